Source: an optimization exercise on an open RTL-to-GDS flow (aim: small area). Production flows keep margins and buffers that such runs may drop. At most, simulation tests tie the RTL to the original design; equivalence was not proved. The runs stand in the order in which they began. Some may have run side by side, so a run need not build on the results above it, and the first need not be the original design. Some runs may be left out. An edit can pass the tests and still lose a function that they never use. The RTL of runs 1 and 2 was laid out without a check of its function. Power and IR drop assume default switching activity.

### flow/design.v
package dpram_pkg;
   typedef logic [7:0] byte_t;
   typedef enum logic [1:0] {RESET, CLEAR, READY} state_t;
endpackage
module dpram_clr_seq
#(
   parameter int LOG2_L = 4
) (
   input  logic clk,
   input  logic rst_n,
   output logic ready
);
   logic [LOG2_L:0] cnt;
   always_ff @(posedge clk)
      if (!rst_n)          cnt <= '0;
      else if (!cnt[LOG2_L]) cnt <= cnt + 1'b1;
   assign ready = cnt[LOG2_L];
endmodule
module dpram_be
#(
   parameter int LOG2_L   = 4,
   parameter int W_BYTES  = 16,
   parameter int RD_REG   = 1,
   parameter int WR_FIRST = 1
) (
   input  logic                       clk,
   input  logic                       rst_n,
   output logic                       ready,
   input  logic                       we,
   input  logic [W_BYTES-1:0]         wbe,
   input  logic [LOG2_L-1:0]          d_a,
   input  dpram_pkg::byte_t [W_BYTES-1:0] d,
   input  logic                       re,
   input  logic [LOG2_L-1:0]          q_a,
   output dpram_pkg::byte_t [W_BYTES-1:0] q,
   output logic                       q_valid
);
   localparam int L = 2 ** LOG2_L;
   dpram_clr_seq #(.LOG2_L(LOG2_L)) u_clr (
      .clk   (clk),
      .rst_n (rst_n),
      .ready (ready)
   );
   logic [L-1:0]       wsel;     
   logic [W_BYTES-1:0] bsel;     
   logic [L-1:0]       rsel;     
   logic               rd;       
   logic               hold;     
   logic [W_BYTES-1:0] fwd;      
   logic [W_BYTES-1:0][7:0] wdata;
   assign rd   = rst_n && re && ready;
   assign hold = rst_n && !(re && ready);
   always_comb
      for (int w = 0; w < L; w++) begin
         wsel[w] = (we && d_a == w) || !ready;
         rsel[w] = rd && q_a == w;
      end
   always_comb
      for (int i = 0; i < W_BYTES; i++) begin
         bsel[i]  = wbe[i] || !ready;
         fwd[i]   = rd && we && d_a == q_a && wbe[i];
         wdata[i] = ready ? d[i] : 8'h00;
      end
   localparam int W = 8 * W_BYTES;
   logic [L*W-1:0] mem;       
   logic [L*W-1:0] rword;     
   logic [W-1:0]   qn;
   for (genvar w = 0; w < L; w++) begin : g_w
      for (genvar i = 0; i < W_BYTES; i++) begin : g_b
         wire en = wsel[w] && bsel[i];
         always_ff @(posedge clk)
            if (en) mem[w*W + 8*i +: 8] <= wdata[i];
         assign rword[w*W + 8*i +: 8] = mem[w*W + 8*i +: 8] & {8{rsel[w] && !en}};
      end
   end
   always_comb begin
      for (int i = 0; i < W_BYTES; i++) qn[8*i +: 8] = (q[i] & {8{hold}}) | (d[i] & {8{fwd[i]}});
      for (int w = 0; w < L; w++) qn = qn | rword[w*W +: W];
   end
   always_ff @(posedge clk) begin
      q       <= qn;
      q_valid <= rd;
   end
endmodule
### flow/run.sh
#!/bin/bash
# synth_recipe.tcl (not shown) runs the flow's synth.tcl, then flattens the netlist and writes it again
# the make line also repeats each setting of config.mk as NAME=value (left out here)
make -C /OpenROAD-flow-scripts/flow DESIGN_CONFIG=/design/flow/config.mk WORK_HOME=/design/flow/orfs CLKGATE_MAP_FILE= SYNTH_SCRIPT=/design/flow/synth_recipe.tcl finish
### flow/config.mk
export PLATFORM = sky130hd
export DESIGN_NAME = dpram_be
export DESIGN_NICKNAME = dpram_be
export VERILOG_FILES = /design/flow/design.v
export SDC_FILE = /design/flow/constraint.sdc
export NUM_CORES = 4
export LEC_CHECK = 0
export CAP_MARGIN = 20
export CORE_MARGIN = 2
export CORE_UTILIZATION = 40
export SLEW_MARGIN = 20
### flow/constraint.sdc
create_clock -name core_clock -period 4.0 [get_ports {clk}]
set_input_delay 0.8000 -clock core_clock [delete_from_list [all_inputs] [get_ports {clk}]]
set_output_delay 0.8000 -clock core_clock [all_outputs]
set_load 0.01 [all_outputs]
==> tab_implementation.tex, run 1 <==
\begin{tabular}{lr}
\hline
Metric & Value \\
\hline
\multicolumn{2}{l}{\textbf{Synth}} \\
\quad Number of synthesized flops with an enable pin & 2048 \\
\quad Number of distinct library cell variants in the gate-level netlist after synthesis & 67 \\
\quad Mapped Nets & 5413 \\
\quad Async SR Flop Fraction & 0\% \\
\quad Share of the yosys chip area belonging to registers & 75.9\% \\
\quad Netlist Area Pre-Place & 0.0846 mm² \\
\quad Average footprint of a synthesized cell & 16.1 µm² \\
\quad FF+latch count, synth & 2182 \\
\quad Total number of yosys warnings & 2 \\
\quad Top\_reg\_cell synth & sky130\_fd\_sc\_hd\_\_edfxtp\_1 \\
\quad Post-synthesis cell count & 5256 \\
\multicolumn{2}{l}{\textbf{Worst setup path}} \\
\quad Startpoint types & flip-flop \\
\quad Largest fanout on the critical path & 43 \\
\quad Terminus of the critical flop-to-flop path & q[88]\$\_DFF\_P\_ \\
\quad Worst Path Required & 3200 ps \\
\quad Path type of the worst setup path & flip-flop to primary output \\
\quad CP endpoint kind & primary output \\
\quad Worst r2r path cells & 7 \\
\quad Launching point of the worst reg2reg path & u\_clr.cnt[4]\$\_SDFF\_PN0\_ \\
\quad Arrival time at the worst endpoint & 2580 ps \\
\quad Reg-to-reg slack, setup & 810 ps \\
\multicolumn{2}{l}{\textbf{Global route}} \\
\quad Remaining global-route overflow & 0 \\
\quad Vias in the first global route & 55700 \\
\quad Initial antenna violation count & 17 \\
\quad Global-route wire length before repair & 418000 µm \\
\quad Aggregate global-route resource usage & 26.8\% \\
\quad Maximum number of pins on one net before global-route repair & 176 \\
\multicolumn{2}{l}{\textbf{Floorplan}} \\
\quad Width of the die & 464 µm \\
\quad Starting density of the core & 40.3\% \\
\quad Die outline height & 464 µm \\
\quad Top-level port count & 286 \\
\quad Core area & 0.210 mm² \\
\quad Core Rows & 168 \\
\quad Die area & 0.215 mm² \\
\multicolumn{2}{l}{\textbf{Drt}} \\
\quad Detail-routed via count per cell & 6.44 \\
\quad Total via count after detailed routing & 58200 \\
\quad Final WL & 298000 µm \\
\quad Remaining routing DRC violations & 0 \\
\quad Post-detailed-route wirelength per cell & 33.1 µm \\
\quad Number of nets with antenna violations after routing & 0 \\
\quad DRC violation total after the first TritonRoute iteration & 9229 \\
\quad Detailed Routing Iterations Pass 1 & 9 \\
\multicolumn{2}{l}{\textbf{Place}} \\
\quad Cell area after placement & 0.0952 mm² \\
\quad Detailed Place HPWL & 204000 µm \\
\quad Placer's final routability congestion estimate & 0.937 \\
\quad Buffers on Ports & 285 \\
\multicolumn{2}{l}{\textbf{Min path}} \\
\quad Cells on Worst Hold Path & 2 \\
\quad Capture endpoint of the worst hold path & q[10]\$\_DFF\_P\_ \\
\quad Worst hold start & mem[1034]\$\_DFFE\_PP\_ \\
\quad Min-Delay Path Class & flip-flop to flip-flop \\
\multicolumn{2}{l}{\textbf{Finish}} \\
\quad Commonest cells after routing, fill and taps aside & sky130\_fd\_sc\_hd\_\_edfxtp\_1 (2048), sky130\_fd\_sc\_hd\_\_buf\_4 (583), sky130\_fd\_sc\_hd\_\_a22oi\_1 (379) \\
\quad Share of cells above drive strength 1 & 17.0\% \\
\quad Sequential cell area & 0.0642 mm² \\
\quad Net count of the finished layout & 6187 \\
\quad Cell area after layout & 0.102 mm² \\
\quad P\&R area growth vs syn & 21.0\% \\
\quad Most common cell after layout, fill and taps aside & sky130\_fd\_sc\_hd\_\_edfxtp\_1 \\
\quad Fillers & 17600 \\
\quad Footprint of the multi-input gates & 0.0193 mm² \\
\multicolumn{2}{l}{\textbf{Clock network}} \\
\quad Worst skew pair latency & 870 ps \\
\quad Hold buffer count at cts & 0 \\
\quad Total clock buffers created by CTS & 214 \\
\quad CTS clock-pin slew for the worst setup and hold paths & 70 ps \\
\quad Resized Gates After CTS & 0 \\
\quad Total number of H-tree levels & 4 \\
\quad Clock Tree Buf Depth & 3 \\
\quad Post-CTS setup buffer count & 0 \\
\quad Clock tree sinks & 2182 \\
\quad Clock tree from TritonCTS & done \\
\quad Clk root buf & sky130\_fd\_sc\_hd\_\_clkbuf\_16 \\
\multicolumn{2}{l}{\textbf{STA}} \\
\quad Largest clock skew in the final design & 35.1 ps \\
\quad Post-route minimum period & 3380 ps \\
\quad Max-slew violation count & 0 \\
\quad Share of the clock period used by the worst path & 84.5\% \\
\quad Final setup vio count & 0 \\
\quad Final Hold Fails & 0 \\
\quad Unrepaired setup endpoints after global routing & false \\
\quad Slew at the pin closest to its max-slew limit & 1220 ps \\
\quad Relative max-transition margin & 17.9\% \\
\quad Maximum operating frequency & 0.296 GHz \\
\multicolumn{2}{l}{\textbf{Power and ir drop}} \\
\quad Power per cell area & 448 mW/mm² \\
\quad Worst vdd ir & 468 µV \\
\quad LEAKAGE & 38.2 nW \\
\quad Power, Total & 45.9 mW \\
\multicolumn{2}{l}{\textbf{Status}} \\
\quad Outcome & no timing/DRC/antenna violations \\
\multicolumn{2}{l}{\textbf{Run}} \\
\quad Max capacitance violation total & 0 \\
\hline
\end{tabular}
==> metrics by stage <==
| step | std cells | setup slack [ps] | TNS [ps] | utilization (%) | hold WS [ps] |
|---|---|---|---|---|---|
| floorplan | 5256 | 1070 | 0 | - | 429 |
| global placement | 8614 | -146 | -213 | 45.3 | 451 |
| detailed placement | 8615 | 10.9 | 0 | 45.3 | 459 |
| CTS | 9014 | 570 | 0 | 48.7 | 473 |
| global route | 9019 | 575 | 0 | 48.7 | 495 |
| finish | 9026 | 620 | 0 | 48.7 | 452 |
==> report_power, final <==
part,switching [mW],total (mW),internal (mW)
logic,0.671,0.960,0.290
clock network,8.86,20.3,11.5
registers,0.00304,24.6,24.6
total,9.53,45.9,36.3
==> synth_stat cells (12+ instances only) <==
| cell type | number | area share, % |
|---|---|---|
| sky130_fd_sc_hd__edfxtp_1 | 2048 | 73 |
| sky130_fd_sc_hd__a22oi_1 | 379 | 3.4 |
| sky130_fd_sc_hd__o21ai_0 | 348 | 2.1 |
| sky130_fd_sc_hd__nand2_1 | 275 | 1.2 |
| sky130_fd_sc_hd__a211oi_1 | 233 | 2.1 |
| sky130_fd_sc_hd__clkbuf_1 | 231 | 1.0 |
| sky130_fd_sc_hd__a222oi_1 | 177 | 2.1 |
| sky130_fd_sc_hd__nand4_1 | 160 | 1.2 |
| sky130_fd_sc_hd__and2_1 | 159 | 1.2 |
| sky130_fd_sc_hd__dfxtp_1 | 134 | 3.2 |
| sky130_fd_sc_hd__a32oi_1 | 92 | 0.95 |
| sky130_fd_sc_hd__buf_2 | 89 | 0.53 |
| sky130_fd_sc_hd__a22o_1 | 87 | 0.90 |
| sky130_fd_sc_hd__and3_1 | 71 | 0.53 |
| sky130_fd_sc_hd__o2111a_1 | 64 | 0.85 |
| sky130_fd_sc_hd__o211ai_1 | 63 | 0.56 |
| sky130_fd_sc_hd__nand3_1 | 62 | 0.37 |
| sky130_fd_sc_hd__and4_1 | 59 | 0.61 |
| sky130_fd_sc_hd__a221oi_1 | 55 | 0.57 |
| sky130_fd_sc_hd__a21oi_1 | 47 | 0.28 |
| sky130_fd_sc_hd__o2111ai_1 | 44 | 0.46 |
| sky130_fd_sc_hd__nor2b_1 | 41 | 0.30 |
| sky130_fd_sc_hd__nor2_1 | 35 | 0.16 |
| sky130_fd_sc_hd__buf_1 | 27 | 0.12 |
| sky130_fd_sc_hd__a32o_1 | 26 | 0.31 |
| sky130_fd_sc_hd__o22ai_1 | 25 | 0.18 |
| sky130_fd_sc_hd__nand2b_1 | 22 | 0.16 |
| sky130_fd_sc_hd__buf_4 | 16 | 0.14 |
| sky130_fd_sc_hd__a2111oi_0 | 15 | 0.16 |
| sky130_fd_sc_hd__a221o_1 | 13 | 0.15 |
| sky130_fd_sc_hd__nand3b_1 | 13 | 0.12 |
| sky130_fd_sc_hd__or3_1 | 13 | 0.096 |
| sky130_fd_sc_hd__nand4b_1 | 12 | 0.12 |
| sky130_fd_sc_hd__nor3_1 | 12 | 0.071 |
==> how the worst max path moves through the flow <==
stage / end / from / depth (start not counted) / slack (ps)
final: ready / u_clr.cnt[4]$_SDFF_PN0_ / 2 / 620
after global routing: ready / u_clr.cnt[4]$_SDFF_PN0_ / 2 / 570
after CTS: ready / u_clr.cnt[4]$_SDFF_PN0_ / 2 / 570
after detailed placement: q[103]$_DFF_P_ / wbe[12] / 7 / 10
after global placement: q[99]$_DFF_P_ / d_a[1] / 9 / -150
after floorplan: mem[1088]$_DFFE_PP_ / d_a[3] / 9 / 1070
==> area by class of cell <==
class | count | share of cell area, %
flip-flops and latches | 2182 | 62.7
multi-input cells | 2710 | 18.8
repair buffers | 922 | 8.08
clock buffers | 277 | 5.69
well taps | 2805 | 3.43
clock inverters | 122 | 1.21
diodes | 8 | 0.0196
==> critical path, cell delays in order, from the launching register on <==
cell and delay [ps]:
sky130_fd_sc_hd__dfxtp_4 770, sky130_fd_sc_hd__buf_4 320, sky130_fd_sc_hd__clkdlybuf4s50_1 600
==> logic make-up (layout without fill, tap and decap cells) <==
kind of cell               count (synthesis)  after routing  synth area share [%]
DFF                                     2182           2182                  75.9
xor gates and xnor gates                   7              7                0.0725
and+or+nand+nor                          989            989                  6.73
buffers and inverters                    364           1321                  1.83
muxes                                      1              1                0.0118
adders and majority gates                  1              1                0.0148
other                                      0              8                     0
AOI/OAI and AO/OA                       1712           1712                  15.5
==> state kept, by name (all words and copies together), names as in the netlist <==
register and flops:
mem 2048, q 128, u_clr.cnt 5, q_valid 1
==> layer usage <==
metal	share of wire (%)	track usage (%)	vias to the layer above
met1	38	36.0	29500
met5	0.017	0	-
met2	46	41.6	4104
li1	-	-	23800
met3	11	6.08	700
met4	5.1	12.2	8
==> inputs of run 2 (changes only) <==
--- a/flow/config.mk
+++ b/flow/config.mk
@@ -8,4 +8,5 @@
 export CAP_MARGIN = 20
 export CORE_MARGIN = 2
 export CORE_UTILIZATION = 40
+export CTS_BUF_LIST = sky130_fd_sc_hd__clkbuf_4 sky130_fd_sc_hd__clkbuf_8
 export SLEW_MARGIN = 20
==> run 2 against run 1 <==
Still clean; synthesized cell count did not move; non-clock buffer count did not move; final area about the same; wire length is 0.83% higher; critical endpoint unchanged.
==> tab_implementation.tex, run 2 <==
\begin{tabular}{lr}
\hline
Metric & Value \\
\hline
\multicolumn{2}{l}{\textbf{Place}} \\
\quad Pre-CTS setup slack & 10.9 ps \\
\quad Buffers on Ports & 285 \\
\quad Detailed Place HPWL & 204000 µm \\
\quad Placer's final routability congestion estimate & 0.937 \\
\multicolumn{2}{l}{\textbf{Synth}} \\
\quad Top post-synthesis cells by area & sky130\_fd\_sc\_hd\_\_edfxtp\_1 (73\%), sky130\_fd\_sc\_hd\_\_a22oi\_1 (3.4\%), sky130\_fd\_sc\_hd\_\_dfxtp\_1 (3.2\%) \\
\quad Post-synthesis cell count & 5256 \\
\quad Most frequent cell after synthesis & sky130\_fd\_sc\_hd\_\_edfxtp\_1 \\
\quad Async SR Flop Fraction & 0\% \\
\quad Top post-synthesis cells by count & sky130\_fd\_sc\_hd\_\_edfxtp\_1 (2048), sky130\_fd\_sc\_hd\_\_a22oi\_1 (379), sky130\_fd\_sc\_hd\_\_o21ai\_0 (348) \\
\quad Average footprint of a synthesized cell & 16.1 µm² \\
\quad Number of synthesized flops with an enable pin & 2048 \\
\quad Mapped Nets & 5413 \\
\quad Netlist Area Pre-Place & 0.0846 mm² \\
\quad Fraction of post-synthesis cell area in the top cell type by area & 72.7\% \\
\quad FF+latch count, synth & 2182 \\
\quad Total number of yosys warnings & 2 \\
\quad Post-synthesis cell type with the largest combined area & sky130\_fd\_sc\_hd\_\_edfxtp\_1 \\
\quad Top\_reg\_cell synth & sky130\_fd\_sc\_hd\_\_edfxtp\_1 \\
\quad Number of distinct library cell variants in the gate-level netlist after synthesis & 67 \\
\quad Share of the yosys chip area belonging to registers & 75.9\% \\
\multicolumn{2}{l}{\textbf{Worst setup path}} \\
\quad Terminus of the critical flop-to-flop path & q[88]\$\_DFF\_P\_ \\
\quad Worst Path Required & 3200 ps \\
\quad Reg-to-reg slack, setup & 840 ps \\
\quad Startpoint types & flip-flop \\
\quad Launching point of the worst reg2reg path & u\_clr.cnt[4]\$\_SDFF\_PN0\_ \\
\quad Family of cells with the greatest summed delay on the critical path & buffers and inverters \\
\quad Critical Path Max Stage Delay & 780 ps \\
\quad WP depth & 2 \\
\quad Arrival time at the worst endpoint & 2740 ps \\
\quad Slowest library cell on the worst path & sky130\_fd\_sc\_hd\_\_dfxtp\_4 \\
\quad CP endpoint kind & primary output \\
\quad Termination of the worst setup path & ready \\
\quad Number of buffer and inverter stages on the critical path & 2 \\
\quad Path type of the worst setup path & flip-flop to primary output \\
\quad Critical Path Source & u\_clr.cnt[4]\$\_SDFF\_PN0\_ \\
\quad Worst r2r path cells & 7 \\
\quad Cell breakdown of the critical path & buf\_4, clkdlybuf4s50\_1 \\
\quad Largest fanout on the critical path & 43 \\
\multicolumn{2}{l}{\textbf{Clock network}} \\
\quad Post-CTS setup buffer count & 0 \\
\quad CTS clock-pin slew for the worst setup and hold paths & 60 ps \\
\quad Clk root buf & sky130\_fd\_sc\_hd\_\_clkbuf\_8 \\
\quad Hold buffer count at cts & 0 \\
\quad Worst skew pair latency & 1050 ps \\
\quad Resized Gates After CTS & 0 \\
\quad Clock tree sinks & 2182 \\
\quad Total number of H-tree levels & 5 \\
\quad Clock tree from TritonCTS & done \\
\quad Total clock buffers created by CTS & 360 \\
\quad Clock Tree Buf Depth & 4 \\
\multicolumn{2}{l}{\textbf{Power and ir drop}} \\
\quad Worst vdd ir & 390 µV \\
\quad Net switching power figure & 9.54 mW \\
\quad Part of the power in combinational logic & 2.1\% \\
\quad Share of total power in sequential cells & 54.7\% \\
\quad Power per cell area & 439 mW/mm² \\
\quad Proportion of power drawn by the clock network & 43.1\% \\
\quad Switching Share & 21.2\% \\
\quad Power, Total & 44.9 mW \\
\quad LEAKAGE & 38.5 nW \\
\quad Pint & 35.4 mW \\
\multicolumn{2}{l}{\textbf{Floorplan}} \\
\quad Die outline height & 464 µm \\
\quad Core area & 0.210 mm² \\
\quad Top-level port count & 286 \\
\quad Width of the die & 464 µm \\
\quad Core Rows & 168 \\
\quad Die area & 0.215 mm² \\
\quad Starting density of the core & 40.3\% \\
\multicolumn{2}{l}{\textbf{STA}} \\
\quad Max-slew violation count & 0 \\
\quad Least setup slack across all paths after layout & 465 ps \\
\quad Final Hold Fails & 0 \\
\quad Relative max-transition margin & 19.4\% \\
\quad Maximum operating frequency & 0.283 GHz \\
\quad Share of the clock period used by the worst path & 88.4\% \\
\quad Slew at the pin closest to its max-slew limit & 1200 ps \\
\quad Final setup vio count & 0 \\
\quad Worst hold margin & 356 ps \\
\quad Post-route minimum period & 3540 ps \\
\quad Unrepaired setup endpoints after global routing & false \\
\quad Largest clock skew in the final design & 70.6 ps \\
\multicolumn{2}{l}{\textbf{Min path}} \\
\quad Min-Delay Path Class & primary input to flip-flop \\
\multicolumn{2}{l}{\textbf{Global route}} \\
\quad Vias in the first global route & 57000 \\
\quad Initial antenna violation count & 18 \\
\quad Global-route wire length before repair & 422000 µm \\
\quad Maximum number of pins on one net before global-route repair & 176 \\
\quad Aggregate global-route resource usage & 27.0\% \\
\quad Remaining global-route overflow & 0 \\
\multicolumn{2}{l}{\textbf{Finish}} \\
\quad Fillers & 17700 \\
\quad Regs by FF count & mem (2048), q (128), u\_clr.cnt (5) \\
\quad Sequential cell area & 0.0642 mm² \\
\quad Footprint of the multi-input gates & 0.0193 mm² \\
\quad Register containing the most flip-flops in the final layout & mem \\
\quad P\&R area growth vs syn & 20.9\% \\
\quad Commonest cells after routing, fill and taps aside & sky130\_fd\_sc\_hd\_\_edfxtp\_1 (2048), sky130\_fd\_sc\_hd\_\_buf\_4 (583), sky130\_fd\_sc\_hd\_\_clkbuf\_8 (394) \\
\quad Number of flip-flops in the largest register & 2048 \\
\quad Share of cells above drive strength 1 & 20.2\% \\
\quad Net count of the finished layout & 6333 \\
\quad Most common cell after layout, fill and taps aside & sky130\_fd\_sc\_hd\_\_edfxtp\_1 \\
\multicolumn{2}{l}{\textbf{Status}} \\
\quad Outcome & no timing/DRC/antenna violations \\
\multicolumn{2}{l}{\textbf{Drt}} \\
\quad DRC violation total after the first TritonRoute iteration & 9144 \\
\quad Number of nets with antenna violations after routing & 0 \\
\quad Detailed Routing Iterations Pass 1 & 9 \\
\quad Detail-routed via count per cell & 6.36 \\
\quad Total via count after detailed routing & 59000 \\
\quad Post-detailed-route wirelength per cell & 32.4 µm \\
\quad Final WL & 301000 µm \\
\quad Remaining routing DRC violations & 0 \\
\multicolumn{2}{l}{\textbf{Run}} \\
\quad Max capacitance violation total & 0 \\
\hline
\end{tabular}
-- run 2: worst min path at each step --
stage	startpoint	endpoint	slack, ps	cells after the start
global placement	mem[1804]$_DFFE_PP_	q[12]$_DFF_P_	450	2
finish	d[109]	q[109]$_DFF_P_	360	3
floorplan	mem[44]$_DFFE_PP_	q[44]$_DFF_P_	430	2
detailed placement	mem[371]$_DFFE_PP_	q[115]$_DFF_P_	460	1
CTS	q_a[0]	q[108]$_DFF_P_	260	4
global route	d[109]	q[109]$_DFF_P_	330	3
-- run 2: cell families (layout without fill, tap and decap cells) --
kind of cell,after synthesis,in the layout,share of synthesized area (%)
buf+inv,364,1563,1.83
xor+xnor,7,7,0.0725
flops,2182,2182,75.9
simple gates,989,989,6.73
compound gates,1712,1712,15.5
mux,1,1,0.0118
other cells,0,14,0
fa+ha+maj,1,1,0.0148
-- run 2: per-layer routing --
metal	routed length (µm)	vias up	global-route usage [%]
li1	-	24200	-
met2	137000	4241	41.5
met1	115000	29800	35.9
met3	33500	787	6.28
met5	39	-	0
met4	15700	6	13.5
-- run 2: worst register-to-register path, stage by stage, from the launching register on --
cell and delay (ps):
sky130_fd_sc_hd__dfxtp_4 780, sky130_fd_sc_hd__nand3b_1 410, sky130_fd_sc_hd__buf_4 370, sky130_fd_sc_hd__buf_4 210, sky130_fd_sc_hd__a211oi_1 820, sky130_fd_sc_hd__a22oi_1 200
sky130_fd_sc_hd__and4_1 240, sky130_fd_sc_hd__nand4_1 80
-- run 2: cell type report --
cell class	instances	share of cell area [%]
Clock buffer	527	6.28
Sequential cell	2182	62.7
Timing Repair Buffer	922	8.08
Antenna cell	14	0.0342
Tap cell	2805	3.43
Multi-Input combinational cell	2710	18.8
Clock inverter	114	0.594
-- run 2: stage by stage --
step | cells | utilization, % | TNS [ps] | area, µm²
global placement | 8614 | 45.3 | -213 | 95000
floorplan | 5256 | - | 0 | 84600
finish | 9274 | 48.7 | 0 | 102000
CTS | 9256 | 48.7 | 0 | 102000
detailed placement | 8615 | 45.3 | 0 | 95200
global route | 9267 | 48.7 | 0 | 102000
-- run 2: power by group through the flow --
| stage | sequential [mW] | clock [mW] | combinational, mW |
|---|---|---|---|
| final | 24.6 | 19.4 | 0.963 |
| after global routing | 24.6 | 20.5 | 0.966 |
| after floorplan | 25.1 | 0 | 0.313 |
| after detailed placement | 25.1 | 0 | 0.923 |
| after CTS | 24.6 | 19.6 | 0.926 |
| after global placement | 25.1 | 0 | 0.914 |
==> inputs of run 3 (changes only) <==
==> flow/design.v (replaced) <==
package dpram_pkg;
   typedef logic [7:0] byte_t;
   typedef enum logic [1:0] {RESET, CLEAR, READY} state_t;
endpackage
module dpram_clr_seq
#(
   parameter int LOG2_L = 4
) (
   input  logic clk,
   input  logic rst_n,
   output logic ready
);
   logic [LOG2_L:0] cnt;
   always_ff @(posedge clk)
      if (!rst_n)          cnt <= '0;
      else if (!cnt[LOG2_L]) cnt <= cnt + 1'b1;
   assign ready = cnt[LOG2_L];
endmodule
module dpram_aoi222 (
   input  logic [2:0] a,
   input  logic [2:0] b,
   output logic       y
);
   assign y = ~|(a & b);
endmodule
module dpram_and3 (
   input  logic [2:0] a,
   output logic       y
);
   assign y = &a;
endmodule
module dpram_nand4 (
   input  logic [3:0] a,
   output logic       y
);
   assign y = ~&a;
endmodule
module dpram_nor2 (
   input  logic a,
   input  logic b,
   output logic y
);
   assign y = ~(a | b);
endmodule
module dpram_rd_bit (
   input  logic [17:0] a,
   input  logic [17:0] b,
   output logic        y
);
   logic [5:0] n;
   logic       h;
   for (genvar k = 0; k < 6; k++) begin : g_a
      dpram_aoi222 u_aoi (.a(a[3*k +: 3]), .b(b[3*k +: 3]), .y(n[k]));
   end
   dpram_and3  u_and  (.a(n[5:3]), .y(h));
   dpram_nand4 u_nand (.a({h, n[2:0]}), .y(y));
endmodule
module dpram_a21oi (
   input  logic a,
   input  logic b,
   input  logic c,
   output logic y
);
   assign y = ~((a & b) | c);
endmodule
module dpram_nand2 (
   input  logic a,
   input  logic b,
   output logic y
);
   assign y = ~(a & b);
endmodule
module dpram_and2 (
   input  logic a,
   input  logic b,
   output logic y
);
   assign y = a & b;
endmodule
module dpram_dec2 (
   input  logic       en,
   input  logic [1:0] a,
   output logic [3:0] y
);
   always_comb
      for (int k = 0; k < 4; k++) y[k] = en && a == k;
endmodule
module dpram_dec2n (
   input  logic [1:0] a,
   output logic [3:0] y
);
   always_comb
      for (int k = 0; k < 4; k++) y[k] = a == k;
endmodule
module dpram_wdata (
   input  logic       ready,    
   input  logic [7:0] d,
   output logic [7:0] y
);
   assign y = d & {8{ready}};
endmodule
module dpram_ctl #(
   parameter int LOG2_L = 4
) (
   input  logic              ready,
   input  logic              rst_n,
   input  logic              run,       
   input  logic              re,
   input  logic              we,
   input  logic [LOG2_L-1:0] d_a,
   input  logic [LOG2_L-1:0] q_a,
   output logic              clr,       
   output logic              nrst,      
   output logic              wr,        
   output logic              rd,        
   output logic              re_ok,     
   output logic              rd_any,    
   output logic              we_eq,     
   output logic              rd_we_eq   
);
   assign clr      = !run;
   assign nrst     = !rst_n;
   assign wr       = we && ready;
   assign rd       = rst_n && re && ready;
   assign re_ok    = re && run;
   assign rd_any   = rst_n && re_ok;
   assign we_eq    = we && d_a == q_a;
   assign rd_we_eq = rd && we_eq;
endmodule
module dpram_be
#(
   parameter int LOG2_L   = 4,
   parameter int W_BYTES  = 16,
   parameter int RD_REG   = 1,
   parameter int WR_FIRST = 1
) (
   input  logic                       clk,
   input  logic                       rst_n,
   output logic                       ready,
   input  logic                       we,
   input  logic [W_BYTES-1:0]         wbe,
   input  logic [LOG2_L-1:0]          d_a,
   input  dpram_pkg::byte_t [W_BYTES-1:0] d,
   input  logic                       re,
   input  logic [LOG2_L-1:0]          q_a,
   output dpram_pkg::byte_t [W_BYTES-1:0] q,
   output logic                       q_valid
);
   localparam int L = 2 ** LOG2_L;
   localparam int W = 8 * W_BYTES;
   dpram_clr_seq #(.LOG2_L(LOG2_L)) u_clr (
      .clk   (clk),
      .rst_n (rst_n),
      .ready (ready)
   );
   logic               run;      
   logic               clr, nrst, wr, rd, re_ok, rd_any, we_eq, rd_we_eq;
   logic [3:0]         wlo, whi, rlo, rhi;   
   logic [L-1:0]       wsel_n;   
   logic [L-1:0]       rsel_n;   
   logic [W_BYTES-1:0] bsel_n;   
   logic [W_BYTES-1:0] coll;     
   logic [W_BYTES-1:0] fwd;      
   logic [W_BYTES-1:0] hold;     
   logic [W-1:0]       wdata;
   always_ff @(posedge clk) run <= rst_n;
   dpram_ctl #(.LOG2_L(LOG2_L)) u_ctl (
      .ready(ready), .rst_n(rst_n), .run(run), .re(re), .we(we), .d_a(d_a), .q_a(q_a),
      .clr(clr), .nrst(nrst), .wr(wr), .rd(rd), .re_ok(re_ok), .rd_any(rd_any),
      .we_eq(we_eq), .rd_we_eq(rd_we_eq));
   dpram_dec2  u_wlo (.en(wr),     .a(d_a[1:0]), .y(wlo));
   dpram_dec2n u_whi (.a(d_a[3:2]), .y(whi));
   dpram_dec2  u_rlo (.en(rd_any), .a(q_a[1:0]), .y(rlo));
   dpram_dec2n u_rhi (.a(q_a[3:2]), .y(rhi));
   for (genvar w = 0; w < L; w++) begin : g_wc
      dpram_a21oi u_ws (.a(wlo[w % 4]), .b(whi[w / 4]), .c(clr), .y(wsel_n[w]));
      dpram_nand2 u_rs (.a(rlo[w % 4]), .b(rhi[w / 4]), .y(rsel_n[w]));
   end
   for (genvar i = 0; i < W_BYTES; i++) begin : g_bc
      dpram_nor2  u_bs (.a(wbe[i]), .b(clr), .y(bsel_n[i]));
      dpram_and2  u_co (.a(wbe[i]), .b(we_eq), .y(coll[i]));
      dpram_and2  u_fw (.a(wbe[i]), .b(rd_we_eq), .y(fwd[i]));
      dpram_nor2  u_ho (.a(re_ok), .b(nrst), .y(hold[i]));
      dpram_wdata u_wd (.ready(run), .d(d[i]), .y(wdata[8*i +: 8]));
   end
   logic [L*W-1:0]       mem;   
   logic [L*W_BYTES-1:0] rs;    
   for (genvar w = 0; w < L; w++) begin : g_w
      for (genvar i = 0; i < W_BYTES; i++) begin : g_b
         logic en;
         dpram_nor2 u_en (.a(wsel_n[w]), .b(bsel_n[i]), .y(en));
         always_ff @(posedge clk)
            if (en) mem[w*W + 8*i +: 8] <= wdata[8*i +: 8];
         dpram_nor2 u_rs (.a(rsel_n[w]), .b(coll[i]), .y(rs[w*W_BYTES + i]));
      end
   end
   logic [W-1:0] qn;
   for (genvar i = 0; i < W_BYTES; i++) begin : g_rb
      for (genvar j = 0; j < 8; j++) begin : g_rbit
         dpram_rd_bit u_rd (
            .a({hold[i], fwd[i],
                rs[15*W_BYTES + i], rs[14*W_BYTES + i], rs[13*W_BYTES + i], rs[12*W_BYTES + i],
                rs[11*W_BYTES + i], rs[10*W_BYTES + i], rs[ 9*W_BYTES + i], rs[ 8*W_BYTES + i],
                rs[ 7*W_BYTES + i], rs[ 6*W_BYTES + i], rs[ 5*W_BYTES + i], rs[ 4*W_BYTES + i],
                rs[ 3*W_BYTES + i], rs[ 2*W_BYTES + i], rs[ 1*W_BYTES + i], rs[ 0*W_BYTES + i]}),
            .b({q[i][j], d[i][j],
                mem[15*W + 8*i + j], mem[14*W + 8*i + j], mem[13*W + 8*i + j], mem[12*W + 8*i + j],
                mem[11*W + 8*i + j], mem[10*W + 8*i + j], mem[ 9*W + 8*i + j], mem[ 8*W + 8*i + j],
                mem[ 7*W + 8*i + j], mem[ 6*W + 8*i + j], mem[ 5*W + 8*i + j], mem[ 4*W + 8*i + j],
                mem[ 3*W + 8*i + j], mem[ 2*W + 8*i + j], mem[ 1*W + 8*i + j], mem[ 0*W + 8*i + j]}),
            .y(qn[8*i + j]));
      end
   end
   always_ff @(posedge clk) begin
      q       <= qn;
      q_valid <= rd;
   end
endmodule
==> flow/config.mk (replaced) <==
export PLATFORM = sky130hd
export DESIGN_NAME = dpram_be
export DESIGN_NICKNAME = dpram_be
export VERILOG_FILES = /design/flow/design.v
export SDC_FILE = /design/flow/constraint.sdc
export NUM_CORES = 4
export LEC_CHECK = 0
export CAP_MARGIN = 5
export CORE_MARGIN = 2
export CORE_UTILIZATION = 50
export CTS_BUF_LIST = sky130_fd_sc_hd__clkbuf_16
export CTS_CLUSTER_DIAMETER = 100
export CTS_CLUSTER_SIZE = 25
export GPL_TIMING_DRIVEN = 0
export SLEW_MARGIN = 5
export SYNTH_HIERARCHICAL = 1
==> run 3 against run 2 <==
First-iteration DRC count is 0.89% lower; still clean; via count is 24% lower; clock skew is 34 ps lower; combinational power is 130% higher; final area is 15% lower; die area is 27% lower; sequential cell count is 1 higher; critical path type is now primary input to flip-flop; register-to-register slack worse by 460 ps; largest power group unchanged; sequential power is 9.3% higher; clock power is 41% lower.
==> tab_implementation.tex, run 3 <==
\begin{tabular}{lr}
\hline
Metric & Value \\
\hline
\multicolumn{2}{l}{\textbf{Finish}} \\
\quad Share of cells above drive strength 1 & 4.56\% \\
\quad Regs by FF count & mem (2048), q (128), u\_clr.cnt (5) \\
\quad Non-filler instance count after layout & 6565 \\
\quad Number of flip-flops in the largest register & 2048 \\
\quad Most common cell after layout, fill and taps aside & sky130\_fd\_sc\_hd\_\_edfxtp\_1 \\
\quad Register containing the most flip-flops in the final layout & mem \\
\quad Sequential cell area & 0.0642 mm² \\
\quad Commonest cells after routing, fill and taps aside & sky130\_fd\_sc\_hd\_\_edfxtp\_1 (2048), sky130\_fd\_sc\_hd\_\_a222oi\_1 (768), sky130\_fd\_sc\_hd\_\_nor2\_1 (546) \\
\quad P\&R area growth vs syn & 12.4\% \\
\quad Net count of the finished layout & 4574 \\
\quad Footprint of the multi-input gates & 0.0130 mm² \\
\quad Fillers & 11700 \\
\multicolumn{2}{l}{\textbf{Synth}} \\
\quad Top post-synthesis cells by count & sky130\_fd\_sc\_hd\_\_edfxtp\_1 (2048), sky130\_fd\_sc\_hd\_\_a222oi\_1 (768), sky130\_fd\_sc\_hd\_\_nor2\_1 (547) \\
\quad FF+latch count, synth & 2183 \\
\quad Most frequent cell after synthesis & sky130\_fd\_sc\_hd\_\_edfxtp\_1 \\
\quad Number of distinct library cell variants in the gate-level netlist after synthesis & 25 \\
\quad Number of synthesized flops with an enable pin & 2048 \\
\quad Average footprint of a synthesized cell & 19.3 µm² \\
\quad Async SR Flop Fraction & 0\% \\
\quad Fraction of post-synthesis cell area in the top cell type by area & 79.8\% \\
\quad Share of the yosys chip area belonging to registers & 83.3\% \\
\quad Top post-synthesis cells by area & sky130\_fd\_sc\_hd\_\_edfxtp\_1 (80\%), sky130\_fd\_sc\_hd\_\_a222oi\_1 (10\%), sky130\_fd\_sc\_hd\_\_dfxtp\_1 (3.5\%) \\
\quad Total number of yosys warnings & 10 \\
\quad Netlist Area Pre-Place & 0.0771 mm² \\
\quad Mapped Nets & 4144 \\
\quad Post-synthesis cell type with the largest combined area & sky130\_fd\_sc\_hd\_\_edfxtp\_1 \\
\quad Top\_reg\_cell synth & sky130\_fd\_sc\_hd\_\_edfxtp\_1 \\
\quad Post-synthesis cell count & 3987 \\
\multicolumn{2}{l}{\textbf{STA}} \\
\quad Maximum operating frequency & 0.271 GHz \\
\quad Relative max-transition margin & 12.9\% \\
\quad Final setup vio count & 0 \\
\quad Post-route minimum period & 3690 ps \\
\quad Largest clock skew in the final design & 36.7 ps \\
\quad Share of the clock period used by the worst path & 92.3\% \\
\quad Least setup slack across all paths after layout & 307 ps \\
\quad Aggregate negative setup slack & 0 ps \\
\quad Unrepaired setup endpoints after global routing & false \\
\quad Slew at the pin closest to its max-slew limit & 1300 ps \\
\quad Final Hold Fails & 0 \\
\quad Worst hold margin & 480 ps \\
\quad Max-slew violation count & 0 \\
\multicolumn{2}{l}{\textbf{Power and ir drop}} \\
\quad Net switching power figure & 8.79 mW \\
\quad Pint & 31.7 mW \\
\quad Power per cell area & 468 mW/mm² \\
\quad Power, Total & 40.5 mW \\
\quad Worst vdd ir & 411 µV \\
\quad Switching Share & 21.7\% \\
\quad Share of total power in sequential cells & 66.4\% \\
\quad Part of the power in combinational logic & 5.6\% \\
\quad LEAKAGE & 28.9 nW \\
\quad Proportion of power drawn by the clock network & 28.0\% \\
\multicolumn{2}{l}{\textbf{Clock network}} \\
\quad Clock tree sinks & 2183 \\
\quad Clock tree from TritonCTS & done \\
\quad Clock Tree Buf Depth & 3 \\
\quad CTS clock-pin slew for the worst setup and hold paths & 100 ps \\
\quad Worst skew pair latency & 740 ps \\
\quad Total clock buffers created by CTS & 97 \\
\quad Clk root buf & sky130\_fd\_sc\_hd\_\_clkbuf\_16 \\
\quad Total number of H-tree levels & 3 \\
\multicolumn{2}{l}{\textbf{Worst setup path}} \\
\quad Reg-to-reg slack, setup & 380 ps \\
\quad Worst Path Required & 4650 ps \\
\quad Startpoint types & primary input \\
\quad Largest fanout on the critical path & 9 \\
\quad Path type of the worst setup path & primary input to flip-flop \\
\quad Arrival time at the worst endpoint & 4350 ps \\
\quad Worst r2r path cells & 8 \\
\quad Termination of the worst setup path & q[1]\$\_DFF\_P\_ \\
\quad Launching point of the worst reg2reg path & run\$\_DFF\_P\_ \\
\quad Terminus of the critical flop-to-flop path & q[1]\$\_DFF\_P\_ \\
\quad CP endpoint kind & flip-flop \\
\quad Critical Path Source & rst\_n \\
\multicolumn{2}{l}{\textbf{Place}} \\
\quad Placed Cells & 6361 \\
\quad Buffers on Ports & 285 \\
\quad Pre-CTS setup slack & -729 ps \\
\quad Placer's final routability congestion estimate & 0.819 \\
\quad Detailed Place HPWL & 143000 µm \\
\multicolumn{2}{l}{\textbf{Floorplan}} \\
\quad Starting density of the core & 50.2\% \\
\quad Die area & 0.157 mm² \\
\quad Top-level port count & 286 \\
\quad Core Rows & 144 \\
\quad Die outline height & 397 µm \\
\quad Core area & 0.154 mm² \\
\quad Width of the die & 397 µm \\
\multicolumn{2}{l}{\textbf{Drt}} \\
\quad Final WL & 224000 µm \\
\quad Post-detailed-route wirelength per cell & 34.1 µm \\
\quad DRC violation total after the first TritonRoute iteration & 9063 \\
\quad Remaining routing DRC violations & 0 \\
\quad Total via count after detailed routing & 44600 \\
\quad Number of nets with antenna violations after routing & 0 \\
\quad Detailed Routing Iterations Pass 1 & 8 \\
\quad Detail-routed via count per cell & 6.80 \\
\multicolumn{2}{l}{\textbf{Status}} \\
\quad Outcome & no timing/DRC/antenna violations \\
\multicolumn{2}{l}{\textbf{Global route}} \\
\quad Aggregate global-route resource usage & 27.6\% \\
\quad Vias in the first global route & 42400 \\
\quad Initial antenna violation count & 25 \\
\quad Remaining global-route overflow & 0 \\
\quad Maximum number of pins on one net before global-route repair & 61 \\
\quad Global-route wire length before repair & 307000 µm \\
\multicolumn{2}{l}{\textbf{Min path}} \\
\quad Min-Delay Path Class & flip-flop to flip-flop \\
\multicolumn{2}{l}{\textbf{Run}} \\
\quad Max capacitance violation total & 0 \\
\hline
\end{tabular}
==> run 3: area by class of cell <==
class	count	share of cell area [%]
Sequential cell	2183	74.1
Multi-Input combinational cell	1802	15.0
Timing Repair Buffer	331	4.49
Tap cell	2044	2.95
Clock buffer	101	2.92
Clock inverter	80	0.371
Antenna cell	22	0.0636
Inverter	2	0.0116
==> run 3: power groups by stage <==
stage / Combinational (mW) / Clock (mW) / Sequential (mW)
floorplan: 0.908 / 0 / 27.3
global placement: 2.07 / 0 / 27.4
detailed placement: 2.22 / 0 / 27.4
CTS: 2.23 / 11.5 / 26.9
global route: 2.35 / 12.3 / 27.0
finish: 2.25 / 11.4 / 26.9
==> run 3: worst max-delay path, cell delays in order <==
cell and delay [ps]:
sky130_fd_sc_hd__clkdlybuf4s50_1 650, sky130_fd_sc_hd__and3_2 260, sky130_fd_sc_hd__nor3b_2 410, sky130_fd_sc_hd__nand2_2 580, sky130_fd_sc_hd__buf_12 390, sky130_fd_sc_hd__nor2_1 480, sky130_fd_sc_hd__a222oi_1 260, sky130_fd_sc_hd__and3_1 240
sky130_fd_sc_hd__nand4_1 220
==> run 3: cell families after synthesis <==
group / Yosys count / synth area share, %
and+or+nand+nor: 1008 / 6.40
DFF: 2183 / 83.3
adders and majority gates: 1 / 0.0162
AOI/OAI and AO/OA: 785 / 10.2
muxes: 1 / 0.0130
xor gates and xnor gates: 7 / 0.0796
buffers and inverters: 2 / 0.00975
==> run 3: metrics by stage <==
stage / cell area [µm²] / util (%)
floorplan: 77100 / -
global placement: 82500 / 53.7
detailed placement: 83700 / 54.5
CTS: 86500 / 56.4
global route: 86600 / 56.4
finish: 86600 / 56.4
==> run 3: per-layer routing <==
metal / global-route usage [%] / wire, µm
met1: 39.3 / 85400
met5: 0.400 / 266
met4: 10.2 / 7790
met3: 8.43 / 29700
met2: 40.4 / 101000
==> run 3: Yosys stat by module, one instance, submodules excluded, excerpt <==
module        cell area [µm²]  copies in the design  flip-flops and latches
dpram_dec2               37.5                     2                       0
dpram_wdata              50.0                    16                       0
dpram_be                64100                     1                    2178
dpram_nand2              3.75                    16                       0
dpram_dec2n              26.3                     2                       0
dpram_and3               6.26                   128                       0
dpram_and2               6.26                    32                       0
dpram_nor2               3.75                   544                       0
dpram_a21oi              8.76                    16                       0
dpram_aoi222             10.0                   768                       0
dpram_nand4              6.26                   128                       0
==> run 3: worst min path at each step <==
stage / startpoint / end / cells past startpoint
after floorplan: mem[512]$_DFFE_PP_ / q[0]$_DFF_P_ / 2
after global placement: mem[563]$_DFFE_PP_ / q[51]$_DFF_P_ / 2
after detailed placement: mem[578]$_DFFE_PP_ / q[66]$_DFF_P_ / 2
after CTS: mem[524]$_DFFE_PP_ / q[12]$_DFF_P_ / 2
after global routing: mem[229]$_DFFE_PP_ / q[101]$_DFF_P_ / 2
final: mem[226]$_DFFE_PP_ / q[98]$_DFF_P_ / 2
==> run 3: what timing repair did <==
| action | in CTS | in global routing |
|---|---|---|
| hold buffers | 0 | 0 |
| gates resized for setup | 0 | 4 |
| setup buffers | 0 | 1 |
| endpoints found under the setup margin | 0 | 52 |
==> inputs of run 4 (changes only) <==
==> flow/flow/run.sh (new file) <==
#!/bin/bash
# Layout flow: the standard ORFS flow (standard.sh, unchanged synthesis and
# steps), except that buffer_ports puts the smallest buffer, buf_1, on each port.
# make's full output goes to standard_flow.log; ORFS's per-step logs stay under orfs/logs.
set -euo pipefail
export BUFFER_PORTS_ARGS="-buffer_cell sky130_fd_sc_hd__buf_1"
bash standard.sh > standard_flow.log 2>&1
==> flow/standard.sh (new file) <==
#!/bin/bash
# synth_recipe.tcl (not shown) runs the flow's synth.tcl, then flattens the netlist and writes it again
# the make line also repeats each setting of config.mk as NAME=value (left out here)
make -C /OpenROAD-flow-scripts/flow DESIGN_CONFIG=/design/flow/config.mk WORK_HOME=/design/flow/orfs CLKGATE_MAP_FILE= SYNTH_SCRIPT=/design/flow/synth_recipe.tcl "${@:-finish}"
removed: flow/run.sh
==> run 4 against run 3 <==
Area after synthesis unchanged; wire length down 1.1%; fmax down 3.8%; die area unchanged; critical path depth up 1; via count about the same.
==> tab_implementation.tex, run 4 <==
\begin{tabular}{lr}
\hline
Metric & Value \\
\hline
\multicolumn{2}{l}{\textbf{Clock network}} \\
\quad Clock tree sinks & 2183 \\
\quad Clock tree from TritonCTS & done \\
\quad Clk root buf & sky130\_fd\_sc\_hd\_\_clkbuf\_16 \\
\quad Total clock buffers created by CTS & 97 \\
\quad Resized Gates After CTS & 0 \\
\quad Post-CTS setup buffer count & 0 \\
\quad Worst skew pair latency & 750 ps \\
\quad Total number of H-tree levels & 3 \\
\quad Hold buffer count at cts & 0 \\
\quad Clock Tree Buf Depth & 3 \\
\quad CTS clock-pin slew for the worst setup and hold paths & 90 ps \\
\multicolumn{2}{l}{\textbf{Place}} \\
\quad Placer's final routability congestion estimate & 0.838 \\
\quad Placed Cells & 6362 \\
\quad Buffers on Ports & 285 \\
\quad Pre-CTS setup slack & -420 ps \\
\quad Detailed Place HPWL & 143000 µm \\
\multicolumn{2}{l}{\textbf{Power and ir drop}} \\
\quad Worst vdd ir & 344 µV \\
\quad LEAKAGE & 28.2 nW \\
\quad Pint & 31.5 mW \\
\quad Net switching power figure & 8.75 mW \\
\quad Part of the power in combinational logic & 5.0\% \\
\quad Share of total power in sequential cells & 66.8\% \\
\quad Proportion of power drawn by the clock network & 28.2\% \\
\quad Power per cell area & 475 mW/mm² \\
\quad Switching Share & 21.7\% \\
\multicolumn{2}{l}{\textbf{STA}} \\
\quad Max-slew violation count & 0 \\
\quad Largest clock skew in the final design & 26.1 ps \\
\quad Share of the clock period used by the worst path & 96.0\% \\
\quad Post-route minimum period & 3840 ps \\
\quad Maximum operating frequency & 0.260 GHz \\
\quad Least setup slack across all paths after layout & 160 ps \\
\quad Slew at the pin closest to its max-slew limit & 1250 ps \\
\quad Relative max-transition margin & 16.6\% \\
\quad Final setup vio count & 0 \\
\quad Final Hold Fails & 0 \\
\quad Unrepaired setup endpoints after global routing & false \\
\multicolumn{2}{l}{\textbf{Finish}} \\
\quad Share of cells above drive strength 1 & 4.47\% \\
\quad Commonest cells after routing, fill and taps aside & sky130\_fd\_sc\_hd\_\_edfxtp\_1 (2048), sky130\_fd\_sc\_hd\_\_a222oi\_1 (768), sky130\_fd\_sc\_hd\_\_nor2\_1 (546) \\
\quad Register containing the most flip-flops in the final layout & mem \\
\quad Net count of the finished layout & 4574 \\
\quad Fillers & 11800 \\
\quad Footprint of the multi-input gates & 0.0130 mm² \\
\quad Non-filler instance count after layout & 6572 \\
\quad Sequential cell area & 0.0642 mm² \\
\quad Number of flip-flops in the largest register & 2048 \\
\quad P\&R area growth vs syn & 10.1\% \\
\quad Regs by FF count & mem (2048), q (128), u\_clr.cnt (5) \\
\quad Most common cell after layout, fill and taps aside & sky130\_fd\_sc\_hd\_\_edfxtp\_1 \\
\multicolumn{2}{l}{\textbf{Synth}} \\
\quad FF+latch count, synth & 2183 \\
\quad Share of the yosys chip area belonging to registers & 83.3\% \\
\quad Async SR Flop Fraction & 0\% \\
\quad Top post-synthesis cells by area & sky130\_fd\_sc\_hd\_\_edfxtp\_1 (80\%), sky130\_fd\_sc\_hd\_\_a222oi\_1 (10\%), sky130\_fd\_sc\_hd\_\_dfxtp\_1 (3.5\%) \\
\quad Mapped Nets & 4144 \\
\quad Netlist Area Pre-Place & 0.0771 mm² \\
\quad Fraction of post-synthesis cell area in the top cell type by area & 79.8\% \\
\quad Most frequent cell after synthesis & sky130\_fd\_sc\_hd\_\_edfxtp\_1 \\
\quad Post-synthesis cell type with the largest combined area & sky130\_fd\_sc\_hd\_\_edfxtp\_1 \\
\quad Top post-synthesis cells by count & sky130\_fd\_sc\_hd\_\_edfxtp\_1 (2048), sky130\_fd\_sc\_hd\_\_a222oi\_1 (768), sky130\_fd\_sc\_hd\_\_nor2\_1 (547) \\
\quad Average footprint of a synthesized cell & 19.3 µm² \\
\quad Total number of yosys warnings & 10 \\
\quad Post-synthesis cell count & 3987 \\
\quad Top\_reg\_cell synth & sky130\_fd\_sc\_hd\_\_edfxtp\_1 \\
\quad Number of distinct library cell variants in the gate-level netlist after synthesis & 25 \\
\quad Number of synthesized flops with an enable pin & 2048 \\
\multicolumn{2}{l}{\textbf{Drt}} \\
\quad Detail-routed via count per cell & 6.80 \\
\quad DRC violation total after the first TritonRoute iteration & 9270 \\
\quad Total via count after detailed routing & 44700 \\
\quad Post-detailed-route wirelength per cell & 33.7 µm \\
\quad Final WL & 221000 µm \\
\quad Detailed Routing Iterations Pass 1 & 10 \\
\quad Number of nets with antenna violations after routing & 0 \\
\quad Remaining routing DRC violations & 0 \\
\multicolumn{2}{l}{\textbf{Worst setup path}} \\
\quad Worst Path Required & 4540 ps \\
\quad Path type of the worst setup path & primary input to flip-flop \\
\quad Startpoint types & primary input \\
\quad Largest fanout on the critical path & 16 \\
\quad CP endpoint kind & flip-flop \\
\quad Launching point of the worst reg2reg path & run\$\_DFF\_P\_ \\
\quad Cell breakdown of the critical path & buf\_1, xnor2\_1, nand3\_1, nor2\_4, buf\_12, and2\_1, nor2\_1, a222oi\_1, and3\_1, nand4\_1 \\
\quad Slowest library cell on the worst path & sky130\_fd\_sc\_hd\_\_a222oi\_1 \\
\quad Arrival time at the worst endpoint & 4380 ps \\
\quad Critical Path Max Stage Delay & 630 ps \\
\quad Critical Path Source & d\_a[1] \\
\multicolumn{2}{l}{\textbf{Floorplan}} \\
\quad Width of the die & 397 µm \\
\quad Core Rows & 144 \\
\quad Die area & 0.157 mm² \\
\quad Starting density of the core & 50.2\% \\
\quad Die outline height & 397 µm \\
\quad Core area & 0.154 mm² \\
\quad Top-level port count & 286 \\
\multicolumn{2}{l}{\textbf{Global route}} \\
\quad Initial antenna violation count & 29 \\
\quad Global-route wire length before repair & 304000 µm \\
\quad Maximum number of pins on one net before global-route repair & 61 \\
\quad Remaining global-route overflow & 0 \\
\quad Vias in the first global route & 41900 \\
\quad Aggregate global-route resource usage & 27.3\% \\
\multicolumn{2}{l}{\textbf{Run}} \\
\quad Max capacitance violation total & 0 \\
\multicolumn{2}{l}{\textbf{Min path}} \\
\quad Min-Delay Path Class & primary input to flip-flop \\
\quad Worst hold start & rst\_n \\
\multicolumn{2}{l}{\textbf{Status}} \\
\quad Outcome & no timing/DRC/antenna violations \\
\hline
\end{tabular}
run 4: per-layer routing:
layer / up-vias / part of all wire, % / track usage (%)
met3: 386 / 13 / 7.93
li1: 18700 / - / -
met4: 22 / 3.9 / 11.3
met2: 2816 / 45 / 39.8
met1: 22800 / 38 / 38.7
met5: - / 0.069 / 0.277
run 4: worst max-delay path: cells and delay by family:
family / cells / cell delay, ps
AO/OA/AOI/OAI: 1 / 630
AND/OR/NAND/NOR: 6 / 2220
XOR/XNOR: 1 / 160
buffers and inverters: 2 / 530
run 4: metrics by stage:
step	utilization [%]	setup TNS [ps]	hold WS, ps	total power, mW	instance area [µm²]
floorplan	-	0	443	28.2	77100
global placement	52.6	-	454	29.2	80700
detailed placement	53.3	-13470	461	29.4	81900
CTS	55.2	0	306	40.4	84800
global route	55.2	0	366	41.4	84800
finish	55.3	0	348	40.3	84800
run 4: cells by family (layout without fill, tap and decap cells):
group	after synthesis	in the layout	synth area share (%)
xor+xnor	7	7	0.0796
mux	1	1	0.0130
compound gates	785	785	10.2
buf+inv	2	516	0.00975
simple gates	1008	1008	6.40
flops	2183	2183	83.3
other cells	0	27	0
fa+ha+maj	1	1	0.0162
run 4: path summary, 6_finish.rpt:
check	endpoint	depth (start not counted)	slack, ps
min	run$_DFF_P_	1	350
max	q[3]$_DFF_P_	10	160
min reg2reg	q[108]$_DFF_P_	2	470
max reg2reg	q[35]$_DFF_P_	8	510
run 4: power groups by stage:
stage	Clock [mW]	Combinational [mW]	Sequential, mW
after floorplan	0	0.908	27.3
after global placement	0	1.85	27.4
after detailed placement	0	1.99	27.4
after CTS	11.5	2.00	26.9
after global routing	12.3	2.12	27.0
final	11.3	2.02	26.9
run 4: per-module statistics from Yosys (local to each module, per instance), a selection:
module | cells inside | cell area (µm²)
dpram_nor2 | 1 | 3.75
dpram_dec2 | 4 | 37.5
dpram_wdata | 8 | 50.0
dpram_and2 | 1 | 6.26
dpram_aoi222 | 1 | 10.0
dpram_nand2 | 1 | 3.75
dpram_dec2n | 4 | 26.3
dpram_and3 | 1 | 6.26
dpram_a21oi | 1 | 8.76
dpram_nand4 | 1 | 6.26
dpram_be | 2178 | 64100
run 4: area by class of cell:
type	instances	share of cell area, %
flip-flops and latches	2183	75.7
multi-input cells	1802	15.4
clock inverters	82	0.389
well taps	2044	3.02
repair buffers	331	2.47
clock buffers	101	2.98
inverters	2	0.0118
diodes	27	0.0797
==> inputs of run 5 (changes only) <==
--- a/flow/design.v
+++ b/flow/design.v
@@ -85,6 +85,23 @@
    always_comb
       for (int k = 0; k < 4; k++) y[k] = en && a == k;
 endmodule
+module dpram_dec2f (
+   input  logic       en,
+   input  logic       f,
+   input  logic [1:0] a,
+   output logic [3:0] y
+);
+   always_comb
+      for (int k = 0; k < 4; k++) y[k] = (en && a == k) || f;
+endmodule
+module dpram_dec2nf (
+   input  logic       f,
+   input  logic [1:0] a,
+   output logic [3:0] y
+);
+   always_comb
+      for (int k = 0; k < 4; k++) y[k] = a == k || f;
+endmodule
 module dpram_dec2n (
    input  logic [1:0] a,
    output logic [3:0] y
@@ -104,12 +121,11 @@
 ) (
    input  logic              ready,
    input  logic              rst_n,
-   input  logic              run,       
+   input  logic              clr_q,     
    input  logic              re,
    input  logic              we,
    input  logic [LOG2_L-1:0] d_a,
    input  logic [LOG2_L-1:0] q_a,
-   output logic              clr,       
    output logic              nrst,      
    output logic              wr,        
    output logic              rd,        
@@ -118,11 +134,10 @@
    output logic              we_eq,     
    output logic              rd_we_eq   
 );
-   assign clr      = !run;
    assign nrst     = !rst_n;
    assign wr       = we && ready;
    assign rd       = rst_n && re && ready;
-   assign re_ok    = re && run;
+   assign re_ok    = re && !clr_q;
    assign rd_any   = rst_n && re_ok;
    assign we_eq    = we && d_a == q_a;
    assign rd_we_eq = rd && we_eq;
@@ -154,27 +169,34 @@
       .ready (ready)
    );
    logic               run;      
-   logic               clr, nrst, wr, rd, re_ok, rd_any, we_eq, rd_we_eq;
+   logic               clr;      
+   logic               nrst, wr, rd, re_ok, rd_any, we_eq, rd_we_eq;
    logic [3:0]         wlo, whi, rlo, rhi;   
-   logic [L-1:0]       wsel_n;   
-   logic [L-1:0]       rsel_n;   
+   localparam int NC = 4;        
+   logic [L*NC-1:0]    wsel_n;       
+   logic [L*NC-1:0]    rsel_n;       
    logic [W_BYTES-1:0] bsel_n;   
    logic [W_BYTES-1:0] coll;     
    logic [W_BYTES-1:0] fwd;      
    logic [W_BYTES-1:0] hold;     
    logic [W-1:0]       wdata;
-   always_ff @(posedge clk) run <= rst_n;
+   always_ff @(posedge clk) begin
+      run <= rst_n;
+      clr <= !rst_n;
+   end
    dpram_ctl #(.LOG2_L(LOG2_L)) u_ctl (
-      .ready(ready), .rst_n(rst_n), .run(run), .re(re), .we(we), .d_a(d_a), .q_a(q_a),
-      .clr(clr), .nrst(nrst), .wr(wr), .rd(rd), .re_ok(re_ok), .rd_any(rd_any),
+      .ready(ready), .rst_n(rst_n), .clr_q(clr), .re(re), .we(we), .d_a(d_a), .q_a(q_a),
+      .nrst(nrst), .wr(wr), .rd(rd), .re_ok(re_ok), .rd_any(rd_any),
       .we_eq(we_eq), .rd_we_eq(rd_we_eq));
-   dpram_dec2  u_wlo (.en(wr),     .a(d_a[1:0]), .y(wlo));
-   dpram_dec2n u_whi (.a(d_a[3:2]), .y(whi));
+   dpram_dec2f  u_wlo (.en(wr), .f(clr), .a(d_a[1:0]), .y(wlo));
+   dpram_dec2nf u_whi (.f(clr), .a(d_a[3:2]), .y(whi));
    dpram_dec2  u_rlo (.en(rd_any), .a(q_a[1:0]), .y(rlo));
    dpram_dec2n u_rhi (.a(q_a[3:2]), .y(rhi));
    for (genvar w = 0; w < L; w++) begin : g_wc
-      dpram_a21oi u_ws (.a(wlo[w % 4]), .b(whi[w / 4]), .c(clr), .y(wsel_n[w]));
-      dpram_nand2 u_rs (.a(rlo[w % 4]), .b(rhi[w / 4]), .y(rsel_n[w]));
+      for (genvar c = 0; c < NC; c++) begin : g_c
+         dpram_nand2 u_ws (.a(wlo[w % 4]), .b(whi[w / 4]), .y(wsel_n[w*NC + c]));
+         dpram_nand2 u_rs (.a(rlo[w % 4]), .b(rhi[w / 4]), .y(rsel_n[w*NC + c]));
+      end
    end
    for (genvar i = 0; i < W_BYTES; i++) begin : g_bc
       dpram_nor2  u_bs (.a(wbe[i]), .b(clr), .y(bsel_n[i]));
@@ -188,10 +210,10 @@
    for (genvar w = 0; w < L; w++) begin : g_w
       for (genvar i = 0; i < W_BYTES; i++) begin : g_b
          logic en;
-         dpram_nor2 u_en (.a(wsel_n[w]), .b(bsel_n[i]), .y(en));
+         dpram_nor2 u_en (.a(wsel_n[w*NC + i*NC/W_BYTES]), .b(bsel_n[i]), .y(en));
          always_ff @(posedge clk)
             if (en) mem[w*W + 8*i +: 8] <= wdata[8*i +: 8];
-         dpram_nor2 u_rs (.a(rsel_n[w]), .b(coll[i]), .y(rs[w*W_BYTES + i]));
+         dpram_nor2 u_rs (.a(rsel_n[w*NC + i*NC/W_BYTES]), .b(coll[i]), .y(rs[w*W_BYTES + i]));
       end
    end
    logic [W-1:0] qn;
==> flow/flow/run.sh (replaced) <==
#!/bin/bash
# Layout flow: the standard ORFS flow (standard.sh: unchanged synthesis, floorplan,
# power grid, placement, routing), with two changes made through ORFS's own variables:
#  - buffer_ports puts the smallest buffer, buf_1, on each input and output port;
#  - clock tree synthesis clusters up to 30 sinks within 80 um under each clkbuf_16
#    and inserts no dummy loads.
# make's full output goes to standard_flow.log; ORFS's per-step logs stay under orfs/logs.
set -euo pipefail
export BUFFER_PORTS_ARGS="-buffer_cell sky130_fd_sc_hd__buf_1"
export CTS_ARGS="-sink_clustering_enable -repair_clock_nets -sink_clustering_size 30 -sink_clustering_max_diameter 80 -buf_list sky130_fd_sc_hd__clkbuf_16 -dont_use_dummy_load"
bash standard.sh > standard_flow.log 2>&1
--- a/flow/config.mk
+++ b/flow/config.mk
@@ -8,9 +8,6 @@
 export CAP_MARGIN = 5
 export CORE_MARGIN = 2
 export CORE_UTILIZATION = 50
-export CTS_BUF_LIST = sky130_fd_sc_hd__clkbuf_16
-export CTS_CLUSTER_DIAMETER = 100
-export CTS_CLUSTER_SIZE = 25
 export GPL_TIMING_DRIVEN = 0
 export SLEW_MARGIN = 5
 export SYNTH_HIERARCHICAL = 1
==> run 5 against run 4 <==
Area after synthesis increased by 0.41%; fmax decreased by 4.0%; sequential power about the same; non-clock buffer count decreased by 32; critical endpoint is now q[68]$_DFF_P_; worst hold slack improved by 110 ps; first-iteration DRC count decreased by 7.9%; wire length decreased by 0.97%; synthesized cell count increased by 2.5%; final area decreased by 0.96%; the layout now fails its checks (setup timing); setup slack got worse by 160 ps.
==> tab_implementation.tex, run 5 <==
\begin{tabular}{lr}
\hline
Metric & Value \\
\hline
\multicolumn{2}{l}{\textbf{STA}} \\
\quad Maximum operating frequency & 0.250 GHz \\
\quad Slew at the pin closest to its max-slew limit & 1300 ps \\
\quad Post-route minimum period & 4000 ps \\
\quad Max-slew violation count & 0 \\
\quad Relative max-transition margin & 13.3\% \\
\quad Least setup slack across all paths after layout & -1.66 ps \\
\quad Final setup vio count & 2 \\
\quad Share of the clock period used by the worst path & 100\% \\
\quad Worst hold margin & 454 ps \\
\quad Final Hold Fails & 0 \\
\quad Unrepaired setup endpoints after global routing & false \\
\quad Largest clock skew in the final design & 79.5 ps \\
\multicolumn{2}{l}{\textbf{Clock network}} \\
\quad Total number of H-tree levels & 3 \\
\quad Worst skew pair latency & 770 ps \\
\quad Clk root buf & sky130\_fd\_sc\_hd\_\_clkbuf\_16 \\
\quad Hold buffer count at cts & 0 \\
\quad Clock tree from TritonCTS & done \\
\quad Clock Tree Buf Depth & 3 \\
\quad Total clock buffers created by CTS & 105 \\
\quad Clock tree sinks & 2184 \\
\quad CTS clock-pin slew for the worst setup and hold paths & 110 ps \\
\multicolumn{2}{l}{\textbf{Synth}} \\
\quad Area share of fa/ha/maj cells after synthesis & 0.0162\% \\
\quad Dominant combinational cell family by area after synthesis & compound AO/OA/AOI/OAI gates \\
\quad Total number of yosys warnings & 12 \\
\quad Mux contribution to synthesized area & 0.0129\% \\
\quad Fraction of post-synthesis cell area in the top cell type by area & 79.5\% \\
\quad Async SR Flop Fraction & 0\% \\
\quad Share of the yosys chip area belonging to registers & 83.0\% \\
\quad Simple-gate share of the synthesized area & 6.85\% \\
\quad Top post-synthesis cells by area & sky130\_fd\_sc\_hd\_\_edfxtp\_1 (79\%), sky130\_fd\_sc\_hd\_\_a222oi\_1 (9.9\%), sky130\_fd\_sc\_hd\_\_dfxtp\_1 (3.5\%) \\
\quad Post-synthesis cell count & 4087 \\
\quad Top post-synthesis cells by count & sky130\_fd\_sc\_hd\_\_edfxtp\_1 (2048), sky130\_fd\_sc\_hd\_\_a222oi\_1 (768), sky130\_fd\_sc\_hd\_\_nor2\_1 (546) \\
\quad Top\_reg\_cell synth & sky130\_fd\_sc\_hd\_\_edfxtp\_1 \\
\quad Number of distinct library cell variants in the gate-level netlist after synthesis & 28 \\
\quad Compound-cell area share of the yosys netlist & 10.0\% \\
\quad Mapped Nets & 4244 \\
\quad Number of synthesized flops with an enable pin & 2048 \\
\quad Netlist Area Pre-Place & 0.0774 mm² \\
\quad Post-synthesis cell type with the largest combined area & sky130\_fd\_sc\_hd\_\_edfxtp\_1 \\
\quad Average footprint of a synthesized cell & 18.9 µm² \\
\quad Most frequent cell after synthesis & sky130\_fd\_sc\_hd\_\_edfxtp\_1 \\
\quad Post-synthesis share of cell area spent on xor and xnor gates & 0.0792\% \\
\quad FF+latch count, synth & 2184 \\
\multicolumn{2}{l}{\textbf{Finish}} \\
\quad Net count of the finished layout & 4650 \\
\quad Footprint of the multi-input gates & 0.0132 mm² \\
\quad Fillers & 12200 \\
\quad P\&R area growth vs syn & 8.57\% \\
\quad Final standard cell utilization of the core & 54.6\% \\
\quad Register containing the most flip-flops in the final layout & mem \\
\quad Number of flip-flops in the largest register & 2048 \\
\quad Share of cells above drive strength 1 & 3.45\% \\
\quad Sequential cell area & 0.0642 mm² \\
\quad Regs by FF count & mem (2048), q (128), u\_clr.cnt (5) \\
\quad Commonest cells after routing, fill and taps aside & sky130\_fd\_sc\_hd\_\_edfxtp\_1 (2048), sky130\_fd\_sc\_hd\_\_a222oi\_1 (768), sky130\_fd\_sc\_hd\_\_nor2\_1 (531) \\
\quad Most common cell after layout, fill and taps aside & sky130\_fd\_sc\_hd\_\_edfxtp\_1 \\
\multicolumn{2}{l}{\textbf{Worst setup path}} \\
\quad Critical Path Max Stage Delay & 730 ps \\
\quad Worst r2r path cells & 9 \\
\quad WP depth & 9 \\
\quad Family of cells with the greatest summed delay on the critical path & simple AND/OR/NAND/NOR gates \\
\quad Path type of the worst setup path & flip-flop to flip-flop \\
\quad Slowest library cell on the worst path & sky130\_fd\_sc\_hd\_\_nor2\_1 \\
\quad CP endpoint kind & flip-flop \\
\quad Worst Path Required & 4650 ps \\
\quad Startpoint types & flip-flop \\
\quad Launching point of the worst reg2reg path & clr\$\_DFF\_P\_ \\
\quad Termination of the worst setup path & q[68]\$\_DFF\_P\_ \\
\quad Number of buffer and inverter stages on the critical path & 1 \\
\quad Largest fanout on the critical path & 25 \\
\quad Arrival time at the worst endpoint & 4650 ps \\
\quad Terminus of the critical flop-to-flop path & q[68]\$\_DFF\_P\_ \\
\quad Reg-to-reg slack, setup & -2 ps \\
\quad Critical Path Source & clr\$\_DFF\_P\_ \\
\quad Cell breakdown of the critical path & nor2b\_4, buf\_12, and2\_1, and3b\_2, nand2\_1, nor2\_1, a222oi\_1, and3\_1, nand4\_1 \\
\multicolumn{2}{l}{\textbf{Floorplan}} \\
\quad Starting density of the core & 50.3\% \\
\quad Core area & 0.154 mm² \\
\quad Top-level port count & 286 \\
\quad Die outline height & 397 µm \\
\quad Die area & 0.158 mm² \\
\quad Width of the die & 397 µm \\
\quad Core Rows & 144 \\
\multicolumn{2}{l}{\textbf{Power and ir drop}} \\
\quad Worst vdd ir & 342 µV \\
\quad LEAKAGE & 26.8 nW \\
\quad Power per cell area & 478 mW/mm² \\
\multicolumn{2}{l}{\textbf{Run}} \\
\quad Max capacitance violation total & 0 \\
\multicolumn{2}{l}{\textbf{Global route}} \\
\quad Aggregate global-route resource usage & 27.0\% \\
\quad Global-route wire length before repair & 303000 µm \\
\quad Initial antenna violation count & 20 \\
\quad Maximum number of pins on one net before global-route repair & 49 \\
\quad Remaining global-route overflow & 0 \\
\quad Vias in the first global route & 42700 \\
\multicolumn{2}{l}{\textbf{Drt}} \\
\quad Post-detailed-route wirelength per cell & 33.5 µm \\
\quad Final WL & 219000 µm \\
\quad Detailed Routing Iterations Pass 1 & 10 \\
\quad Number of nets with antenna violations after routing & 0 \\
\quad DRC violation total after the first TritonRoute iteration & 8534 \\
\quad Remaining routing DRC violations & 0 \\
\quad Total via count after detailed routing & 44500 \\
\quad Detail-routed via count per cell & 6.80 \\
\multicolumn{2}{l}{\textbf{Place}} \\
\quad Buffers on Ports & 285 \\
\quad Pre-CTS setup slack & -1240 ps \\
\quad Placer's final routability congestion estimate & 0.856 \\
\quad Detailed Place HPWL & 143000 µm \\
\multicolumn{2}{l}{\textbf{Min path}} \\
\quad Min-Delay Path Class & primary input to flip-flop \\
\quad Cells on Worst Hold Path & 1 \\
\multicolumn{2}{l}{\textbf{Status}} \\
\quad Outcome & finished with violations \\
\quad Layout Check Fail Reasons & setup timing \\
\hline
\end{tabular}
## run 5: kinds of logic (layout without fill, tap and decap cells)
group,Yosys count,after routing
adder cells (fa/ha/maj),1,1
AND/OR/NAND/NOR,1113,1113
flip-flops,2184,2184
AO/OA/AOI/OAI,777,777
other,0,9
multiplexers,1,1
XOR/XNOR,7,7
buffers and inverters,4,408
## run 5: repair_timing
item | in CTS | in global routing
endpoints found under the setup margin | 128 | 50
gates cloned | 0 | 0
setup buffers | 2 | 0
pin swaps | 1 | 0
resized for setup | 3 | 14
## run 5: Yosys stat by module, one instance, submodules excluded, excerpt
module,flip-flops and latches,cells inside
dpram_nand2,0,1
dpram_nor2,0,1
dpram_dec2f,0,6
dpram_nand4,0,1
dpram_dec2,0,4
dpram_wdata,0,8
dpram_and2,0,1
dpram_dec2nf,0,5
dpram_and3,0,1
dpram_aoi222,0,1
## run 5: layout make-up
type	count	share of cell area (%)
repair buffers	299	1.58
inverters	4	0.0179
diodes	9	0.0268
multi-input cells	1899	15.7
flip-flops and latches	2184	76.5
well taps	2044	3.04
clock buffers	105	3.13
## run 5: how the worst min path moves through the flow
stage | to | start | slack (ps)
after floorplan | q[0]$_DFF_P_ | mem[512]$_DFFE_PP_ | 440
after global placement | q[12]$_DFF_P_ | mem[524]$_DFFE_PP_ | 460
after detailed placement | q[27]$_DFF_P_ | mem[539]$_DFFE_PP_ | 460
after CTS | run$_DFF_P_ | rst_n | 390
after global routing | run$_DFF_P_ | rst_n | 430
final | run$_DFF_P_ | rst_n | 450
## run 5: per-stage QoR
stage,cell area (µm²),setup TNS (ps),instances,power [mW]
6_report,84000,-2.30,6544,40.1
5_1_grt,84000,0,6540,41.2
4_1_cts,84000,0,6535,40.3
3_5_place_dp,81300,-139340,6428,29.4
3_3_place_gp,81000,-6538950,6416,29.3
2_1_floorplan,77400,0,4087,28.2
## run 5: where the power goes
| group | leakage [nW] | switching (mW) | internal [mW] |
|---|---|---|---|
| Combinational | 4.86 | 1.68 | 0.346 |
| Sequential | 20.6 | 0.400 | 26.5 |
| Clock | 1.29 | 6.57 | 4.67 |
| Total | 26.8 | 8.65 | 31.5 |
## run 5: layer usage
| layer | vias up | track usage (%) | share of wire (%) |
|---|---|---|---|
| met5 | - | 1.24 | 0.16 |
| met4 | 23 | 8.83 | 3.3 |
| met3 | 377 | 7.04 | 12 |
| met2 | 2620 | 41.8 | 46 |
| met1 | 22700 | 37.4 | 38 |
| li1 | 18700 | - | - |
==> inputs of run 6 (changes only) <==
--- a/flow/design.v
+++ b/flow/design.v
@@ -121,7 +121,6 @@
 ) (
    input  logic              ready,
    input  logic              rst_n,
-   input  logic              clr_q,     
    input  logic              re,
    input  logic              we,
    input  logic [LOG2_L-1:0] d_a,
@@ -129,16 +128,14 @@
    output logic              nrst,      
    output logic              wr,        
    output logic              rd,        
-   output logic              re_ok,     
-   output logic              rd_any,    
+   output logic              re_rdy,    
    output logic              we_eq,     
    output logic              rd_we_eq   
 );
    assign nrst     = !rst_n;
    assign wr       = we && ready;
    assign rd       = rst_n && re && ready;
-   assign re_ok    = re && !clr_q;
-   assign rd_any   = rst_n && re_ok;
+   assign re_rdy   = re && ready;
    assign we_eq    = we && d_a == q_a;
    assign rd_we_eq = rd && we_eq;
 endmodule
@@ -170,7 +167,7 @@
    );
    logic               run;      
    logic               clr;      
-   logic               nrst, wr, rd, re_ok, rd_any, we_eq, rd_we_eq;
+   logic               nrst, wr, rd, re_rdy, we_eq, rd_we_eq;
    logic [3:0]         wlo, whi, rlo, rhi;   
    localparam int NC = 4;        
    logic [L*NC-1:0]    wsel_n;       
@@ -185,12 +182,12 @@
       clr <= !rst_n;
    end
    dpram_ctl #(.LOG2_L(LOG2_L)) u_ctl (
-      .ready(ready), .rst_n(rst_n), .clr_q(clr), .re(re), .we(we), .d_a(d_a), .q_a(q_a),
-      .nrst(nrst), .wr(wr), .rd(rd), .re_ok(re_ok), .rd_any(rd_any),
+      .ready(ready), .rst_n(rst_n), .re(re), .we(we), .d_a(d_a), .q_a(q_a),
+      .nrst(nrst), .wr(wr), .rd(rd), .re_rdy(re_rdy),
       .we_eq(we_eq), .rd_we_eq(rd_we_eq));
    dpram_dec2f  u_wlo (.en(wr), .f(clr), .a(d_a[1:0]), .y(wlo));
    dpram_dec2nf u_whi (.f(clr), .a(d_a[3:2]), .y(whi));
-   dpram_dec2  u_rlo (.en(rd_any), .a(q_a[1:0]), .y(rlo));
+   dpram_dec2  u_rlo (.en(rd), .a(q_a[1:0]), .y(rlo));
    dpram_dec2n u_rhi (.a(q_a[3:2]), .y(rhi));
    for (genvar w = 0; w < L; w++) begin : g_wc
       for (genvar c = 0; c < NC; c++) begin : g_c
@@ -202,7 +199,7 @@
       dpram_nor2  u_bs (.a(wbe[i]), .b(clr), .y(bsel_n[i]));
       dpram_and2  u_co (.a(wbe[i]), .b(we_eq), .y(coll[i]));
       dpram_and2  u_fw (.a(wbe[i]), .b(rd_we_eq), .y(fwd[i]));
-      dpram_nor2  u_ho (.a(re_ok), .b(nrst), .y(hold[i]));
+      dpram_nor2  u_ho (.a(re_rdy), .b(nrst), .y(hold[i]));
       dpram_wdata u_wd (.ready(run), .d(d[i]), .y(wdata[8*i +: 8]));
    end
    logic [L*W-1:0]       mem;   
==> flow/config.mk (replaced) <==
export PLATFORM = sky130hd
export DESIGN_NAME = dpram_be
export DESIGN_NICKNAME = dpram_be
export VERILOG_FILES = /design/flow/design.v
export SDC_FILE = /design/flow/constraint.sdc
export NUM_CORES = 4
export LEC_CHECK = 0
export CAP_MARGIN = 15
export CORE_MARGIN = 2
export CORE_UTILIZATION = 55
export GPL_TIMING_DRIVEN = 0
export SLEW_MARGIN = 15
export SYNTH_HIERARCHICAL = 1
==> run 6 against run 5 <==
Setup slack lost 8.6 ps; largest power group unchanged; critical endpoint is now q[55]$_DFF_P_; total power decreased by 3.4%; the layout still fails its checks (setup timing); worst hold slack worse by 1.9 ps; critical path type unchanged.
==> tab_implementation.tex, run 6 <==
\begin{tabular}{lr}
\hline
Metric & Value \\
\hline
\multicolumn{2}{l}{\textbf{Finish}} \\
\quad Footprint of the multi-input gates & 0.0132 mm² \\
\quad Regs by FF count & mem (2048), q (128), u\_clr.cnt (5) \\
\quad Number of flip-flops in the largest register & 2048 \\
\quad Non-filler instance count after layout & 6382 \\
\quad Fillers & 10500 \\
\quad Most common cell after layout, fill and taps aside & sky130\_fd\_sc\_hd\_\_edfxtp\_1 \\
\quad Net count of the finished layout & 4641 \\
\quad P\&R area growth vs syn & 8.06\% \\
\quad Share of cells above drive strength 1 & 3.17\% \\
\quad Register containing the most flip-flops in the final layout & mem \\
\quad Commonest cells after routing, fill and taps aside & sky130\_fd\_sc\_hd\_\_edfxtp\_1 (2048), sky130\_fd\_sc\_hd\_\_a222oi\_1 (768), sky130\_fd\_sc\_hd\_\_nor2\_1 (536) \\
\quad Sequential cell area & 0.0642 mm² \\
\multicolumn{2}{l}{\textbf{Drt}} \\
\quad Detail-routed via count per cell & 6.94 \\
\quad Remaining routing DRC violations & 0 \\
\quad Final WL & 213000 µm \\
\quad Post-detailed-route wirelength per cell & 33.3 µm \\
\quad Total via count after detailed routing & 44300 \\
\quad Number of nets with antenna violations after routing & 0 \\
\quad DRC violation total after the first TritonRoute iteration & 8245 \\
\quad Detailed Routing Iterations Pass 1 & 10 \\
\multicolumn{2}{l}{\textbf{STA}} \\
\quad Relative max-transition margin & 24.6\% \\
\quad Largest clock skew in the final design & 54.1 ps \\
\quad Post-route minimum period & 4010 ps \\
\quad Aggregate negative setup slack & -10.3 ps \\
\quad Final setup vio count & 1 \\
\quad Maximum operating frequency & 0.249 GHz \\
\quad Final Hold Fails & 0 \\
\quad Least setup slack across all paths after layout & -10.3 ps \\
\quad Share of the clock period used by the worst path & 100\% \\
\quad Max-slew violation count & 0 \\
\quad Slew at the pin closest to its max-slew limit & 1130 ps \\
\multicolumn{2}{l}{\textbf{Floorplan}} \\
\quad Die area & 0.144 mm² \\
\quad Starting density of the core & 55.4\% \\
\quad Width of the die & 379 µm \\
\quad Core Rows & 137 \\
\quad Top-level port count & 286 \\
\quad Core area & 0.140 mm² \\
\quad Die outline height & 379 µm \\
\multicolumn{2}{l}{\textbf{Clock network}} \\
\quad Clk root buf & sky130\_fd\_sc\_hd\_\_clkbuf\_16 \\
\quad Worst skew pair latency & 730 ps \\
\quad CTS clock-pin slew for the worst setup and hold paths & 110 ps \\
\quad Total clock buffers created by CTS & 94 \\
\quad Clock tree sinks & 2184 \\
\quad Resized Gates After CTS & 0 \\
\quad Clock Tree Buf Depth & 3 \\
\quad Hold buffer count at cts & 0 \\
\quad Post-CTS setup buffer count & 0 \\
\quad Total number of H-tree levels & 3 \\
\quad Clock tree from TritonCTS & done \\
\multicolumn{2}{l}{\textbf{Synth}} \\
\quad Mapped Nets & 4243 \\
\quad Top post-synthesis cells by area & sky130\_fd\_sc\_hd\_\_edfxtp\_1 (79\%), sky130\_fd\_sc\_hd\_\_a222oi\_1 (9.9\%), sky130\_fd\_sc\_hd\_\_dfxtp\_1 (3.5\%) \\
\quad Most frequent cell after synthesis & sky130\_fd\_sc\_hd\_\_edfxtp\_1 \\
\quad Post-synthesis cell type with the largest combined area & sky130\_fd\_sc\_hd\_\_edfxtp\_1 \\
\quad Share of the yosys chip area belonging to registers & 83.0\% \\
\quad Async SR Flop Fraction & 0\% \\
\quad Number of distinct library cell variants in the gate-level netlist after synthesis & 27 \\
\quad Total number of yosys warnings & 12 \\
\quad Average footprint of a synthesized cell & 18.9 µm² \\
\quad Top\_reg\_cell synth & sky130\_fd\_sc\_hd\_\_edfxtp\_1 \\
\quad Post-synthesis cell count & 4086 \\
\quad Number of synthesized flops with an enable pin & 2048 \\
\quad Netlist Area Pre-Place & 0.0774 mm² \\
\quad Top post-synthesis cells by count & sky130\_fd\_sc\_hd\_\_edfxtp\_1 (2048), sky130\_fd\_sc\_hd\_\_a222oi\_1 (768), sky130\_fd\_sc\_hd\_\_nor2\_1 (547) \\
\quad Fraction of post-synthesis cell area in the top cell type by area & 79.5\% \\
\quad FF+latch count, synth & 2184 \\
\multicolumn{2}{l}{\textbf{Global route}} \\
\quad Remaining global-route overflow & 0 \\
\quad Aggregate global-route resource usage & 29.0\% \\
\quad Vias in the first global route & 42400 \\
\quad Maximum number of pins on one net before global-route repair & 61 \\
\quad Global-route wire length before repair & 295000 µm \\
\quad Initial antenna violation count & 23 \\
\multicolumn{2}{l}{\textbf{Worst setup path}} \\
\quad Terminus of the critical flop-to-flop path & q[55]\$\_DFF\_P\_ \\
\quad Largest fanout on the critical path & 16 \\
\quad Startpoint types & flip-flop \\
\quad Launching point of the worst reg2reg path & u\_clr.cnt[4]\$\_SDFF\_PN0\_ \\
\quad Worst Path Required & 4660 ps \\
\quad Worst r2r path cells & 7 \\
\quad Reg-to-reg slack, setup & -10 ps \\
\quad Path type of the worst setup path & flip-flop to flip-flop \\
\quad Arrival time at the worst endpoint & 4680 ps \\
\quad CP endpoint kind & flip-flop \\
\multicolumn{2}{l}{\textbf{Power and ir drop}} \\
\quad Power per cell area & 464 mW/mm² \\
\quad Worst vdd ir & 337 µV \\
\quad Power, Total & 38.8 mW \\
\quad LEAKAGE & 26.7 nW \\
\multicolumn{2}{l}{\textbf{Place}} \\
\quad Placed Cells & 6258 \\
\quad Placer's final routability congestion estimate & 0.887 \\
\quad Buffers on Ports & 285 \\
\quad Detailed Place HPWL & 139000 µm \\
\multicolumn{2}{l}{\textbf{Min path}} \\
\quad Cells on Worst Hold Path & 2 \\
\quad Capture endpoint of the worst hold path & q[19]\$\_DFF\_P\_ \\
\quad Worst hold start & mem[531]\$\_DFFE\_PP\_ \\
\quad Min-Delay Path Class & flip-flop to flip-flop \\
\multicolumn{2}{l}{\textbf{Status}} \\
\quad Outcome & finished with violations \\
\quad Layout Check Fail Reasons & setup timing \\
\multicolumn{2}{l}{\textbf{Run}} \\
\quad Max capacitance violation total & 0 \\
\hline
\end{tabular}
run 6: metrics by stage:
stage	util (%)	cell area, µm²	hold slack (ps)	setup slack [ps]
2_1_floorplan	-	77400	443	1260
3_3_place_gp	57.9	80800	451	-2510
3_5_place_dp	58.1	81100	455	-530
4_1_cts	59.8	83400	455	102
5_1_grt	59.9	83600	471	-6.44
6_report	59.9	83600	452	-10.3
run 6: routing by layer:
metal	GRT usage, %	wire, µm	up-vias
met1	40.7	82100	22600
met3	8.24	24600	352
met5	0	123	-
met4	8.53	6550	22
met2	44.6	99200	2525
li1	-	-	18800
run 6: how the worst max path moves through the flow:
| stage | cells after the start | slack (ps) | from | end |
|---|---|---|---|---|
| global route | 10 | -6 | q_a[3] | q[43]$_DFF_P_ |
| global placement | 9 | -2510 | d_a[3] | q[45]$_DFF_P_ |
| detailed placement | 10 | -530 | d_a[1] | q[43]$_DFF_P_ |
| floorplan | 8 | 1260 | q_a[1] | q[0]$_DFF_P_ |
| CTS | 7 | 100 | u_clr.cnt[4]$_SDFF_PN0_ | q[113]$_DFF_P_ |
| finish | 7 | -10 | u_clr.cnt[4]$_SDFF_PN0_ | q[55]$_DFF_P_ |
run 6: where the power goes:
group	internal [mW]	leakage, nW	switching [mW]	total, mW
logic	0.169	4.91	1.33	1.50
registers	26.3	20.6	0.294	26.6
clock network	4.21	1.16	6.40	10.6
run 6: layout make-up:
type	instances	share of cell area (%)
flip-flops and latches	2184	76.8
multi-input cells	1898	15.8
clock buffers	94	2.81
well taps	1876	2.81
repair buffers	302	1.65
diodes	24	0.0718
inverters	4	0.0180
run 6: logic make-up after synthesis:
logic type	synth area share, %
AO/OA/AOI/OAI	10.0
AND/OR/NAND/NOR	6.84
multiplexers	0.0129
flip-flops	83.0
adder cells (fa/ha/maj)	0.0162
XOR/XNOR	0.0792
buffers and inverters	0.0194
run 6: critical path: stages, from the launching register on:
cell	delay, ps
sky130_fd_sc_hd__dfxtp_1	780
sky130_fd_sc_hd__and3_4	460
sky130_fd_sc_hd__and3_2	750
sky130_fd_sc_hd__nand2_1	530
sky130_fd_sc_hd__nor2_1	750
sky130_fd_sc_hd__a222oi_1	290
sky130_fd_sc_hd__and3_1	250
sky130_fd_sc_hd__nand4_1	110
run 6: per-module statistics from Yosys (local to each module, per instance), a selection:
| module | area [µm²] | flops+latches |
|---|---|---|
| dpram_be | 64100 | 2179 |
| dpram_and3 | 6.26 | 0 |
| dpram_dec2 | 37.5 | 0 |
| dpram_nor2 | 3.75 | 0 |
| dpram_dec2f | 42.5 | 0 |
| dpram_dec2n | 26.3 | 0 |
| dpram_wdata | 50.0 | 0 |
==> inputs of run 7 (changes only) <==
==> flow/config.mk (replaced) <==
export PLATFORM = sky130hd
export DESIGN_NAME = dpram_be
export DESIGN_NICKNAME = dpram_be
export VERILOG_FILES = /design/flow/design.v
export SDC_FILE = /design/flow/constraint.sdc
export NUM_CORES = 4
export LEC_CHECK = 0
export CAP_MARGIN = 10
export CORE_MARGIN = 2
export CORE_UTILIZATION = 50
export GPL_TIMING_DRIVEN = 0
export SLEW_MARGIN = 10
export SYNTH_HIERARCHICAL = 1
==> run 7 against run 6 <==
The layout still fails its checks (setup timing); first-iteration DRC count is 5.0% higher; sequential cell count stayed put; sequential share of layout area fell by 0.40 points; total power rose by 2.0%; synthesized cell count unchanged; critical endpoint is now mem[2001]$_DFFE_PP_; largest cell class unchanged; largest power group unchanged; highest routed layer unchanged.
==> tab_implementation.tex, run 7 <==
\begin{tabular}{lr}
\hline
Metric & Value \\
\hline
\multicolumn{2}{l}{\textbf{Status}} \\
\quad Outcome & finished with violations \\
\quad Layout Check Fail Reasons & setup timing \\
\multicolumn{2}{l}{\textbf{Worst setup path}} \\
\quad Terminus of the critical flop-to-flop path & mem[2001]\$\_DFFE\_PP\_ \\
\quad Worst r2r path cells & 4 \\
\quad Cell breakdown of the critical path & and2\_2, a31o\_1, nand2\_1, nor2\_1 \\
\quad Startpoint types & flip-flop \\
\quad Number of buffer and inverter stages on the critical path & 0 \\
\quad Worst Path Required & 4380 ps \\
\quad Launching point of the worst reg2reg path & u\_clr.cnt[4]\$\_SDFF\_PN0\_ \\
\quad Reg-to-reg slack, setup & -30 ps \\
\quad Arrival time at the worst endpoint & 4410 ps \\
\quad Path type of the worst setup path & flip-flop to flip-flop \\
\quad Critical Path Max Stage Delay & 970 ps \\
\quad Family of cells with the greatest summed delay on the critical path & simple AND/OR/NAND/NOR gates \\
\quad Largest fanout on the critical path & 16 \\
\quad CP endpoint kind & flip-flop \\
\quad Slowest library cell on the worst path & sky130\_fd\_sc\_hd\_\_a31o\_1 \\
\multicolumn{2}{l}{\textbf{Drt}} \\
\quad DRC violation total after the first TritonRoute iteration & 8661 \\
\quad Routed length on met1 & 83200 µm \\
\quad Post-detailed-route wirelength per cell & 33.4 µm \\
\quad Routed wl met2 & 102000 µm \\
\quad Final WL & 219000 µm \\
\quad Total via count after detailed routing & 44700 \\
\quad Number of nets with antenna violations after routing & 0 \\
\quad Detail-routed via count per cell & 6.83 \\
\quad Remaining routing DRC violations & 0 \\
\quad Detailed Routing Iterations Pass 1 & 7 \\
\quad Top Layer Used & met5 \\
\quad Detailed route wirelength on metal3 & 25200 µm \\
\multicolumn{2}{l}{\textbf{Finish}} \\
\quad P\&R area growth vs syn & 8.62\% \\
\quad Footprint of the multi-input gates & 0.0132 mm² \\
\quad Number of flip-flops in the largest register & 2048 \\
\quad Regs by FF count & mem (2048), q (128), u\_clr.cnt (5) \\
\quad Commonest cells after routing, fill and taps aside & sky130\_fd\_sc\_hd\_\_edfxtp\_1 (2048), sky130\_fd\_sc\_hd\_\_a222oi\_1 (768), sky130\_fd\_sc\_hd\_\_nor2\_1 (539) \\
\quad Cell area after layout & 0.0840 mm² \\
\quad Most common cell after layout, fill and taps aside & sky130\_fd\_sc\_hd\_\_edfxtp\_1 \\
\quad Final standard cell utilization of the core & 54.6\% \\
\quad Share of cells above drive strength 1 & 3.25\% \\
\quad Fillers & 12200 \\
\quad Register containing the most flip-flops in the final layout & mem \\
\quad Net count of the finished layout & 4649 \\
\quad Non-filler instance count after layout & 6550 \\
\quad Sequential cell area & 0.0642 mm² \\
\multicolumn{2}{l}{\textbf{Clock network}} \\
\quad CTS clock-pin slew for the worst setup and hold paths & 110 ps \\
\quad Clk root buf & sky130\_fd\_sc\_hd\_\_clkbuf\_16 \\
\quad Total clock buffers created by CTS & 108 \\
\quad Clock tree sinks & 2184 \\
\quad Post-CTS setup buffer count & 0 \\
\quad Worst skew pair latency & 770 ps \\
\quad Total number of H-tree levels & 3 \\
\quad Clock tree from TritonCTS & done \\
\quad Clock Tree Buf Depth & 3 \\
\multicolumn{2}{l}{\textbf{Power and ir drop}} \\
\quad LEAKAGE & 26.8 nW \\
\quad Power per cell area & 470 mW/mm² \\
\quad Switching Share & 20.8\% \\
\quad Worst vdd ir & 346 µV \\
\quad Net switching power figure & 8.23 mW \\
\quad Part of the power in combinational logic & 3.8\% \\
\quad Pint & 31.3 mW \\
\quad Share of total power in sequential cells & 67.4\% \\
\quad Proportion of power drawn by the clock network & 28.8\% \\
\multicolumn{2}{l}{\textbf{STA}} \\
\quad Final setup vio count & 10 \\
\quad Maximum operating frequency & 0.248 GHz \\
\quad Share of the clock period used by the worst path & 101\% \\
\quad Relative max-transition margin & 17.9\% \\
\quad Post-route minimum period & 4030 ps \\
\quad Least setup slack across all paths after layout & -26.5 ps \\
\quad Max-slew violation count & 0 \\
\quad Final Hold Fails & 0 \\
\quad Largest clock skew in the final design & 57.9 ps \\
\quad Slew at the pin closest to its max-slew limit & 1230 ps \\
\multicolumn{2}{l}{\textbf{Synth}} \\
\quad Share of the yosys chip area belonging to registers & 83.0\% \\
\quad Number of synthesized flops with an enable pin & 2048 \\
\quad Number of distinct library cell variants in the gate-level netlist after synthesis & 27 \\
\quad Average footprint of a synthesized cell & 18.9 µm² \\
\quad Netlist Area Pre-Place & 0.0774 mm² \\
\quad Total number of yosys warnings & 12 \\
\quad Mapped Nets & 4243 \\
\quad Top post-synthesis cells by area & sky130\_fd\_sc\_hd\_\_edfxtp\_1 (79\%), sky130\_fd\_sc\_hd\_\_a222oi\_1 (9.9\%), sky130\_fd\_sc\_hd\_\_dfxtp\_1 (3.5\%) \\
\quad Fraction of post-synthesis cell area in the top cell type by area & 79.5\% \\
\quad FF+latch count, synth & 2184 \\
\quad Async SR Flop Fraction & 0\% \\
\quad Most frequent cell after synthesis & sky130\_fd\_sc\_hd\_\_edfxtp\_1 \\
\quad Post-synthesis cell count & 4086 \\
\quad Post-synthesis cell type with the largest combined area & sky130\_fd\_sc\_hd\_\_edfxtp\_1 \\
\quad Top\_reg\_cell synth & sky130\_fd\_sc\_hd\_\_edfxtp\_1 \\
\quad Top post-synthesis cells by count & sky130\_fd\_sc\_hd\_\_edfxtp\_1 (2048), sky130\_fd\_sc\_hd\_\_a222oi\_1 (768), sky130\_fd\_sc\_hd\_\_nor2\_1 (547) \\
\multicolumn{2}{l}{\textbf{Place}} \\
\quad Cell area after placement & 0.0813 mm² \\
\quad Placer's final routability congestion estimate & 0.837 \\
\quad Detailed Place HPWL & 142000 µm \\
\quad Buffers on Ports & 285 \\
\quad Placed Cells & 6426 \\
\multicolumn{2}{l}{\textbf{Floorplan}} \\
\quad Die area & 0.158 mm² \\
\quad Starting density of the core & 50.3\% \\
\quad Core area & 0.154 mm² \\
\quad Core Rows & 144 \\
\quad Top-level port count & 286 \\
\quad Die outline height & 397 µm \\
\quad Width of the die & 397 µm \\
\multicolumn{2}{l}{\textbf{Global route}} \\
\quad Aggregate global-route resource usage & 26.9\% \\
\quad Initial antenna violation count & 30 \\
\quad Global-route wire length before repair & 302000 µm \\
\quad Maximum number of pins on one net before global-route repair & 48 \\
\quad Vias in the first global route & 42900 \\
\quad Remaining global-route overflow & 0 \\
\multicolumn{2}{l}{\textbf{Min path}} \\
\quad Worst hold start & rst\_n \\
\quad Cells on Worst Hold Path & 1 \\
\quad Capture endpoint of the worst hold path & run\$\_DFF\_P\_ \\
\quad Min-Delay Path Class & primary input to flip-flop \\
\multicolumn{2}{l}{\textbf{Run}} \\
\quad Max capacitance violation total & 0 \\
\hline
\end{tabular}
[run 7: power by group through the flow]
stage          clock, mW  combinational, mW  sequential, mW
2_1_floorplan          0              0.735            27.0
3_3_place_gp           0               1.42            27.1
3_5_place_dp           0               1.51            27.2
4_1_cts             11.6               1.51            26.6
5_1_grt             12.3               1.60            26.7
6_report            11.4               1.52            26.6
[run 7: kinds of logic after synthesis]
family                   after synthesis  synth area share [%]
adder cells (fa/ha/maj)                1                0.0162
XOR/XNOR                               7                0.0792
flip-flops                          2184                  83.0
AO/OA/AOI/OAI                        777                  10.0
AND/OR/NAND/NOR                     1112                  6.84
multiplexers                           1                0.0129
buffers and inverters                  4                0.0194
[run 7: layout make-up]
type | count | area share [%]
Sequential cell | 2184 | 76.4
Multi-Input combinational cell | 1898 | 15.7
Timing Repair Buffer | 296 | 1.53
Inverter | 4 | 0.0208
Antenna cell | 16 | 0.0476
Clock buffer | 108 | 3.22
Tap cell | 2044 | 3.04
[run 7: repair_timing]
| action | in CTS | in global routing |
|---|---|---|
| pin swaps | 0 | 1 |
| setup endpoints to repair | 128 | 12 |
| hold buffers | 0 | 0 |
| resized for setup | 2 | 2 |
[run 7: layer usage]
layer | up-vias | GRT usage (%)
li1 | 18800 | -
met1 | 22800 | 37.3
met2 | 2667 | 41.6
met3 | 410 | 6.85
met4 | 32 | 9.31
met5 | - | 0
[run 7: per-stage QoR]
step / hold slack, ps / setup WS, ps / total power [mW] / TNS (ps)
after floorplan: 443 / 1260 / 27.8 / 0
after global placement: 454 / -2970 / 28.6 / -6885090
after detailed placement: 465 / -676 / 28.7 / -66300
after CTS: 309 / 27.9 / 39.7 / 0
after global routing: 354 / -4.38 / 40.6 / -5.34
final: 358 / -26.5 / 39.5 / -185
[run 7: Yosys stat by module (local to each module, per instance), a selection]
| module | copies in the design | cells | flip-flops and latches | cell area [µm²] |
|---|---|---|---|---|
| dpram_and2 | 32 | 1 | 0 | 6.26 |
| dpram_and3 | 128 | 1 | 0 | 6.26 |
| dpram_aoi222 | 768 | 1 | 0 | 10.0 |
| dpram_be | 1 | 2180 | 2179 | 64100 |
| dpram_dec2 | 1 | 4 | 0 | 37.5 |
| dpram_dec2f | 1 | 6 | 0 | 42.5 |
| dpram_dec2n | 1 | 4 | 0 | 26.3 |
| dpram_dec2nf | 1 | 5 | 0 | 35.0 |
| dpram_nand2 | 128 | 1 | 0 | 3.75 |
| dpram_nand4 | 128 | 1 | 0 | 6.26 |
| dpram_nor2 | 544 | 1 | 0 | 3.75 |
| dpram_wdata | 16 | 8 | 0 | 50.0 |
[run 7: worst max path at each step]
| stage | start | end | slack (ps) | depth (start not counted) |
|---|---|---|---|---|
| global placement | q_a[3] | q[46]$_DFF_P_ | -2970 | 9 |
| detailed placement | rst_n | q[30]$_DFF_P_ | -680 | 8 |
| CTS | u_clr.cnt[4]$_SDFF_PN0_ | mem[1182]$_DFFE_PP_ | 30 | 4 |
| floorplan | q_a[1] | q[0]$_DFF_P_ | 1260 | 8 |
| global route | q_a[3] | q[50]$_DFF_P_ | -4 | 10 |
| finish | u_clr.cnt[4]$_SDFF_PN0_ | mem[2001]$_DFFE_PP_ | -30 | 4 |
==> inputs of run 8 (changes only) <==
--- a/flow/design.v
+++ b/flow/design.v
@@ -8,13 +8,17 @@
 ) (
    input  logic clk,
    input  logic rst_n,
-   output logic ready
+   output logic ready,
+   output logic ready_rd
 );
    logic [LOG2_L:0] cnt;
    always_ff @(posedge clk)
-      if (!rst_n)          cnt <= '0;
+      if (!rst_n)            cnt <= '0;
       else if (!cnt[LOG2_L]) cnt <= cnt + 1'b1;
    assign ready = cnt[LOG2_L];
+   always_ff @(posedge clk)
+      if (!rst_n)                                ready_rd <= 1'b0;
+      else if (!cnt[LOG2_L] && &cnt[LOG2_L-1:0]) ready_rd <= 1'b1;
 endmodule
 module dpram_aoi222 (
    input  logic [2:0] a,
@@ -120,6 +124,7 @@
    parameter int LOG2_L = 4
 ) (
    input  logic              ready,
+   input  logic              ready_rd,  
    input  logic              rst_n,
    input  logic              re,
    input  logic              we,
@@ -134,8 +139,8 @@
 );
    assign nrst     = !rst_n;
    assign wr       = we && ready;
-   assign rd       = rst_n && re && ready;
-   assign re_rdy   = re && ready;
+   assign rd       = rst_n && re && ready_rd;
+   assign re_rdy   = re && ready_rd;
    assign we_eq    = we && d_a == q_a;
    assign rd_we_eq = rd && we_eq;
 endmodule
@@ -160,10 +165,12 @@
 );
    localparam int L = 2 ** LOG2_L;
    localparam int W = 8 * W_BYTES;
+   logic ready_rd;     
    dpram_clr_seq #(.LOG2_L(LOG2_L)) u_clr (
       .clk   (clk),
       .rst_n (rst_n),
-      .ready (ready)
+      .ready (ready),
+      .ready_rd(ready_rd)
    );
    logic               run;      
    logic               clr;      
@@ -182,7 +189,7 @@
       clr <= !rst_n;
    end
    dpram_ctl #(.LOG2_L(LOG2_L)) u_ctl (
-      .ready(ready), .rst_n(rst_n), .re(re), .we(we), .d_a(d_a), .q_a(q_a),
+      .ready(ready), .ready_rd(ready_rd), .rst_n(rst_n), .re(re), .we(we), .d_a(d_a), .q_a(q_a),
       .nrst(nrst), .wr(wr), .rd(rd), .re_rdy(re_rdy),
       .we_eq(we_eq), .rd_we_eq(rd_we_eq));
    dpram_dec2f  u_wlo (.en(wr), .f(clr), .a(d_a[1:0]), .y(wlo));
--- a/flow/config.mk
+++ b/flow/config.mk
@@ -9,5 +9,6 @@
 export CORE_MARGIN = 2
 export CORE_UTILIZATION = 50
 export GPL_TIMING_DRIVEN = 0
+export SETUP_SLACK_MARGIN = 0.2
 export SLEW_MARGIN = 10
 export SYNTH_HIERARCHICAL = 1
==> run 8 against run 7 <==
Now clean on timing, DRC and antenna; clock-buffer cell count decreased by 12; critical path type unchanged; highest routed layer unchanged; sequential share of layout area increased by 0.22 points; clock power decreased by 6%; cell count decreased by 0.11%; wire length decreased by 0.84%.
==> tab_implementation.tex, run 8 <==
\begin{tabular}{lr}
\hline
Metric & Value \\
\hline
\multicolumn{2}{l}{\textbf{Status}} \\
\quad Outcome & no timing/DRC/antenna violations \\
\multicolumn{2}{l}{\textbf{Clock network}} \\
\quad CTS clock-pin slew for the worst setup and hold paths & 110 ps \\
\quad Total number of H-tree levels & 3 \\
\quad Clock tree sinks & 2185 \\
\quad Worst skew pair latency & 750 ps \\
\quad Clock tree from TritonCTS & done \\
\quad Clk root buf & sky130\_fd\_sc\_hd\_\_clkbuf\_16 \\
\quad Clock Tree Buf Depth & 3 \\
\quad Total clock buffers created by CTS & 96 \\
\multicolumn{2}{l}{\textbf{Synth}} \\
\quad Number of synthesized flops with an enable pin & 2048 \\
\quad Fraction of post-synthesis cell area in the top cell type by area & 79.5\% \\
\quad Async SR Flop Fraction & 0\% \\
\quad Total number of yosys warnings & 12 \\
\quad Top post-synthesis cells by count & sky130\_fd\_sc\_hd\_\_edfxtp\_1 (2048), sky130\_fd\_sc\_hd\_\_a222oi\_1 (768), sky130\_fd\_sc\_hd\_\_nor2\_1 (548) \\
\quad FF+latch count, synth & 2185 \\
\quad Post-synthesis cell type with the largest combined area & sky130\_fd\_sc\_hd\_\_edfxtp\_1 \\
\quad Most frequent cell after synthesis & sky130\_fd\_sc\_hd\_\_edfxtp\_1 \\
\quad Average footprint of a synthesized cell & 18.9 µm² \\
\quad Mapped Nets & 4247 \\
\quad Number of distinct library cell variants in the gate-level netlist after synthesis & 29 \\
\quad Top\_reg\_cell synth & sky130\_fd\_sc\_hd\_\_edfxtp\_1 \\
\quad Top post-synthesis cells by area & sky130\_fd\_sc\_hd\_\_edfxtp\_1 (79\%), sky130\_fd\_sc\_hd\_\_a222oi\_1 (9.9\%), sky130\_fd\_sc\_hd\_\_dfxtp\_1 (3.5\%) \\
\quad Netlist Area Pre-Place & 0.0774 mm² \\
\quad Post-synthesis cell count & 4090 \\
\quad Share of the yosys chip area belonging to registers & 83.0\% \\
\multicolumn{2}{l}{\textbf{Power and ir drop}} \\
\quad Switching Share & 20.7\% \\
\quad Proportion of power drawn by the clock network & 27.5\% \\
\quad Worst vdd ir & 339 µV \\
\quad Pint & 30.8 mW \\
\quad Power per cell area & 463 mW/mm² \\
\quad Net switching power figure & 8.03 mW \\
\quad Share of total power in sequential cells & 68.6\% \\
\quad LEAKAGE & 26.7 nW \\
\quad Part of the power in combinational logic & 3.9\% \\
\quad Power, Total & 38.8 mW \\
\multicolumn{2}{l}{\textbf{STA}} \\
\quad Maximum operating frequency & 0.286 GHz \\
\quad Final Hold Fails & 0 \\
\quad Relative max-transition margin & 18.4\% \\
\quad Largest clock skew in the final design & 60.6 ps \\
\quad Share of the clock period used by the worst path & 87.6\% \\
\quad Worst hold margin & 343 ps \\
\quad Slew at the pin closest to its max-slew limit & 1220 ps \\
\quad Unrepaired setup endpoints after global routing & false \\
\quad Final setup vio count & 0 \\
\quad Post-route minimum period & 3500 ps \\
\quad Max-slew violation count & 0 \\
\multicolumn{2}{l}{\textbf{Floorplan}} \\
\quad Die outline height & 397 µm \\
\quad Core Rows & 144 \\
\quad Top-level port count & 286 \\
\quad Die area & 0.158 mm² \\
\quad Width of the die & 397 µm \\
\quad Core area & 0.154 mm² \\
\quad Starting density of the core & 50.3\% \\
\multicolumn{2}{l}{\textbf{Worst setup path}} \\
\quad Arrival time at the worst endpoint & 3850 ps \\
\quad Worst Path Required & 4350 ps \\
\quad Startpoint types & flip-flop \\
\quad CP endpoint kind & flip-flop \\
\quad Launching point of the worst reg2reg path & clr\$\_DFF\_P\_ \\
\quad Largest fanout on the critical path & 24 \\
\quad Worst r2r path cells & 3 \\
\quad Reg-to-reg slack, setup & 500 ps \\
\quad Terminus of the critical flop-to-flop path & mem[1954]\$\_DFFE\_PP\_ \\
\quad Path type of the worst setup path & flip-flop to flip-flop \\
\multicolumn{2}{l}{\textbf{Global route}} \\
\quad Aggregate global-route resource usage & 26.7\% \\
\quad Maximum number of pins on one net before global-route repair & 65 \\
\quad Remaining global-route overflow & 0 \\
\quad Vias in the first global route & 42400 \\
\quad Global-route wire length before repair & 301000 µm \\
\quad Initial antenna violation count & 28 \\
\multicolumn{2}{l}{\textbf{Finish}} \\
\quad Regs by FF count & mem (2048), q (128), u\_clr.cnt (5) \\
\quad Most common cell after layout, fill and taps aside & sky130\_fd\_sc\_hd\_\_edfxtp\_1 \\
\quad Net count of the finished layout & 4644 \\
\quad Cell area after layout & 0.0838 mm² \\
\quad Commonest cells after routing, fill and taps aside & sky130\_fd\_sc\_hd\_\_edfxtp\_1 (2048), sky130\_fd\_sc\_hd\_\_a222oi\_1 (768), sky130\_fd\_sc\_hd\_\_nor2\_1 (542) \\
\quad Number of flip-flops in the largest register & 2048 \\
\quad Register containing the most flip-flops in the final layout & mem \\
\quad Final standard cell utilization of the core & 54.5\% \\
\quad P\&R area growth vs syn & 8.29\% \\
\quad Share of cells above drive strength 1 & 3.08\% \\
\multicolumn{2}{l}{\textbf{Drt}} \\
\quad DRC violation total after the first TritonRoute iteration & 8609 \\
\quad Detail-routed via count per cell & 6.81 \\
\quad Total via count after detailed routing & 44600 \\
\quad Final WL & 217000 µm \\
\quad Post-detailed-route wirelength per cell & 33.2 µm \\
\quad Number of nets with antenna violations after routing & 0 \\
\quad Remaining routing DRC violations & 0 \\
\quad Detailed Routing Iterations Pass 1 & 9 \\
\multicolumn{2}{l}{\textbf{Place}} \\
\quad Cell area after placement & 0.0813 mm² \\
\quad Buffers on Ports & 285 \\
\quad Placer's final routability congestion estimate & 0.838 \\
\quad Detailed Place HPWL & 140000 µm \\
\multicolumn{2}{l}{\textbf{Min path}} \\
\quad Cells on Worst Hold Path & 2 \\
\quad Min-Delay Path Class & primary input to flip-flop \\
\quad Capture endpoint of the worst hold path & clr\$\_DFF\_P\_ \\
\quad Worst hold start & rst\_n \\
\multicolumn{2}{l}{\textbf{Run}} \\
\quad Max capacitance violation total & 0 \\
\hline
\end{tabular}
-- run 8: cell types whose count changed after synthesis --
cell | before | now
sky130_fd_sc_hd__dfxtp_1 | 136 | 137
sky130_fd_sc_hd__nor2_1 | 547 | 548
sky130_fd_sc_hd__and2_2 | 3 | 1
sky130_fd_sc_hd__nand2_1 | 129 | 130
sky130_fd_sc_hd__and2_1 | 163 | 165
sky130_fd_sc_hd__nand2b_2 | 0 | 1
sky130_fd_sc_hd__o21a_1 | 0 | 1
sky130_fd_sc_hd__nand2b_1 | 2 | 1
-- run 8: power groups by stage --
stage               Sequential [mW]  Combinational (mW)  Clock [mW]
CTS                            26.6                1.50        10.9
finish                         26.6                1.51        10.7
detailed placement             27.2                1.50           0
floorplan                      27.1               0.736           0
global route                   26.7                1.61        11.6
global placement               27.1                1.43           0
-- run 8: worst max path at each step --
| stage | startpoint | to | slack (ps) | cells past startpoint |
|---|---|---|---|---|
| 3_3_place_gp | we | q[110]$_DFF_P_ | -2890 | 8 |
| 5_1_grt | clr$_DFF_P_ | mem[715]$_DFFE_PP_ | 390 | 3 |
| 2_1_floorplan | q_a[1] | q[0]$_DFF_P_ | 1260 | 8 |
| 6_report | clr$_DFF_P_ | mem[1954]$_DFFE_PP_ | 500 | 3 |
| 4_1_cts | we | q[23]$_DFF_P_ | 350 | 9 |
| 3_5_place_dp | we | mem[2019]$_DFFE_PP_ | -480 | 5 |
-- run 8: cell type report --
class | count | area (µm²)
multi-input combinational | 1901 | 13200
fill | 12200 | 70000
clock buffer | 96 | 2400
inverter | 4 | 15.0
antenna | 14 | 35.0
timing repair buffer | 299 | 1340
sequential | 2185 | 64200
tap | 2044 | 2560
-- run 8: stage by stage --
stage / worst slack, ps / std cells / TNS (ps)
floorplan: 1260 / 4090 / 0
global placement: -2890 / 6419 / -6682410
detailed placement: -478 / 6430 / -151720
CTS: 353 / 6526 / 0
global route: 386 / 6531 / 0
finish: 498 / 6543 / 0
-- run 8: timing repair --
| action | 4_1_cts | 5_1_grt |
|---|---|---|
| resized for setup | 1 | 2 |
| setup endpoints to repair | 75 | 10 |
| hold endpoints to repair | 0 | 0 |
| hold buffers | 0 | 0 |
| setup buffers | 0 | 2 |
| pin swaps | 0 | 1 |
| gates cloned | 0 | 0 |
-- run 8: Yosys stat by module (local to each module, per instance), excerpt --
| module | cells | cell area, µm² |
|---|---|---|
| dpram_nand2 | 1 | 3.75 |
| dpram_dec2n | 4 | 26.3 |
| dpram_and2 | 1 | 6.26 |
| dpram_nor2 | 1 | 3.75 |
| dpram_nand4 | 1 | 6.26 |
| dpram_dec2 | 4 | 37.5 |
| dpram_dec2nf | 5 | 35.0 |
| dpram_wdata | 8 | 50.0 |
| dpram_and3 | 1 | 6.26 |
| dpram_dec2f | 6 | 42.5 |
| dpram_aoi222 | 1 | 10.0 |
-- run 8: logic make-up after synthesis --
group | synth area share, %
flops | 83.0
simple gates | 6.84
compound gates | 10.0
xor+xnor | 0.0792
buf+inv | 0.0194
mux | 0.0129
fa+ha+maj | 0.0162
-- run 8: per-layer routing --
layer | vias to the layer above | wire length [µm] | GRT usage (%)
li1 | 18800 | - | -
met1 | 22700 | 84700 | 38.2
met2 | 2715 | 99500 | 40.6
met3 | 340 | 25900 | 6.76
met4 | 36 | 6750 | 8.60
met5 | - | 222 | 0
-- run 8: critical path, stage by stage, from the launching register on --
cell	delay [ps]
sky130_fd_sc_hd__dfxtp_4	910
sky130_fd_sc_hd__a31o_2	750
sky130_fd_sc_hd__nand2_1	610
sky130_fd_sc_hd__nor2_1	810
==> inputs of run 9 (changes only) <==
--- a/flow/config.mk
+++ b/flow/config.mk
@@ -9,6 +9,6 @@
 export CORE_MARGIN = 2
 export CORE_UTILIZATION = 50
 export GPL_TIMING_DRIVEN = 0
-export SETUP_SLACK_MARGIN = 0.2
+export SETUP_SLACK_MARGIN = 0.35
 export SLEW_MARGIN = 10
 export SYNTH_HIERARCHICAL = 1
==> run 9 against run 8 <==
Core utilization unchanged; global-route usage unchanged; highest routed layer unchanged; still clean on timing, DRC and antenna; sequential cell count unchanged.
==> tab_implementation.tex, run 9 <==
\begin{tabular}{lr}
\hline
Metric & Value \\
\hline
\multicolumn{2}{l}{\textbf{Place}} \\
\quad Detailed Place HPWL & 140000 µm \\
\quad Placer's final routability congestion estimate & 0.838 \\
\quad Cell area after placement & 0.0813 mm² \\
\quad Buffers on Ports & 285 \\
\multicolumn{2}{l}{\textbf{Power and ir drop}} \\
\quad Proportion of power drawn by the clock network & 27.5\% \\
\quad Power per cell area & 463 mW/mm² \\
\quad Switching Share & 20.7\% \\
\quad LEAKAGE & 26.7 nW \\
\quad Pint & 30.8 mW \\
\quad Share of total power in sequential cells & 68.6\% \\
\quad Part of the power in combinational logic & 3.9\% \\
\quad Net switching power figure & 8.03 mW \\
\quad Worst vdd ir & 339 µV \\
\quad Power, Total & 38.8 mW \\
\multicolumn{2}{l}{\textbf{Global route}} \\
\quad Met3 layer usage reported by global route & 6.76\% \\
\quad Maximum number of pins on one net before global-route repair & 65 \\
\quad Met1 Resource Use GR & 38.2\% \\
\quad Initial antenna violation count & 28 \\
\quad Remaining global-route overflow & 0 \\
\quad M2 GR Usage & 40.6\% \\
\quad Global route hottest layer & met2 \\
\quad Global-route wire length before repair & 301000 µm \\
\quad Aggregate global-route resource usage & 26.7\% \\
\quad Vias in the first global route & 42400 \\
\multicolumn{2}{l}{\textbf{Synth}} \\
\quad Most frequent cell after synthesis & sky130\_fd\_sc\_hd\_\_edfxtp\_1 \\
\quad Total number of yosys warnings & 12 \\
\quad Top post-synthesis cells by area & sky130\_fd\_sc\_hd\_\_edfxtp\_1 (79\%), sky130\_fd\_sc\_hd\_\_a222oi\_1 (9.9\%), sky130\_fd\_sc\_hd\_\_dfxtp\_1 (3.5\%) \\
\quad Mapped Nets & 4247 \\
\quad Fraction of post-synthesis cell area in the top cell type by area & 79.5\% \\
\quad Average footprint of a synthesized cell & 18.9 µm² \\
\quad Post-synthesis cell type with the largest combined area & sky130\_fd\_sc\_hd\_\_edfxtp\_1 \\
\quad Async SR Flop Fraction & 0\% \\
\quad Netlist Area Pre-Place & 0.0774 mm² \\
\quad FF+latch count, synth & 2185 \\
\quad Top post-synthesis cells by count & sky130\_fd\_sc\_hd\_\_edfxtp\_1 (2048), sky130\_fd\_sc\_hd\_\_a222oi\_1 (768), sky130\_fd\_sc\_hd\_\_nor2\_1 (548) \\
\quad Share of the yosys chip area belonging to registers & 83.0\% \\
\quad Number of distinct library cell variants in the gate-level netlist after synthesis & 29 \\
\quad Post-synthesis cell count & 4090 \\
\quad Number of synthesized flops with an enable pin & 2048 \\
\quad Top\_reg\_cell synth & sky130\_fd\_sc\_hd\_\_edfxtp\_1 \\
\multicolumn{2}{l}{\textbf{Drt}} \\
\quad Final WL & 217000 µm \\
\quad Post-detailed-route wirelength per cell & 33.2 µm \\
\quad Remaining routing DRC violations & 0 \\
\quad Detailed Routing Iterations Pass 1 & 9 \\
\quad Total via count after detailed routing & 44600 \\
\quad Number of nets with antenna violations after routing & 0 \\
\quad Detail-routed via count per cell & 6.81 \\
\quad DRC violation total after the first TritonRoute iteration & 8609 \\
\multicolumn{2}{l}{\textbf{STA}} \\
\quad Max-slew violation count & 0 \\
\quad Unrepaired setup endpoints after global routing & false \\
\quad Slew at the pin closest to its max-slew limit & 1220 ps \\
\quad Relative max-transition margin & 18.4\% \\
\quad Share of the clock period used by the worst path & 87.6\% \\
\quad Maximum operating frequency & 0.286 GHz \\
\quad Post-route minimum period & 3500 ps \\
\quad Final setup vio count & 0 \\
\quad Aggregate negative setup slack & 0 ps \\
\quad Final Hold Fails & 0 \\
\quad Largest clock skew in the final design & 60.6 ps \\
\multicolumn{2}{l}{\textbf{Floorplan}} \\
\quad Die outline height & 397 µm \\
\quad Core Rows & 144 \\
\quad Top-level port count & 286 \\
\quad Starting density of the core & 50.3\% \\
\quad Die area & 0.158 mm² \\
\quad Width of the die & 397 µm \\
\quad Core area & 0.154 mm² \\
\multicolumn{2}{l}{\textbf{Finish}} \\
\quad Share of cells above drive strength 1 & 3.08\% \\
\quad P\&R area growth vs syn & 8.29\% \\
\quad Number of flip-flops in the largest register & 2048 \\
\quad Cell area after layout & 0.0838 mm² \\
\quad Most common cell after layout, fill and taps aside & sky130\_fd\_sc\_hd\_\_edfxtp\_1 \\
\quad Final standard cell utilization of the core & 54.5\% \\
\quad Regs by FF count & mem (2048), q (128), u\_clr.cnt (5) \\
\quad Net count of the finished layout & 4644 \\
\quad Commonest cells after routing, fill and taps aside & sky130\_fd\_sc\_hd\_\_edfxtp\_1 (2048), sky130\_fd\_sc\_hd\_\_a222oi\_1 (768), sky130\_fd\_sc\_hd\_\_nor2\_1 (542) \\
\quad Register containing the most flip-flops in the final layout & mem \\
\multicolumn{2}{l}{\textbf{Min path}} \\
\quad Cells on Worst Hold Path & 2 \\
\quad Capture endpoint of the worst hold path & clr\$\_DFF\_P\_ \\
\quad Min-Delay Path Class & primary input to flip-flop \\
\quad Worst hold start & rst\_n \\
\multicolumn{2}{l}{\textbf{Worst setup path}} \\
\quad CP endpoint kind & flip-flop \\
\quad Worst Path Required & 4350 ps \\
\quad Terminus of the critical flop-to-flop path & mem[1954]\$\_DFFE\_PP\_ \\
\quad Worst r2r path cells & 3 \\
\quad Largest fanout on the critical path & 24 \\
\quad Arrival time at the worst endpoint & 3850 ps \\
\quad Startpoint types & flip-flop \\
\quad Path type of the worst setup path & flip-flop to flip-flop \\
\quad Reg-to-reg slack, setup & 500 ps \\
\quad Launching point of the worst reg2reg path & clr\$\_DFF\_P\_ \\
\multicolumn{2}{l}{\textbf{Clock network}} \\
\quad Clock tree from TritonCTS & done \\
\quad Total clock buffers created by CTS & 96 \\
\quad Clk root buf & sky130\_fd\_sc\_hd\_\_clkbuf\_16 \\
\quad Total number of H-tree levels & 3 \\
\quad Clock tree sinks & 2185 \\
\quad Clock Tree Buf Depth & 3 \\
\quad Hold buffer count at cts & 0 \\
\quad CTS clock-pin slew for the worst setup and hold paths & 110 ps \\
\quad Worst skew pair latency & 750 ps \\
\multicolumn{2}{l}{\textbf{Status}} \\
\quad Outcome & no timing/DRC/antenna violations \\
\multicolumn{2}{l}{\textbf{Run}} \\
\quad Max capacitance violation total & 0 \\
\hline
\end{tabular}
==> run 9: cell counts after synthesis <==
No cell type changed its count.
==> run 9: kinds of logic after synthesis <==
logic type	Yosys count	share of synthesized area, %
DFF	2185	83.0
xor gates and xnor gates	7	0.0792
adders and majority gates	1	0.0162
and+or+nand+nor	1114	6.84
AOI/OAI and AO/OA	778	10.0
buffers and inverters	4	0.0194
muxes	1	0.0129
==> run 9: final cells by class <==
type / count / area, µm²
Antenna cell: 14 / 35.0
Clock buffer: 96 / 2400
Fill cell: 12200 / 70000
Inverter: 4 / 15.0
Multi-Input combinational cell: 1901 / 13200
Sequential cell: 2185 / 64200
Tap cell: 2044 / 2560
Timing Repair Buffer: 299 / 1340
==> run 9: repair_timing <==
item / CTS / global route
setup buffers: 0 / 2
gates resized for setup: 1 / 2
pin swaps: 0 / 1
endpoints found under the setup margin: 321 / 56
==> run 9: how the worst max path moves through the flow <==
stage                      startpoint                   to  slack [ps]  cells past startpoint
final                     clr$_DFF_P_  mem[1954]$_DFFE_PP_         500                      3
after global routing      clr$_DFF_P_   mem[715]$_DFFE_PP_         390                      3
after CTS                          we        q[23]$_DFF_P_         350                      9
after detailed placement           we  mem[2019]$_DFFE_PP_        -480                      5
after global placement             we       q[110]$_DFF_P_       -2890                      8
after floorplan                q_a[1]         q[0]$_DFF_P_        1260                      8
==> run 9: layer usage <==
layer,part of all wire (%),vias to the layer above
met5,0.10,-
met4,3.1,36
met3,12,340
met2,46,2715
met1,39,22700
li1,-,18800
==> run 9: metrics by stage <==
step	hold slack, ps	setup slack (ps)	cells
3_5_place_dp	455	-478	6430
3_3_place_gp	455	-2890	6419
4_1_cts	298	353	6526
5_1_grt	379	386	6531
2_1_floorplan	443	1260	4090
6_report	343	498	6543
==> run 9: power by group through the flow <==
stage	clock network [mW]	logic, mW	registers (mW)
after global routing	11.6	1.61	26.7
final	10.7	1.51	26.6
after floorplan	0	0.736	27.1
after detailed placement	0	1.50	27.2
after CTS	10.9	1.50	26.6
after global placement	0	1.43	27.1
==> run 9: Yosys stat by module (local to each module, per instance), excerpt <==
module / cells inside / flops+latches
dpram_and2: 1 / 0
dpram_nor2: 1 / 0
dpram_dec2f: 6 / 0
dpram_and3: 1 / 0
dpram_nand2: 1 / 0
dpram_be: 2180 / 2179
dpram_dec2nf: 5 / 0
dpram_aoi222: 1 / 0
dpram_wdata: 8 / 0
dpram_nand4: 1 / 0
dpram_dec2: 4 / 0
dpram_dec2n: 4 / 0
==> run 9: worst max-delay path, cell delays in order (launching register included) <==
cell and delay [ps]:
sky130_fd_sc_hd__dfxtp_4 910, sky130_fd_sc_hd__a31o_2 750, sky130_fd_sc_hd__nand2_1 610, sky130_fd_sc_hd__nor2_1 810
==> inputs of run 10 (changes only) <==
--- a/flow/design.v
+++ b/flow/design.v
@@ -176,7 +176,7 @@
    logic               clr;      
    logic               nrst, wr, rd, re_rdy, we_eq, rd_we_eq;
    logic [3:0]         wlo, whi, rlo, rhi;   
-   localparam int NC = 4;        
+   localparam int NC = 2;        
    logic [L*NC-1:0]    wsel_n;       
    logic [L*NC-1:0]    rsel_n;       
    logic [W_BYTES-1:0] bsel_n;   
--- a/flow/config.mk
+++ b/flow/config.mk
@@ -7,8 +7,7 @@
 export LEC_CHECK = 0
 export CAP_MARGIN = 10
 export CORE_MARGIN = 2
-export CORE_UTILIZATION = 50
+export CORE_UTILIZATION = 55
 export GPL_TIMING_DRIVEN = 0
-export SETUP_SLACK_MARGIN = 0.35
 export SLEW_MARGIN = 10
 export SYNTH_HIERARCHICAL = 1
==> run 10 against run 9 <==
Now fails the layout checks on setup timing; sequential share of layout area up 0.56 points; global-route usage up 3.2 points; fmax down 18%; combinational power about the same; cell count down 3.7%; die area down 9.3%; via count down 1.4%; clock-buffer cell count down 4; area after synthesis down 0.31%; largest cell class unchanged.
==> tab_implementation.tex, run 10 <==
\begin{tabular}{lr}
\hline
Metric & Value \\
\hline
\multicolumn{2}{l}{\textbf{Synth}} \\
\quad Number of distinct library cell variants in the gate-level netlist after synthesis & 29 \\
\quad Top post-synthesis cells by count & sky130\_fd\_sc\_hd\_\_edfxtp\_1 (2048), sky130\_fd\_sc\_hd\_\_a222oi\_1 (768), sky130\_fd\_sc\_hd\_\_nor2\_1 (548) \\
\quad Netlist Area Pre-Place & 0.0772 mm² \\
\quad Top\_reg\_cell synth & sky130\_fd\_sc\_hd\_\_edfxtp\_1 \\
\quad Number of synthesized flops with an enable pin & 2048 \\
\quad Mapped Nets & 4183 \\
\quad FF+latch count, synth & 2185 \\
\quad Async SR Flop Fraction & 0\% \\
\quad Fraction of post-synthesis cell area in the top cell type by area & 79.7\% \\
\quad Total number of yosys warnings & 12 \\
\quad Average footprint of a synthesized cell & 19.2 µm² \\
\quad Post-synthesis cell type with the largest combined area & sky130\_fd\_sc\_hd\_\_edfxtp\_1 \\
\quad Top post-synthesis cells by area & sky130\_fd\_sc\_hd\_\_edfxtp\_1 (80\%), sky130\_fd\_sc\_hd\_\_a222oi\_1 (10\%), sky130\_fd\_sc\_hd\_\_dfxtp\_1 (3.6\%) \\
\quad Post-synthesis cell count & 4026 \\
\quad Most frequent cell after synthesis & sky130\_fd\_sc\_hd\_\_edfxtp\_1 \\
\quad Share of the yosys chip area belonging to registers & 83.3\% \\
\multicolumn{2}{l}{\textbf{Place}} \\
\quad Cell area after placement & 0.0807 mm² \\
\quad Placer's final routability congestion estimate & 0.873 \\
\quad Buffers on Ports & 285 \\
\quad Detailed Place HPWL & 138000 µm \\
\multicolumn{2}{l}{\textbf{Floorplan}} \\
\quad Core area & 0.139 mm² \\
\quad Core Rows & 137 \\
\quad Top-level port count & 286 \\
\quad Die area & 0.143 mm² \\
\quad Width of the die & 379 µm \\
\quad Die outline height & 379 µm \\
\quad Starting density of the core & 55.4\% \\
\multicolumn{2}{l}{\textbf{Clock network}} \\
\quad Clock Tree Buf Depth & 3 \\
\quad Clock tree from TritonCTS & done \\
\quad Worst skew pair latency & 730 ps \\
\quad Post-CTS setup buffer count & 0 \\
\quad CTS clock-pin slew for the worst setup and hold paths & 110 ps \\
\quad Total number of H-tree levels & 3 \\
\quad Clk root buf & sky130\_fd\_sc\_hd\_\_clkbuf\_16 \\
\quad Total clock buffers created by CTS & 92 \\
\quad Clock tree sinks & 2185 \\
\multicolumn{2}{l}{\textbf{STA}} \\
\quad Relative max-transition margin & 7.98\% \\
\quad Final Hold Fails & 0 \\
\quad Worst hold margin & 384 ps \\
\quad Maximum operating frequency & 0.233 GHz \\
\quad Post-route minimum period & 4290 ps \\
\quad Unrepaired setup endpoints after global routing & true \\
\quad Final setup vio count & 262 \\
\quad Slew at the pin closest to its max-slew limit & 1380 ps \\
\quad Share of the clock period used by the worst path & 107\% \\
\quad Largest clock skew in the final design & 57.6 ps \\
\quad Max-slew violation count & 0 \\
\quad Least setup slack across all paths after layout & -285 ps \\
\multicolumn{2}{l}{\textbf{Status}} \\
\quad Layout Check Fail Reasons & setup timing \\
\quad Outcome & finished with violations \\
\multicolumn{2}{l}{\textbf{Worst setup path}} \\
\quad Path type of the worst setup path & flip-flop to flip-flop \\
\quad Slowest library cell on the worst path & sky130\_fd\_sc\_hd\_\_nand2\_1 \\
\quad Worst Path Required & 4340 ps \\
\quad Startpoint types & flip-flop \\
\quad Arrival time at the worst endpoint & 4630 ps \\
\quad Critical Path Max Stage Delay & 1020 ps \\
\quad Cell breakdown of the critical path & and2\_1, nand2b\_1, o21bai\_1, nand2\_1, nor2\_1 \\
\quad Largest fanout on the critical path & 8 \\
\quad CP endpoint kind & flip-flop \\
\multicolumn{2}{l}{\textbf{Finish}} \\
\quad Footprint of the multi-input gates & 0.0131 mm² \\
\quad Share of cells above drive strength 1 & 3.72\% \\
\quad Cell area after layout & 0.0832 mm² \\
\quad Register containing the most flip-flops in the final layout & mem \\
\quad P\&R area growth vs syn & 7.84\% \\
\quad Number of flip-flops in the largest register & 2048 \\
\quad Fillers & 10400 \\
\quad Regs by FF count & mem (2048), q (128), u\_clr.cnt (5) \\
\quad Most common cell after layout, fill and taps aside & sky130\_fd\_sc\_hd\_\_edfxtp\_1 \\
\quad Commonest cells after routing, fill and taps aside & sky130\_fd\_sc\_hd\_\_edfxtp\_1 (2048), sky130\_fd\_sc\_hd\_\_a222oi\_1 (768), sky130\_fd\_sc\_hd\_\_nor2\_1 (497) \\
\quad Net count of the finished layout & 4569 \\
\quad Sequential cell area & 0.0642 mm² \\
\multicolumn{2}{l}{\textbf{Drt}} \\
\quad Detailed Routing Iterations Pass 1 & 9 \\
\quad Number of nets with antenna violations after routing & 0 \\
\quad DRC violation total after the first TritonRoute iteration & 8436 \\
\quad Detail-routed via count per cell & 6.97 \\
\quad Remaining routing DRC violations & 0 \\
\quad Final WL & 218000 µm \\
\quad Total via count after detailed routing & 43900 \\
\quad Post-detailed-route wirelength per cell & 34.5 µm \\
\multicolumn{2}{l}{\textbf{Power and ir drop}} \\
\quad LEAKAGE & 26.5 nW \\
\quad Power per cell area & 465 mW/mm² \\
\quad Worst vdd ir & 342 µV \\
\multicolumn{2}{l}{\textbf{Global route}} \\
\quad Vias in the first global route & 42000 \\
\quad Maximum number of pins on one net before global-route repair & 49 \\
\quad Remaining global-route overflow & 0 \\
\quad Aggregate global-route resource usage & 29.9\% \\
\quad Initial antenna violation count & 15 \\
\quad Global-route wire length before repair & 300000 µm \\
\multicolumn{2}{l}{\textbf{Min path}} \\
\quad Min-Delay Path Class & primary input to flip-flop \\
\multicolumn{2}{l}{\textbf{Run}} \\
\quad Max capacitance violation total & 0 \\
\hline
\end{tabular}
==> run 10: cell types whose count changed in the layout (fill, tap and decap cells not counted), moves of 3 or more <==
| cell | change |
|---|---|
| sky130_fd_sc_hd__nand2_1 | -67 |
| sky130_fd_sc_hd__nor2_1 | -45 |
| sky130_fd_sc_hd__nor2_2 | +45 |
| sky130_fd_sc_hd__buf_8 | -5 |
| sky130_fd_sc_hd__clkbuf_16 | -4 |
| sky130_fd_sc_hd__diode_2 | +4 |
| sky130_fd_sc_hd__o21bai_1 | +4 |
| sky130_fd_sc_hd__nand2_2 | +3 |
| sky130_fd_sc_hd__o21bai_4 | -3 |
==> run 10: repair_timing <==
item,in CTS,in global routing
gates cloned,0,0
hold buffers,0,0
setup endpoints to repair,65,416
pin swaps,0,1
resized for setup,4,44
==> run 10: path summary, 6_finish.rpt <==
kind                                              start  slack, ps  cells after the start                  end
worst max register to register  u_clr.cnt[4]$_SDFF_PN0_       -290                      5  mem[1334]$_DFFE_PP_
worst min-delay path                              rst_n        380                      1          run$_DFF_P_
worst min register to register       mem[190]$_DFFE_PP_        470                      2        q[62]$_DFF_P_
worst max-delay path            u_clr.cnt[4]$_SDFF_PN0_       -290                      5  mem[1334]$_DFFE_PP_
==> run 10: metal layers <==
metal / vias to the layer above / global-route usage, % / share of wire, %
met5: - / 0 / 0.028
met1: 22400 / 41.2 / 37
met4: 10 / 11.6 / 4.4
met2: 2570 / 47.0 / 48
met3: 397 / 6.63 / 11
li1: 18600 / - / -
==> run 10: layout make-up <==
type | count | area share [%]
Antenna cell | 18 | 0.0541
Timing Repair Buffer | 292 | 1.45
Tap cell | 1876 | 2.82
Multi-Input combinational cell | 1837 | 15.7
Sequential cell | 2185 | 77.2
Inverter | 4 | 0.0180
Clock buffer | 92 | 2.77
==> run 10: where the power goes <==
| part | internal [mW] | switching, mW | total, mW |
|---|---|---|---|
| Sequential | 26.4 | 0.298 | 26.7 |
| Combinational | 0.156 | 1.33 | 1.49 |
| Clock | 4.13 | 6.40 | 10.5 |
| Total | 30.6 | 8.03 | 38.7 |
==> run 10: metrics by stage <==
| stage | total power [mW] | setup TNS (ps) | setup WS (ps) | cells | util, % |
|---|---|---|---|---|---|
| final | 38.7 | -32200 | -285 | 6304 | 59.7 |
| after detailed placement | 28.6 | -168520 | -597 | 6193 | 57.9 |
| after CTS | 38.8 | -374 | -23.7 | 6285 | 59.6 |
| after floorplan | 27.8 | 0 | 1260 | 4026 | - |
| after global routing | 39.7 | -25200 | -223 | 6292 | 59.7 |
| after global placement | 28.6 | -4795440 | -2800 | 6187 | 57.8 |
==> run 10: cell families after synthesis <==
kind of cell	share of synthesized area (%)
xor+xnor	0.0795
flops	83.3
simple gates	6.55
mux	0.0130
buf+inv	0.0195
fa+ha+maj	0.0162
compound gates	10.1
==> run 10: critical path, delay by kind of cell, from the launching register on <==
family	cells	cell delay, ps
simple gates	4	2530
compound gates	1	710
flops	1	650
==> run 10: Yosys stat by module (local to each module, per instance), a selection <==
module / cells inside / flip-flops and latches
dpram_and3: 1 / 0
dpram_aoi222: 1 / 0
dpram_be: 2180 / 2179
dpram_dec2: 4 / 0
dpram_dec2n: 4 / 0
dpram_dec2nf: 5 / 0
dpram_nand2: 1 / 0
dpram_nand4: 1 / 0
dpram_nor2: 1 / 0

[what the ideal ports hide]
Ports are ideal in the flow. The routed layouts listed here were re-timed in OpenROAD. Step 1 (the two cells are an assumption about what drives the block):
set clk [get_ports {clk}]
set_driving_cell -lib_cell sky130_fd_sc_hd__clkbuf_16 $clk
set_driving_cell -lib_cell sky130_fd_sc_hd__buf_2 [delete_from_list [all_inputs] $clk]
Step 2 also shifts input and output timing later by t, the mid clock arrival at the registers, as if the neighbouring blocks saw the same clock. Slacks: ideal ports / drivers / drivers and shift; pairs: ideal ports / drivers.
run	t (ns)	setup WS [ns]	worst data-port slew with drivers (ns)	pins driven straight from the clock port
run 1	0.941	0.620 / 0.528 / -0.156	0.18	1
run 2	1.103	0.465 / 0.381 / -0.151	0.18	1
run 3	0.805	0.307 / 0.217 / -0.588	0.25	1
run 4	0.811	0.160 / 0.018 / -0.793	0.25	1
run 5	0.810	-0.002 / -0.002 / -0.558	0.24	1
run 6	0.788	-0.010 / -0.010 / -0.713	0.13	1
run 7	0.820	-0.026 / -0.026 / -0.788	0.21	1
run 8	0.797	0.498 / 0.498 / -0.227	0.22	1
run 9	0.797	0.498 / 0.498 / -0.227	0.22	1
run 10	0.786	-0.285 / -0.285 / -0.889	0.20	1
Met with ideal ports but missed after step 2: setup timing in 6 of these runs. For run 4, which loses most, drivers alone change the setup slack by -0.142 ns; drivers and shift together by -0.953 ns.
